Source: an optimization exercise on an open RTL-to-GDS flow (aim: a short achievable clock period and few clock cycles). Production flows keep margins and buffers that such runs may drop. RTL that was checked went through simulation tests only; none was proved equivalent to the original. Runs are listed by start time; runs that overlapped did not see each other's results, and the first one shown may already differ from the original design. The series may have gaps, and a smaller design here may also do less where the tests do not look. Only the layout flow was run in run 2; the RTL was not checked for function there. Power is estimated from default activity; no workload was simulated.

$ cat flow/run.sh
#!/bin/bash
# synth_recipe.tcl (not shown) runs the flow's synth.tcl, then flattens the netlist and writes it again
# the make line also repeats each setting of config.mk as NAME=value (left out here)
make -C /OpenROAD-flow-scripts/flow DESIGN_CONFIG=/design/flow/config.mk WORK_HOME=/design/flow/orfs CLKGATE_MAP_FILE= SYNTH_SCRIPT=/design/flow/synth_recipe.tcl finish
$ cat flow/design.v
`timescale 1ns/10ps
package rvCorePkg;
	localparam int xlen = 32;
	localparam int regAddrBits = 5;
	typedef logic [xlen-1:0] word_t;
	typedef logic [regAddrBits-1:0] regAddr_t;
	localparam word_t nopWord = 32'h0000_0013;
	localparam logic [6:0] opOp     = 7'b0110011;
	localparam logic [6:0] opOpImm  = 7'b0010011;
	localparam logic [6:0] opLoad   = 7'b0000011;
	localparam logic [6:0] opStore  = 7'b0100011;
	localparam logic [6:0] opBranch = 7'b1100011;
	localparam logic [6:0] opJal    = 7'b1101111;
	localparam logic [6:0] opLui    = 7'b0110111;
	typedef enum logic [3:0] {
		aluAdd,
		aluSub,
		aluAnd,
		aluOr,
		aluXor,
		aluSlt,
		aluSll,
		aluSrl,
		aluSra,
		aluPassB
	} aluOp_e;
	typedef struct packed {
		logic [6:0] funct7;
		regAddr_t   rs2;
		regAddr_t   rs1;
		logic [2:0] funct3;
		regAddr_t   rd;
		logic [6:0] opcode;
	} rType_t;
	typedef struct packed {
		logic [11:0] imm;
		regAddr_t    rs1;
		logic [2:0]  funct3;
		regAddr_t    rd;
		logic [6:0]  opcode;
	} iType_t;
	typedef struct packed {
		logic [6:0] immHi;
		regAddr_t   rs2;
		regAddr_t   rs1;
		logic [2:0] funct3;
		logic [4:0] immLo;
		logic [6:0] opcode;
	} sType_t;
	typedef struct packed {
		logic       imm12;
		logic [5:0] imm10_5;
		regAddr_t   rs2;
		regAddr_t   rs1;
		logic [2:0] funct3;
		logic [3:0] imm4_1;
		logic       imm11;
		logic [6:0] opcode;
	} bType_t;
	typedef struct packed {
		logic       imm20;
		logic [9:0] imm10_1;
		logic       imm11;
		logic [7:0] imm19_12;
		regAddr_t   rd;
		logic [6:0] opcode;
	} jType_t;
	typedef union packed {
		rType_t rType;
		iType_t iType;
		sType_t sType;
		bType_t bType;
		jType_t jType;
	} instr_u;
	typedef struct packed {
		word_t    pc;
		regAddr_t rs1;
		regAddr_t rs2;
		regAddr_t rd;
		word_t    rs1Val;
		word_t    rs2Val;
		word_t    imm;
		aluOp_e   aluOp;
		logic     aluSrcImm;
		logic     aluSrcPc;
		logic     memRead;
		logic     memWrite;
		logic     regWrite;
		logic     memToReg;
	} decodedOp_t;
	typedef struct packed {
		logic     regWrite;
		logic     memRead;
		regAddr_t rd;
	} stageDest_t;
	typedef struct packed {
		logic     enable;
		regAddr_t addr;
		word_t    data;
	} regWrite_t;
endpackage
`timescale 1ns/10ps
module instrFetch (
	input  logic             clk,
	input  logic             reset,
	input  logic             stall,
	input  logic             redirect,
	input  rvCorePkg::word_t target,
	input  rvCorePkg::word_t instrData,
	output rvCorePkg::word_t pc,
	output rvCorePkg::word_t fetchPc,
	output rvCorePkg::word_t fetchInstr
);
	always_ff @(posedge clk) begin
		if (reset) begin
			pc <= '0;
		end else if (redirect) begin
			pc <= target;
		end else if (!stall) begin
			pc <= pc + 32'd4;
		end
	end
	always_ff @(posedge clk) begin
		if (reset) begin
			fetchPc    <= '0;
			fetchInstr <= rvCorePkg::nopWord;
		end else if (redirect) begin
			fetchPc    <= pc;
			fetchInstr <= rvCorePkg::nopWord;
		end else if (!stall) begin
			fetchPc    <= pc;
			fetchInstr <= instrData;
		end
	end
endmodule
`timescale 1ns/10ps
module instrDecode (
	input  rvCorePkg::word_t      fetchPc,
	input  rvCorePkg::word_t      fetchInstr,
	input  rvCorePkg::word_t      rd1,
	input  rvCorePkg::word_t      rd2,
	input  rvCorePkg::stageDest_t execDest,
	input  rvCorePkg::stageDest_t memDest,
	output rvCorePkg::regAddr_t   rs1,
	output rvCorePkg::regAddr_t   rs2,
	output rvCorePkg::decodedOp_t decoded,
	output logic                  stall,
	output logic                  redirect,
	output rvCorePkg::word_t      target
);
	rvCorePkg::instr_u instr;
	rvCorePkg::word_t  immI;
	rvCorePkg::word_t  immS;
	rvCorePkg::word_t  immB;
	rvCorePkg::word_t  immJ;
	rvCorePkg::word_t  immU;
	logic   isBranch;
	logic   isJal;
	logic   usesRs1;
	logic   usesRs2;
	logic   branchTaken;
	logic   loadUse;
	logic   branchHazard;
	function automatic rvCorePkg::aluOp_e aluFromFunct(logic [2:0] funct3, logic alt, logic allowSub);
		rvCorePkg::aluOp_e op;
		case (funct3)
			3'b000:  op = (alt && allowSub) ? rvCorePkg::aluSub : rvCorePkg::aluAdd;
			3'b001:  op = rvCorePkg::aluSll;
			3'b010:  op = rvCorePkg::aluSlt;
			3'b100:  op = rvCorePkg::aluXor;
			3'b101:  op = alt ? rvCorePkg::aluSra : rvCorePkg::aluSrl;
			3'b110:  op = rvCorePkg::aluOr;
			3'b111:  op = rvCorePkg::aluAnd;
			default: op = rvCorePkg::aluAdd;
		endcase
		aluFromFunct = op;
	endfunction
	function automatic logic writesReg(rvCorePkg::stageDest_t dest, rvCorePkg::regAddr_t r);
		writesReg = dest.regWrite && dest.rd != '0 && dest.rd == r;
	endfunction
	assign instr = fetchInstr;
	assign rs1   = instr.rType.rs1;
	assign rs2   = instr.rType.rs2;
	assign immI = {{(rvCorePkg::xlen-12){instr.iType.imm[11]}}, instr.iType.imm};
	assign immS = {{(rvCorePkg::xlen-12){instr.sType.immHi[6]}}, instr.sType.immHi, instr.sType.immLo};
	assign immB = {{(rvCorePkg::xlen-12){instr.bType.imm12}}, instr.bType.imm11,
		instr.bType.imm10_5, instr.bType.imm4_1, 1'b0};
	assign immJ = {{(rvCorePkg::xlen-20){instr.jType.imm20}}, instr.jType.imm19_12,
		instr.jType.imm11, instr.jType.imm10_1, 1'b0};
	assign immU = {instr.jType.imm20, instr.jType.imm10_1, instr.jType.imm11,
		instr.jType.imm19_12, 12'b0};
	always_comb begin
		decoded        = '0;
		decoded.pc     = fetchPc;
		decoded.rd     = instr.rType.rd;
		decoded.rs1Val = rd1;
		decoded.rs2Val = rd2;
		decoded.aluOp  = rvCorePkg::aluAdd;
		isBranch = 1'b0;
		isJal    = 1'b0;
		usesRs1  = 1'b0;
		usesRs2  = 1'b0;
		case (instr.rType.opcode)
			rvCorePkg::opOp: begin
				decoded.aluOp    = aluFromFunct(instr.rType.funct3, instr.rType.funct7[5], 1'b1);
				decoded.regWrite = 1'b1;
				usesRs1 = 1'b1;
				usesRs2 = 1'b1;
			end
			rvCorePkg::opOpImm: begin
				decoded.aluOp     = aluFromFunct(instr.iType.funct3, instr.rType.funct7[5], 1'b0);
				decoded.imm       = immI;
				decoded.aluSrcImm = 1'b1;
				decoded.regWrite  = 1'b1;
				usesRs1 = 1'b1;
			end
			rvCorePkg::opLoad: begin
				decoded.imm       = immI;
				decoded.aluSrcImm = 1'b1;
				decoded.memRead   = 1'b1;
				decoded.regWrite  = 1'b1;
				decoded.memToReg  = 1'b1;
				usesRs1 = 1'b1;
			end
			rvCorePkg::opStore: begin
				decoded.imm       = immS;
				decoded.aluSrcImm = 1'b1;
				decoded.memWrite  = 1'b1;
				usesRs1 = 1'b1;
				usesRs2 = 1'b1;
			end
			rvCorePkg::opLui: begin
				decoded.aluOp     = rvCorePkg::aluPassB;
				decoded.imm       = immU;
				decoded.aluSrcImm = 1'b1;
				decoded.regWrite  = 1'b1;
			end
			rvCorePkg::opJal: begin
				decoded.imm       = 32'd4;
				decoded.aluSrcImm = 1'b1;
				decoded.aluSrcPc  = 1'b1;
				decoded.regWrite  = 1'b1;
				isJal = 1'b1;
			end
			rvCorePkg::opBranch: begin
				isBranch = 1'b1;
				usesRs1  = 1'b1;
				usesRs2  = 1'b1;
			end
			default: begin
			end
		endcase
		decoded.rs1 = usesRs1 ? rs1 : '0;
		decoded.rs2 = usesRs2 ? rs2 : '0;
	end
	assign branchTaken = isBranch &&
		((instr.bType.funct3 == 3'b000 && rd1 == rd2) ||
		 (instr.bType.funct3 == 3'b001 && rd1 != rd2));
	assign loadUse = execDest.memRead &&
		((usesRs1 && writesReg(execDest, rs1)) || (usesRs2 && writesReg(execDest, rs2)));
	assign branchHazard = isBranch &&
		(writesReg(execDest, rs1) || writesReg(execDest, rs2) ||
		 writesReg(memDest, rs1) || writesReg(memDest, rs2));
	assign stall    = loadUse || branchHazard;
	assign redirect = (isJal || branchTaken) && !stall;
	assign target   = fetchPc + (isJal ? immJ : immB);
endmodule
`timescale 1ns/10ps
module regFile (
	input  logic                 clk,
	input  logic                 reset,
	input  rvCorePkg::regAddr_t  rs1,
	input  rvCorePkg::regAddr_t  rs2,
	input  rvCorePkg::regWrite_t write,
	output rvCorePkg::word_t     rd1,
	output rvCorePkg::word_t     rd2
);
	rvCorePkg::word_t regs [1:31];
	always_ff @(posedge clk) begin
		if (reset) begin
			for (int i = 1; i < 32; i++) begin
				regs[i] <= '0;
			end
		end else if (write.enable && write.addr != '0) begin
			regs[write.addr] <= write.data;
		end
	end
	assign rd1 = (rs1 == '0) ? '0 :
		(write.enable && write.addr == rs1) ? write.data : regs[rs1];
	assign rd2 = (rs2 == '0) ? '0 :
		(write.enable && write.addr == rs2) ? write.data : regs[rs2];
endmodule
`timescale 1ns/10ps
module decodeExecReg (
	input  logic                  clk,
	input  logic                  reset,
	input  logic                  stall,
	input  rvCorePkg::decodedOp_t decoded,
	output rvCorePkg::decodedOp_t execOp,
	output rvCorePkg::stageDest_t execDest
);
	always_ff @(posedge clk) begin
		execOp <= decoded;
		if (reset || stall) begin
			execOp.regWrite <= 1'b0;
			execOp.memRead  <= 1'b0;
			execOp.memWrite <= 1'b0;
			execOp.memToReg <= 1'b0;
		end
	end
	assign execDest.regWrite = execOp.regWrite;
	assign execDest.memRead  = execOp.memRead;
	assign execDest.rd       = execOp.rd;
endmodule
`timescale 1ns/10ps
module executeUnit (
	input  logic                  clk,
	input  logic                  reset,
	input  rvCorePkg::decodedOp_t execOp,
	input  rvCorePkg::word_t      memData,
	output rvCorePkg::stageDest_t memDest,
	output rvCorePkg::regWrite_t  write,
	output logic                  memRead,
	output logic                  memWrite,
	output rvCorePkg::word_t      rwAddress,
	output rvCorePkg::word_t      writeData
);
	typedef struct packed {
		logic     regWrite;
		logic     memRead;
		logic     memWrite;
		logic     memToReg;
		rvCorePkg::regAddr_t rd;
		rvCorePkg::word_t    aluOut;
		rvCorePkg::word_t    storeData;
	} memStage_t;
	typedef struct packed {
		logic     regWrite;
		logic     memToReg;
		rvCorePkg::regAddr_t rd;
		rvCorePkg::word_t    aluOut;
		rvCorePkg::word_t    loadData;
	} wbStage_t;
	memStage_t memStage;
	wbStage_t  wbStage;
	rvCorePkg::word_t     opA;
	rvCorePkg::word_t     opB;
	rvCorePkg::word_t     srcA;
	rvCorePkg::word_t     srcB;
	rvCorePkg::word_t     aluOut;
	rvCorePkg::word_t     wbData;
	function automatic rvCorePkg::word_t forwardValue(rvCorePkg::regAddr_t rs, rvCorePkg::word_t regVal, memStage_t m,
		rvCorePkg::regWrite_t w);
		rvCorePkg::word_t value;
		if (rs != '0 && m.regWrite && m.rd == rs) begin
			value = m.aluOut;
		end else if (rs != '0 && w.enable && w.addr == rs) begin
			value = w.data;
		end else begin
			value = regVal;
		end
		forwardValue = value;
	endfunction
	assign opA  = forwardValue(execOp.rs1, execOp.rs1Val, memStage, write);
	assign opB  = forwardValue(execOp.rs2, execOp.rs2Val, memStage, write);
	assign srcA = execOp.aluSrcPc ? execOp.pc : opA;
	assign srcB = execOp.aluSrcImm ? execOp.imm : opB;
	always_comb begin
		case (execOp.aluOp)
			rvCorePkg::aluAdd:   aluOut = srcA + srcB;
			rvCorePkg::aluSub:   aluOut = srcA - srcB;
			rvCorePkg::aluAnd:   aluOut = srcA & srcB;
			rvCorePkg::aluOr:    aluOut = srcA | srcB;
			rvCorePkg::aluXor:   aluOut = srcA ^ srcB;
			rvCorePkg::aluSlt:   aluOut = {{(rvCorePkg::xlen-1){1'b0}}, $signed(srcA) < $signed(srcB)};
			rvCorePkg::aluSll:   aluOut = srcA << srcB[4:0];
			rvCorePkg::aluSrl:   aluOut = srcA >> srcB[4:0];
			rvCorePkg::aluSra:   aluOut = $signed(srcA) >>> srcB[4:0];
			rvCorePkg::aluPassB: aluOut = srcB;
			default:  aluOut = srcA + srcB;
		endcase
	end
	always_ff @(posedge clk) begin
		memStage.rd        <= execOp.rd;
		memStage.aluOut    <= aluOut;
		memStage.storeData <= opB;
		wbStage.rd         <= memStage.rd;
		wbStage.aluOut     <= memStage.aluOut;
		wbStage.loadData   <= memData;
		if (reset) begin
			memStage.regWrite <= 1'b0;
			memStage.memRead  <= 1'b0;
			memStage.memWrite <= 1'b0;
			memStage.memToReg <= 1'b0;
			wbStage.regWrite  <= 1'b0;
			wbStage.memToReg  <= 1'b0;
		end else begin
			memStage.regWrite <= execOp.regWrite;
			memStage.memRead  <= execOp.memRead;
			memStage.memWrite <= execOp.memWrite;
			memStage.memToReg <= execOp.memToReg;
			wbStage.regWrite  <= memStage.regWrite;
			wbStage.memToReg  <= memStage.memToReg;
		end
	end
	assign memRead   = memStage.memRead;
	assign memWrite  = memStage.memWrite;
	assign rwAddress = memStage.aluOut;
	assign writeData = memStage.storeData;
	assign memDest.regWrite = memStage.regWrite;
	assign memDest.memRead  = memStage.memRead;
	assign memDest.rd       = memStage.rd;
	assign wbData       = wbStage.memToReg ? wbStage.loadData : wbStage.aluOut;
	assign write.enable = wbStage.regWrite;
	assign write.addr   = wbStage.rd;
	assign write.data   = wbData;
endmodule
`timescale 1ns/10ps
module rvCore (
	input  logic             clk,
	input  logic             reset,
	input  rvCorePkg::word_t instrData,
	input  rvCorePkg::word_t memData,
	output rvCorePkg::word_t pc,
	output logic             memRead,
	output logic             memWrite,
	output rvCorePkg::word_t rwAddress,
	output rvCorePkg::word_t writeData
);
	rvCorePkg::word_t      fetchPc;
	rvCorePkg::word_t      fetchInstr;
	rvCorePkg::word_t      target;
	rvCorePkg::word_t      rd1;
	rvCorePkg::word_t      rd2;
	rvCorePkg::regAddr_t   rs1;
	rvCorePkg::regAddr_t   rs2;
	rvCorePkg::decodedOp_t decoded;
	rvCorePkg::decodedOp_t execOp;
	rvCorePkg::stageDest_t execDest;
	rvCorePkg::stageDest_t memDest;
	rvCorePkg::regWrite_t  wbWrite;
	logic       stall;
	logic       redirect;
	instrFetch fetchStage (
		.clk        (clk),
		.reset      (reset),
		.stall      (stall),
		.redirect   (redirect),
		.target     (target),
		.instrData  (instrData),
		.pc         (pc),
		.fetchPc    (fetchPc),
		.fetchInstr (fetchInstr)
	);
	instrDecode decodeStage (
		.fetchPc    (fetchPc),
		.fetchInstr (fetchInstr),
		.rd1        (rd1),
		.rd2        (rd2),
		.execDest   (execDest),
		.memDest    (memDest),
		.rs1        (rs1),
		.rs2        (rs2),
		.decoded    (decoded),
		.stall      (stall),
		.redirect   (redirect),
		.target     (target)
	);
	regFile registers (
		.clk   (clk),
		.reset (reset),
		.rs1   (rs1),
		.rs2   (rs2),
		.write (wbWrite),
		.rd1   (rd1),
		.rd2   (rd2)
	);
	decodeExecReg decodeExec (
		.clk      (clk),
		.reset    (reset),
		.stall    (stall),
		.decoded  (decoded),
		.execOp   (execOp),
		.execDest (execDest)
	);
	executeUnit backEnd (
		.clk       (clk),
		.reset     (reset),
		.execOp    (execOp),
		.memData   (memData),
		.memDest   (memDest),
		.write     (wbWrite),
		.memRead   (memRead),
		.memWrite  (memWrite),
		.rwAddress (rwAddress),
		.writeData (writeData)
	);
endmodule
$ cat flow/config.mk
export PLATFORM = sky130hd
export DESIGN_NAME = rvCore
export DESIGN_NICKNAME = rvCore
export VERILOG_FILES = /design/flow/design.v
export SDC_FILE = /design/flow/constraint.sdc
export NUM_CORES = 4
export LEC_CHECK = 0
export CAP_MARGIN = 20
export CORE_MARGIN = 2
export CORE_UTILIZATION = 40
export SLEW_MARGIN = 20
$ cat flow/constraint.sdc
create_clock -name core_clock -period 8.0 [get_ports {clk}]
set_input_delay 1.6000 -clock core_clock [delete_from_list [all_inputs] [get_ports {clk}]]
set_output_delay 1.6000 -clock core_clock [all_outputs]
set_load 0.01 [all_outputs]
==> run summary, run 1 <==
- Outcome: timing/DRC/antenna clean
- R2R depth: 15
- Syn Area/Cell: 11.42 um2
- Starting density of the core: 40.22%
- Remaining antenna violation count: 0
- Top cell type's share of synthesized area: 39.74%
- Area share of and/or/nand/nor cells after synthesis: 11.98%
- Crit path time final: 7.124 ns
- Max-Cap Viols: 0
- RSZ-0062 raised after global routing: false
- Switching power: 7.798 mW
- NumNets Final: 6975
- Share of layout cells above drive strength 1: 17.09%
- Arrival time at the worst endpoint: 7.77 ns
- Worst hold stages: 0
- Clk slew on worst S/H paths: 0.06 ns
- Fill count: 17370
- Clock skew: 0.04325 ns
- Final setup viols: 0
- Startpoint types: flop
- Initial antenna violation count: 24
- XOR/XNOR Fraction of Synth Area: 1.279%
- Setup crit end kind: flop
- Clock Tree Root: clkbuf_16
- Iteration-0 DRC count of the detailed router: 9825
- Min-delay src: fetchStage.fetchPc[3]
- Clock Path Buffers: 3
- CP cell instances: buf_4, mux4_2, o221ai_1, a31oi_1, a211oi_1, a211oi_1, xnor2_1, nand4_1, nor4_1, nand4_1, mux2i_4, nor2_8, buf_12, nand3_1, a21oi_1
- Via Count: 61410
- Top Ports: 164
- R2r endpoint: fetchStage.fetchInstr[24]
- Die width: 443.8 um
- Area of the die: 197000 um2
- Yosys cell types: 85
- Endpoints failing hold: 0
- Synth area leader: edfxtp_1
- Routed wire length: 320500 um
- Post-synthesis compound-gate area fraction: 10.60%
- Slew Limit Fails: 0
- Sequential fraction of the synthesis area: 50.12%
- Post-synth EDFFs: 1024
- Buffer count from post-CTS setup fixing: 0
- Slew @ Worst Pin: 1.218 ns
- Core Area: 192400 um2
- Power Dens Cells: 253.5 nW/um2
- Critical path peak fanout: 37
- GRT Total Usage: 31.88%
- Synth warn: 5
- Hold buffer count at CTS: 0
- Row count: 161
- Post-CTS Resized: 0
- DR pass1 iterations: 6
- Ys async rst share: 0%
- CP peak stage delay: 1.01 ns
- Top_reg_cell synth: edfxtp_1
- Port-buffer cells: 163
- Main combinational cell family by area after synthesis: multiplexers
- Clock share of power: 33.4%
- Slowest cell on crit path: dfxtp_4
- Clk latency of the worst-skew pair: 0.85 ns
- First-pass GRT wire length: 449100 um
- Die extent in y: 443.8 um
- CTS tree: done
- Clock Sinks: 1425
- Syn Inst Count: 6775
- Area grow syn2layout: 13.29%
- Worst R2R Setup Slack: 0.88 ns
- Leakage: 32.61 nW
- Post-synthesis adder-cell area fraction: 2.147%
- Ranking of synthesized cells by area: edfxtp_1 (40%), mux4_2 (14%), dfxtp_1 (10%)
- Final period util: 89.05%
- Comb pwr share: 25.7%
- Fmax: 140.4 MHz
- Synth Cell Area: 77370 um2
- Worst EP required: 8.65 ns
- Post-placement cell area: 82440 um2
- Grt ovf: 0
- Post-synthesis mux area share: 19.55%
- Yosys reg bits: 1425
- Cts bufs inserted: 157
- Sequential share of power: 40.9%
- Gp weighted congestion: 0.9765
- Post-route design area: 87660 um2
- Setup CP Type: reg -> reg
- Internal Pwr Total: 14.42 mW
- DRC: 0
- Setup tns final: 0 ns
- Vias in the first global route: 59340
- WL/cell: 33.94 um
- Vias per cell: 6.503
- Max VDD drop: 196.3 uV
- Worst rel slew slack: 18.47%
- Hold path endpoint: decodeExec.execOp[124]
- Pin count of the biggest net entering global routing: 92
- Sw Share: 35.09%
- H-tree lvl count: 4
- Worst Hold Class: reg -> reg
- HPWL Detailed: 213000 um
## cell families (layout without fill, tap and decap cells)
group	count (synthesis)	in the layout
and+or+nand+nor	2196	2196
DFF	1425	1425
muxes	919	919
buffers and inverters	771	875
xor gates and xnor gates	113	113
other	1	40
AOI/OAI and AO/OA	1219	1219
adders and majority gates	131	131
## worst max path at each step
stage | start | end | depth (start not counted)
floorplan | backEnd.wbStage[69] | backEnd.memStage[63] | 24
global placement | flop | flop | 15
detailed placement | flop | flop | 15
CTS | flop | fetchStage.fetchInstr[24] | 15
global route | backEnd.wbStage[67] | backEnd.memStage[63] | 21
finish | flop | fetchStage.fetchInstr[24] | 15
## layout by cell type (no fill, tap or decap), types with 39 or more instances in the layout
| cell | netlist | layout |
|---|---|---|
| xnor2_1 | 67 | 67 |
| nand2_2 | 0 | 61 |
| inv_1 | 152 | 150 |
| ha_1 | 128 | 128 |
| a21o_1 | 66 | 66 |
| clkbuf_1 | 432 | 39 |
| buf_4 | 18 | 249 |
| nand2b_1 | 54 | 54 |
| o21ai_0 | 217 | 217 |
| and3_1 | 41 | 40 |
| edfxtp_1 | 1024 | 1024 |
| a22oi_1 | 88 | 88 |
| a31oi_1 | 50 | 48 |
| mux4_2 | 469 | 469 |
| clkdlybuf4s50_1 | 0 | 162 |
| xor2_1 | 46 | 46 |
| nand3_1 | 123 | 123 |
| mux2i_1 | 413 | 377 |
| nand2_1 | 473 | 411 |
| dfxtp_1 | 401 | 391 |
| a211oi_1 | 86 | 86 |
| and2_1 | 49 | 49 |
| nor2_1 | 1244 | 1241 |
| a221oi_1 | 77 | 77 |
| o22ai_1 | 66 | 66 |
| o211ai_1 | 48 | 48 |
| nor3_1 | 71 | 67 |
| a21oi_1 | 283 | 283 |
| clkbuf_16 | 0 | 158 |
## layer usage
metal / track usage [%] / wire length [um] / vias up
li1: - / - / 25230
met1: 42.19 / 120300 / 30970
met2: 47.54 / 140800 / 4323
met3: 8.120 / 38300 / 868
met4: 18.24 / 21020 / 22
met5: 0 / 127 / -
## cell type report
class	count	area, um2	share of cell area (%)
inverter	159	598.1	0.6823
clock inverter	85	949.7	1.083
multi-input combinational	4610	36120	41.21
timing repair buffer	425	3771	4.302
tap	2526	3161	3.606
clock buffer	206	4224	4.819
sequential	1425	38810	44.27
antenna	8	20.02	0.02284
## state kept, by name, summed over array words and instances, names as in the netlist, named ones only
register / cells
registers.regs: 1024
decodeExec.execOp: 152
backEnd.memStage: 72
backEnd.wbStage: 71
fetchStage.fetchInstr: 32
fetchStage.fetchPc: 32
fetchStage.pc: 32
## power groups by stage
stage               Sequential (mW)  Clock [mW]  Combinational [mW]
floorplan                      8.81           0                3.27
global placement               9.19           0                5.53
detailed placement             9.20           0                5.54
CTS                            9.05        7.45                5.56
global route                   9.10        7.73                5.94
finish                         9.08        7.42                5.72
## stage by stage
stage          std cells  hold slack, ns  setup slack (ns)  utilization, %  total power [mW]
2_1_floorplan       6806          0.3290             2.044               -             12.07
3_3_place_gp        9144          0.3653             1.128           42.85             14.73
3_5_place_dp        9145          0.3684             1.142           42.85             14.74
4_1_cts             9436          0.3705             1.125           45.54             22.07
5_1_grt             9440          0.3758            0.8123           45.56             22.76
6_report            9444          0.3701            0.8761           45.56             22.22
## Yosys cell counts, drive strengths merged (54+ instances only)
| cell | instances |
|---|---|
| buf | 180 |
| inv | 155 |
| dfxtp | 401 |
| a221oi | 80 |
| nor2 | 1245 |
| ha | 128 |
| a211oi | 87 |
| xnor2 | 67 |
| nor3 | 72 |
| a21oi | 283 |
| nand2b | 54 |
| edfxtp | 1024 |
| a22oi | 88 |
| nand3 | 123 |
| nand2 | 473 |
| o22ai | 66 |
| clkbuf | 432 |
| a21o | 66 |
| mux4 | 469 |
| o21ai | 220 |
| mux2i | 414 |
## critical path: cells and delay by family (launching register included)
| family | cells | cell delay (ns) |
|---|---|---|
| AOI/OAI and AO/OA | 5 | 1.92 |
| xor gates and xnor gates | 1 | 0.42 |
| buffers and inverters | 2 | 0.87 |
| DFF | 1 | 1.01 |
| muxes | 2 | 1.02 |
| and+or+nand+nor | 5 | 1.60 |
Testbench counts, summed over its fixed seeds: cycles 48,626.
==> run 2, diff against run 1 <==
==> flow/design.v (replaced) <==
`timescale 1ns/10ps
package rvCorePkg;
	localparam int xlen = 32;
	typedef logic [xlen-1:0] word_t;
	typedef logic [4:0] regAddr_t;
	localparam logic [6:0] opOp     = 7'b0110011;
	localparam logic [6:0] opOpImm  = 7'b0010011;
	localparam logic [6:0] opLoad   = 7'b0000011;
	localparam logic [6:0] opStore  = 7'b0100011;
	localparam logic [6:0] opBranch = 7'b1100011;
	localparam logic [6:0] opJal    = 7'b1101111;
	localparam logic [6:0] opLui    = 7'b0110111;
	localparam int btbEntries = 8;
	localparam int btbIdxBits = 3;
endpackage
`timescale 1ns/10ps
module instrFetch (
	input  logic             clk,
	input  logic             reset,
	input  logic             stall,
	input  logic             exRedirect,
	input  logic             misToTarget,
	input  logic             misToSeq,
	input  rvCorePkg::word_t exTarget,
	input  rvCorePkg::word_t exSeq,
	input  logic             idRedirect,
	input  rvCorePkg::word_t idTarget,
	input  logic             btbUpdate,
	input  logic             btbTaken,
	input  rvCorePkg::word_t btbPc,
	input  rvCorePkg::word_t btbTarget,
	input  rvCorePkg::word_t instrData,
	output rvCorePkg::word_t pc,
	output logic             fetchValid,
	output rvCorePkg::word_t fetchPc,
	output rvCorePkg::word_t fetchInstr,
	output logic             fetchPredTaken
);
	localparam int n = rvCorePkg::btbEntries;
	logic [n-1:0]     btbValid;
	rvCorePkg::word_t btbTag [n];
	rvCorePkg::word_t btbDest [n];
	logic [rvCorePkg::btbIdxBits-1:0] victim;
	logic             uValid;
	logic             uTaken;
	logic [n-1:0]     uHit;
	rvCorePkg::word_t uPc;
	rvCorePkg::word_t uTarget;
	logic [n-1:0]     hitF;
	logic [n-1:0]     hitE;
	logic             predF;
	rvCorePkg::word_t predPc;
	rvCorePkg::word_t pcNext;
	rvCorePkg::word_t pcFront;
	always_comb begin
		predPc = '0;
		for (int i = 0; i < n; i++) begin
			hitF[i] = btbValid[i] && btbTag[i] == pc;
			hitE[i] = btbValid[i] && btbTag[i] == btbPc;
			predPc = predPc | (hitF[i] ? btbDest[i] : '0);
		end
	end
	assign predF = |hitF;
	always_comb begin
		if (stall)           pcFront = pc;
		else if (idRedirect) pcFront = idTarget;
		else if (predF)      pcFront = predPc;
		else                 pcFront = pc + 32'd4;
		if (misToTarget)     pcNext = exTarget;
		else if (misToSeq)   pcNext = exSeq;
		else                 pcNext = pcFront;
	end
	always_ff @(posedge clk) begin
		if (reset) pc <= '0;
		else       pc <= pcNext;
	end
	always_ff @(posedge clk) begin
		if (reset || exRedirect || idRedirect) begin
			fetchValid <= 1'b0;
		end else if (!stall) begin
			fetchValid <= 1'b1;
		end
		if (!stall) begin
			fetchPc        <= pc;
			fetchInstr     <= instrData;
			fetchPredTaken <= predF;
		end
	end
	always_ff @(posedge clk) begin
		uPc     <= btbPc;
		uTarget <= btbTarget;
		uTaken  <= btbTaken;
		uHit    <= hitE;
		if (reset) uValid <= 1'b0;
		else       uValid <= btbUpdate;
	end
	always_ff @(posedge clk) begin
		if (reset) begin
			btbValid <= '0;
			victim   <= '0;
		end else if (uValid) begin
			if (uTaken) begin
				if (uHit == '0) begin
					btbValid[victim] <= 1'b1;
					btbTag[victim]   <= uPc;
					btbDest[victim]  <= uTarget;
					victim <= victim + 1'b1;
				end
			end else begin
				btbValid <= btbValid & ~uHit;
			end
		end
	end
endmodule
`timescale 1ns/10ps
module instrDecode (
	input  logic                valid,
	input  rvCorePkg::word_t    fetchPc,
	input  rvCorePkg::word_t    fetchInstr,
	input  logic                fetchPredTaken,
	input  rvCorePkg::word_t    rd1,
	input  rvCorePkg::word_t    rd2,
	input  logic                exRegWrite,
	input  logic                exLoad,
	input  rvCorePkg::regAddr_t exRd,
	input  logic                memRegWrite,
	input  logic                memLoad,
	input  rvCorePkg::regAddr_t memRd,
	input  rvCorePkg::word_t    memAlu,
	input  rvCorePkg::word_t    memData,
	input  logic                exRedirect,
	output rvCorePkg::regAddr_t rs1,
	output rvCorePkg::regAddr_t rs2,
	output logic                stall,
	output logic                idRedirect,
	output rvCorePkg::word_t    idTarget,
	output logic                dValid,
	output rvCorePkg::word_t    dA,
	output rvCorePkg::word_t    dB,
	output rvCorePkg::word_t    dS,
	output logic                dFwdA,
	output logic                dFwdB,
	output logic                dFwdS,
	output rvCorePkg::word_t    dConst,
	output logic [7:0]          dSel,
	output logic                dSub,
	output logic                dArith,
	output logic                dRegWrite,
	output logic                dLoad,
	output logic                dStore,
	output logic                dBranch,
	output logic                dBne,
	output logic                dJal,
	output logic                dPredTaken,
	output rvCorePkg::word_t    dPc,
	output rvCorePkg::word_t    dTarget,
	output rvCorePkg::word_t    dPc4,
	output rvCorePkg::regAddr_t dRd
);
	logic [6:0] opcode;
	logic [2:0] funct3;
	logic       alt;
	rvCorePkg::regAddr_t rd;
	rvCorePkg::word_t immI, immS, immB, immJ, immU;
	logic isOp, isOpImm, isLoad, isStore, isBranch, isJal, isLui;
	logic usesRs1, usesRs2;
	rvCorePkg::word_t v1, v2;
	logic staticTaken;
	rvCorePkg::word_t targetJ, targetB;
	assign opcode = fetchInstr[6:0];
	assign funct3 = fetchInstr[14:12];
	assign alt    = fetchInstr[30];
	assign rd     = fetchInstr[11:7];
	assign rs1    = fetchInstr[19:15];
	assign rs2    = fetchInstr[24:20];
	assign immI = {{20{fetchInstr[31]}}, fetchInstr[31:20]};
	assign immS = {{20{fetchInstr[31]}}, fetchInstr[31:25], fetchInstr[11:7]};
	assign immB = {{19{fetchInstr[31]}}, fetchInstr[31], fetchInstr[7], fetchInstr[30:25], fetchInstr[11:8], 1'b0};
	assign immJ = {{11{fetchInstr[31]}}, fetchInstr[31], fetchInstr[19:12], fetchInstr[20], fetchInstr[30:21], 1'b0};
	assign immU = {fetchInstr[31:12], 12'b0};
	assign isOp     = opcode == rvCorePkg::opOp;
	assign isOpImm  = opcode == rvCorePkg::opOpImm;
	assign isLoad   = opcode == rvCorePkg::opLoad;
	assign isStore  = opcode == rvCorePkg::opStore;
	assign isBranch = opcode == rvCorePkg::opBranch;
	assign isJal    = opcode == rvCorePkg::opJal;
	assign isLui    = opcode == rvCorePkg::opLui;
	assign usesRs1 = (isOp || isOpImm || isLoad || isStore || isBranch) && rs1 != '0;
	assign usesRs2 = (isOp || isStore || isBranch) && rs2 != '0;
	always_comb begin
		v1 = rd1;
		if (memRegWrite && memRd == rs1) v1 = memLoad ? memData : memAlu;
		if (rs1 == '0) v1 = '0;
		v2 = rd2;
		if (memRegWrite && memRd == rs2) v2 = memLoad ? memData : memAlu;
		if (rs2 == '0) v2 = '0;
	end
	assign stall = valid && exLoad && exRd != '0 &&
		((usesRs1 && exRd == rs1) || (usesRs2 && exRd == rs2));
	assign staticTaken = isJal || (isBranch && fetchInstr[31]);
	assign targetJ     = fetchPc + immJ;
	assign targetB     = fetchPc + immB;
	assign idTarget    = isJal ? targetJ : targetB;
	assign idRedirect  = valid && staticTaken && !fetchPredTaken && !stall && !exRedirect;
	assign dValid    = valid && !stall && !exRedirect;
	assign dA        = v1;
	assign dB        = isOp || isBranch ? v2 : (isStore ? immS : immI);
	assign dS        = v2;
	assign dFwdA     = usesRs1 && exRegWrite && exRd == rs1;
	assign dFwdB     = (isOp || isBranch) && usesRs2 && exRegWrite && exRd == rs2;
	assign dFwdS     = usesRs2 && exRegWrite && exRd == rs2;
	assign dConst    = isLui ? immU : fetchPc + 32'd4;
	assign dPc       = fetchPc;
	assign dPc4      = fetchPc + 32'd4;
	assign dTarget   = idTarget;
	assign dRd       = rd;
	always_comb begin
		dSel   = '0;
		dSub   = 1'b0;
		dArith = alt;
		if (isOp || isOpImm) begin
			case (funct3)
				3'b000: dSel[0] = 1'b1;
				3'b010: dSel[1] = 1'b1;
				3'b111: dSel[2] = 1'b1;
				3'b110: dSel[3] = 1'b1;
				3'b100: dSel[4] = 1'b1;
				3'b001: dSel[5] = 1'b1;
				3'b101: dSel[6] = 1'b1;
				default: dSel[0] = 1'b1;
			endcase
			dSub = (funct3 == 3'b000 && isOp && alt) || funct3 == 3'b010;
		end else if (isLui || isJal) begin
			dSel[7] = 1'b1;
		end else begin
			dSel[0] = 1'b1;
		end
	end
	assign dRegWrite  = (isOp || isOpImm || isLoad || isLui || isJal) && rd != '0;
	assign dLoad      = isLoad;
	assign dStore     = isStore;
	assign dBranch    = isBranch;
	assign dBne       = funct3[0];
	assign dJal       = isJal;
	assign dPredTaken = fetchPredTaken || staticTaken;
endmodule
`timescale 1ns/10ps
module regFile (
	input  logic                clk,
	input  logic                reset,
	input  rvCorePkg::regAddr_t rs1,
	input  rvCorePkg::regAddr_t rs2,
	input  logic                wrEn,
	input  rvCorePkg::regAddr_t wrAddr,
	input  rvCorePkg::word_t    wrData,
	output rvCorePkg::word_t    rd1,
	output rvCorePkg::word_t    rd2
);
	rvCorePkg::word_t regs [1:31];
	always_ff @(posedge clk) begin
		if (reset) begin
			for (int i = 1; i < 32; i++) begin
				regs[i] <= '0;
			end
		end else if (wrEn && wrAddr != '0) begin
			regs[wrAddr] <= wrData;
		end
	end
	assign rd1 = (rs1 == '0) ? '0 : (wrEn && wrAddr == rs1) ? wrData : regs[rs1];
	assign rd2 = (rs2 == '0) ? '0 : (wrEn && wrAddr == rs2) ? wrData : regs[rs2];
endmodule
`timescale 1ns/10ps
module decodeExecReg (
	input  logic                clk,
	input  logic                reset,
	input  logic                dValid,
	input  rvCorePkg::word_t    exResult,
	input  rvCorePkg::word_t    dA,
	input  rvCorePkg::word_t    dB,
	input  rvCorePkg::word_t    dS,
	input  logic                dFwdA,
	input  logic                dFwdB,
	input  logic                dFwdS,
	input  rvCorePkg::word_t    dConst,
	input  logic [7:0]          dSel,
	input  logic                dSub,
	input  logic                dArith,
	input  logic                dRegWrite,
	input  logic                dLoad,
	input  logic                dStore,
	input  logic                dBranch,
	input  logic                dBne,
	input  logic                dJal,
	input  logic                dPredTaken,
	input  rvCorePkg::word_t    dPc,
	input  rvCorePkg::word_t    dTarget,
	input  rvCorePkg::word_t    dPc4,
	input  rvCorePkg::regAddr_t dRd,
	output rvCorePkg::word_t    eA,
	output rvCorePkg::word_t    eB,
	output rvCorePkg::word_t    eS,
	output rvCorePkg::word_t    eConst,
	output logic [7:0]          eSel,
	output logic                eSub,
	output logic                eArith,
	output logic                eRegWrite,
	output logic                eLoad,
	output logic                eStore,
	output logic                eBranch,
	output logic                eBne,
	output logic                eJal,
	output logic                ePredTaken,
	output rvCorePkg::word_t    ePc,
	output rvCorePkg::word_t    eTarget,
	output rvCorePkg::word_t    ePc4,
	output rvCorePkg::regAddr_t eRd
);
	always_ff @(posedge clk) begin
		eA      <= dFwdA ? exResult : dA;
		eB      <= dFwdB ? exResult : dB;
		eS      <= dFwdS ? exResult : dS;
		eConst  <= dConst;
		eSel    <= dSel;
		eSub    <= dSub;
		eArith  <= dArith;
		eBne    <= dBne;
		ePc     <= dPc;
		eTarget <= dTarget;
		ePc4    <= dPc4;
		eRd     <= dRd;
		if (reset || !dValid) begin
			eRegWrite  <= 1'b0;
			eLoad      <= 1'b0;
			eStore     <= 1'b0;
			eBranch    <= 1'b0;
			eJal       <= 1'b0;
			ePredTaken <= 1'b0;
		end else begin
			eRegWrite  <= dRegWrite;
			eLoad      <= dLoad;
			eStore     <= dStore;
			eBranch    <= dBranch;
			eJal       <= dJal;
			ePredTaken <= dPredTaken;
		end
	end
endmodule
`timescale 1ns/10ps
module executeUnit (
	input  logic                clk,
	input  logic                reset,
	input  rvCorePkg::word_t    eA,
	input  rvCorePkg::word_t    eB,
	input  rvCorePkg::word_t    eS,
	input  rvCorePkg::word_t    eConst,
	input  logic [7:0]          eSel,
	input  logic                eSub,
	input  logic                eArith,
	input  logic                eRegWrite,
	input  logic                eLoad,
	input  logic                eStore,
	input  logic                eBranch,
	input  logic                eBne,
	input  logic                eJal,
	input  logic                ePredTaken,
	input  rvCorePkg::word_t    ePc,
	input  rvCorePkg::word_t    eTarget,
	input  rvCorePkg::word_t    ePc4,
	input  rvCorePkg::regAddr_t eRd,
	input  rvCorePkg::word_t    memData,
	output rvCorePkg::word_t    exResult,
	output logic                exRedirect,
	output logic                misToTarget,
	output logic                misToSeq,
	output logic                btbUpdate,
	output logic                btbTaken,
	output rvCorePkg::word_t    btbPc,
	output rvCorePkg::word_t    btbTarget,
	output logic                mRegWrite,
	output logic                mLoad,
	output rvCorePkg::regAddr_t mRd,
	output rvCorePkg::word_t    mAlu,
	output logic                wEn,
	output rvCorePkg::regAddr_t wAddr,
	output rvCorePkg::word_t    wData,
	output logic                memRead,
	output logic                memWrite,
	output rvCorePkg::word_t    rwAddress,
	output rvCorePkg::word_t    writeData
);
	rvCorePkg::word_t a, b, s, bx, sum, res, sra;
	logic lt, eq, taken;
	logic mStore;
	rvCorePkg::word_t mStoreData;
	assign a = eA;
	assign b = eB;
	assign s = eS;
	assign bx  = eSub ? ~b : b;
	assign sum = a + bx + {31'b0, eSub};
	assign lt  = (a[31] ^ b[31]) ? a[31] : sum[31];
	assign sra = $signed(a) >>> b[4:0];
	always_comb begin
		res = '0;
		if (eSel[0]) res = res | sum;
		if (eSel[1]) res = res | {31'b0, lt};
		if (eSel[2]) res = res | (a & b);
		if (eSel[3]) res = res | (a | b);
		if (eSel[4]) res = res | (a ^ b);
		if (eSel[5]) res = res | (a << b[4:0]);
		if (eSel[6]) res = res | (eArith ? sra : a >> b[4:0]);
		if (eSel[7]) res = res | eConst;
	end
	assign eq    = a == b;
	assign taken = eJal || (eBranch && (eq ^ eBne));
	assign misToTarget = eBranch && !ePredTaken && (eq ^ eBne);
	assign misToSeq    = (eBranch && ePredTaken && !(eq ^ eBne)) ||
		(!eBranch && !eJal && ePredTaken);
	assign exRedirect  = misToTarget || misToSeq;
	assign exResult    = res;
	assign btbUpdate = eBranch || eJal;
	assign btbTaken  = taken;
	assign btbPc     = ePc;
	assign btbTarget = eTarget;
	always_ff @(posedge clk) begin
		mAlu       <= res;
		mStoreData <= s;
		mRd        <= eRd;
		wAddr      <= mRd;
		wData      <= mLoad ? memData : mAlu;
		if (reset) begin
			mRegWrite <= 1'b0;
			mLoad     <= 1'b0;
			mStore    <= 1'b0;
			wEn       <= 1'b0;
		end else begin
			mRegWrite <= eRegWrite;
			mLoad     <= eLoad;
			mStore    <= eStore;
			wEn       <= mRegWrite;
		end
	end
	assign memRead   = mLoad;
	assign memWrite  = mStore;
	assign rwAddress = mAlu;
	assign writeData = mStoreData;
endmodule
`timescale 1ns/10ps
module rvCore (
	input  logic             clk,
	input  logic             reset,
	input  rvCorePkg::word_t instrData,
	input  rvCorePkg::word_t memData,
	output rvCorePkg::word_t pc,
	output logic             memRead,
	output logic             memWrite,
	output rvCorePkg::word_t rwAddress,
	output rvCorePkg::word_t writeData
);
	logic                fetchValid;
	rvCorePkg::word_t    fetchPc;
	rvCorePkg::word_t    fetchInstr;
	logic                fetchPredTaken;
	logic                stall;
	logic                idRedirect;
	rvCorePkg::word_t    idTarget;
	logic                exRedirect;
	logic                misToTarget;
	logic                misToSeq;
	rvCorePkg::word_t    exResult;
	logic                btbUpdate;
	logic                btbTaken;
	rvCorePkg::word_t    btbPc;
	rvCorePkg::word_t    btbTarget;
	rvCorePkg::regAddr_t rs1, rs2;
	rvCorePkg::word_t    rd1, rd2;
	logic                dValid, dFwdA, dFwdB, dFwdS, dSub, dArith;
	logic                dRegWrite, dLoad, dStore, dBranch, dBne, dJal, dPredTaken;
	rvCorePkg::word_t    dA, dB, dS, dConst, dPc, dTarget, dPc4;
	logic [7:0]          dSel;
	rvCorePkg::regAddr_t dRd;
	logic                eSub, eArith;
	logic                eRegWrite, eLoad, eStore, eBranch, eBne, eJal, ePredTaken;
	rvCorePkg::word_t    eA, eB, eS, eConst, ePc, eTarget, ePc4;
	logic [7:0]          eSel;
	rvCorePkg::regAddr_t eRd;
	logic                mRegWrite, mLoad;
	rvCorePkg::regAddr_t mRd;
	rvCorePkg::word_t    mAlu;
	logic                wEn;
	rvCorePkg::regAddr_t wAddr;
	rvCorePkg::word_t    wData;
	instrFetch fetchStage (
		.clk            (clk),
		.reset          (reset),
		.stall          (stall),
		.exRedirect     (exRedirect),
		.misToTarget    (misToTarget),
		.misToSeq       (misToSeq),
		.exTarget       (eTarget),
		.exSeq          (ePc4),
		.idRedirect     (idRedirect),
		.idTarget       (idTarget),
		.btbUpdate      (btbUpdate),
		.btbTaken       (btbTaken),
		.btbPc          (btbPc),
		.btbTarget      (btbTarget),
		.instrData      (instrData),
		.pc             (pc),
		.fetchValid     (fetchValid),
		.fetchPc        (fetchPc),
		.fetchInstr     (fetchInstr),
		.fetchPredTaken (fetchPredTaken)
	);
	instrDecode decodeStage (
		.valid          (fetchValid),
		.fetchPc        (fetchPc),
		.fetchInstr     (fetchInstr),
		.fetchPredTaken (fetchPredTaken),
		.rd1            (rd1),
		.rd2            (rd2),
		.exRegWrite     (eRegWrite),
		.exLoad         (eLoad),
		.exRd           (eRd),
		.memRegWrite    (mRegWrite),
		.memLoad        (mLoad),
		.memRd          (mRd),
		.memAlu         (mAlu),
		.memData        (memData),
		.exRedirect     (exRedirect),
		.rs1            (rs1),
		.rs2            (rs2),
		.stall          (stall),
		.idRedirect     (idRedirect),
		.idTarget       (idTarget),
		.dValid         (dValid),
		.dA             (dA),
		.dB             (dB),
		.dS             (dS),
		.dFwdA          (dFwdA),
		.dFwdB          (dFwdB),
		.dFwdS          (dFwdS),
		.dConst         (dConst),
		.dSel           (dSel),
		.dSub           (dSub),
		.dArith         (dArith),
		.dRegWrite      (dRegWrite),
		.dLoad          (dLoad),
		.dStore         (dStore),
		.dBranch        (dBranch),
		.dBne           (dBne),
		.dJal           (dJal),
		.dPredTaken     (dPredTaken),
		.dPc            (dPc),
		.dTarget        (dTarget),
		.dPc4           (dPc4),
		.dRd            (dRd)
	);
	regFile registers (
		.clk    (clk),
		.reset  (reset),
		.rs1    (rs1),
		.rs2    (rs2),
		.wrEn   (wEn),
		.wrAddr (wAddr),
		.wrData (wData),
		.rd1    (rd1),
		.rd2    (rd2)
	);
	decodeExecReg decodeExec (
		.clk        (clk),
		.reset      (reset),
		.dValid     (dValid),
		.exResult   (exResult),
		.dA         (dA),
		.dB         (dB),
		.dS         (dS),
		.dFwdA      (dFwdA),
		.dFwdB      (dFwdB),
		.dFwdS      (dFwdS),
		.dConst     (dConst),
		.dSel       (dSel),
		.dSub       (dSub),
		.dArith     (dArith),
		.dRegWrite  (dRegWrite),
		.dLoad      (dLoad),
		.dStore     (dStore),
		.dBranch    (dBranch),
		.dBne       (dBne),
		.dJal       (dJal),
		.dPredTaken (dPredTaken),
		.dPc        (dPc),
		.dTarget    (dTarget),
		.dPc4       (dPc4),
		.dRd        (dRd),
		.eA         (eA),
		.eB         (eB),
		.eS         (eS),
		.eConst     (eConst),
		.eSel       (eSel),
		.eSub       (eSub),
		.eArith     (eArith),
		.eRegWrite  (eRegWrite),
		.eLoad      (eLoad),
		.eStore     (eStore),
		.eBranch    (eBranch),
		.eBne       (eBne),
		.eJal       (eJal),
		.ePredTaken (ePredTaken),
		.ePc        (ePc),
		.eTarget    (eTarget),
		.ePc4       (ePc4),
		.eRd        (eRd)
	);
	executeUnit backEnd (
		.clk        (clk),
		.reset      (reset),
		.eA         (eA),
		.eB         (eB),
		.eS         (eS),
		.eConst     (eConst),
		.eSel       (eSel),
		.eSub       (eSub),
		.eArith     (eArith),
		.eRegWrite  (eRegWrite),
		.eLoad      (eLoad),
		.eStore     (eStore),
		.eBranch    (eBranch),
		.eBne       (eBne),
		.eJal       (eJal),
		.ePredTaken (ePredTaken),
		.ePc        (ePc),
		.eTarget    (eTarget),
		.ePc4       (ePc4),
		.eRd        (eRd),
		.memData    (memData),
		.exResult   (exResult),
		.exRedirect (exRedirect),
		.misToTarget(misToTarget),
		.misToSeq   (misToSeq),
		.btbUpdate  (btbUpdate),
		.btbTaken   (btbTaken),
		.btbPc      (btbPc),
		.btbTarget  (btbTarget),
		.mRegWrite  (mRegWrite),
		.mLoad      (mLoad),
		.mRd        (mRd),
		.mAlu       (mAlu),
		.wEn        (wEn),
		.wAddr      (wAddr),
		.wData      (wData),
		.memRead    (memRead),
		.memWrite   (memWrite),
		.rwAddress  (rwAddress),
		.writeData  (writeData)
	);
endmodule
--- a/flow/config.mk
+++ b/flow/config.mk
@@ -5,7 +5,9 @@
 export SDC_FILE = /design/flow/constraint.sdc
 export NUM_CORES = 4
 export LEC_CHECK = 0
+export ABC_CLOCK_PERIOD_IN_PS = 3000
 export CAP_MARGIN = 20
 export CORE_MARGIN = 2
 export CORE_UTILIZATION = 40
+export SETUP_SLACK_MARGIN = 4.5
 export SLEW_MARGIN = 20
==> run 2 against run 1 <==
Still clean on timing, DRC and antenna. Setup slack improved by 3.3 ns. Hold slack worse by 0.044 ns. Maximum frequency is 85% higher. Clock skew rose by 0.033 ns. Sequential cell count rose by 648. Die area grew 34%. Sequential power increased by 49%. Critical path type unchanged. Critical endpoint is now fetchStage.pc[31]. Largest power group unchanged.
==> run summary, run 2 <==
- Outcome: timing/DRC/antenna clean
- Post-route design area: 122100 um2 (+39%)
- R2r endpoint: fetchStage.pc[31]
- Fmax: 260.0 MHz (+85%)
- Max reg flops: 1024 (unchanged)
- Top cell type's share of synthesized area: 45.99% (+6.3 points)
- Initial antenna violation count: 52 (+120%)
- WL/cell: 36.98 um (+8.9%)
- Worst EP required: 8.77 ns (+0.12 ns)
- Most common cell after layout, fill and taps aside: edfxtp_1
- Max VDD drop: 265.6 uV (+35%)
- Slew @ Worst Pin: 1.250 ns (+0.03178 ns)
- Area grow syn2layout: 17.44%
- Min-delay src: decodeExec.eS[0]
- Fill count: 22440 (+29%)
- RSZ-0062 raised after global routing: true
- Row count: 187 (+16%)
- Port-buffer cells: 163 (unchanged)
- HPWL Detailed: 272900 um (+28%)
- Setup crit end kind: flop
- Setup tns final: 0 ns (unchanged)
- Sequential fraction of the synthesis area: 55.23% (+5.1 points)
- DRC: 0 (unchanged)
- Via Count: 72770 (+18%)
- Arrival time at the worst endpoint: 4.62 ns (-3.15 ns)
- Post-synth EDFFs: 1593 (+56%)
- Vias per cell: 6.366 (-2.1%)
- Top_reg_cell synth: edfxtp_1
- Routed wire length: 422600 um (+32%)
- First-pass GRT wire length: 561700 um (+25%)
- Endpoints failing hold: 0 (unchanged)
- Biggest regs: registers.regs: 1024 flops, fetchStage.btbDest: 256 flops, fetchStage.btbTag: 248 flops
- Clock skew: 0.07630 ns (+0.03305 ns)
- H-tree lvl count: 4 (unchanged)
- Slew Limit Fails: 0 (unchanged)
- Vias in the first global route: 68050 (+15%)
- Clock Tree Root: clkbuf_16
- DR pass1 iterations: 8 (+2)
- Final Worst Setup Slack: 4.154 ns (+3.278 ns)
- Setup CP Type: reg -> reg
- Utilization after layout: 47.16% (+1.6 points)
- Final Total Pwr: 28.12 mW (+27%)
- Core Area: 259000 um2 (+35%)
- Critical path peak fanout: 9 (-76%)
- Clk slew on worst S/H paths: 0.07 ns (about the same)
- Max-Cap Viols: 0 (unchanged)
- Final Non-Filler Cells: 11430 (+21%)
- Commonest cells after routing, fill and taps aside: edfxtp_1 (1593), and2_1 (1010), mux4_2 (688)
- Hold path endpoint: backEnd.mStoreData[0]
- Worst slack, placed: 2.727 ns (+1.585 ns)
- Yosys reg bits: 2073 (+45%)
- Synth area leader: edfxtp_1
- Reg2reg start: fetchStage.fetchInstr[4]
- Top Ports: 164 (unchanged)
- Share of layout cells above drive strength 1: 24.90% (+7.8 points)
- Clock Sinks: 2073 (+45%)
- CTS tree: done
- Cts bufs inserted: 217 (+38%)
- Starting density of the core: 40.16% (-0.063 points)
- NumNets Final: 8026 (+15%)
- Placed Instances: 10720 (+17%)
- GRT Total Usage: 30.54% (-1.3 points)
- Final setup viols: 0 (unchanged)
- Worst rel slew slack: 16.65% (-1.8 points)
- Startpoint types: flop
- Area of the die: 264100 um2 (+34%)
- Remaining antenna violation count: 0 (unchanged)
- Gp weighted congestion: 0.9995 (+2.4%)
- Final period util: 48.07% (-41 points)
- Post-placement cell area: 109300 um2 (+33%)
- Syn Area/Cell: 13.70 um2 (+20%)
- Pin count of the biggest net entering global routing: 65 (-29%)
- Iteration-0 DRC count of the detailed router: 12190 (+24%)
- Clock Path Buffers: 3 (unchanged)
- Ys async rst share: 0% (unchanged)
- Worst hold stages: 0 (unchanged)
- Hold slack: 0.3258 ns (-0.04429 ns)
- Die extent in y: 513.9 um (+16%)
- Leakage: 43.35 nW (+33%)
- Die width: 513.9 um (+16%)
- Synth warn: 5 (unchanged)
- Top-count cell post-synth: edfxtp_1
- Grt ovf: 0 (unchanged)
- Yosys cell types: 96 (+13%)
- Most flops, register: registers.regs
- Power Dens Cells: 230.3 nW/um2 (-9.2%)
- Clk latency of the worst-skew pair: 0.92 ns (+0.07 ns)
- Most frequent cells after synthesis: edfxtp_1 (1593), and2_1 (1011), mux4_2 (688), xnor2_1 (482), dfxtp_1 (480)
- Syn Inst Count: 7591 (+12%)
- Synth Cell Area: 104000 um2 (+34%)
- Worst Hold Class: reg -> reg
- Crit path time final: 3.846 ns (-3.278 ns)
- Worst R2R Setup Slack: 4.15 ns (+3.28 ns)
- R2R depth: 17 (+2)
- Ranking of synthesized cells by area: edfxtp_1 (46%), mux4_2 (15%), dfxtp_1 (9.2%)
run 2: cell count changes in the layout (fill, tap and decap cells not counted), moves of 142 or more:
cell / change
a21oi_1: -142
and2_1: +961
edfxtp_1: +569
mux2i_1: -247
mux4_2: +219
nand2_1: -161
nor2_1: -982
xnor2_1: +402
run 2: cell type report:
type,instances,area (um2),share of cell area [%]
antenna,9,22.52,0.01844
timing repair buffer,558,6030,4.936
inverter,139,524.3,0.4292
clock buffer,289,5988,4.902
tap,3402,4257,3.485
sequential,2073,57720,47.26
multi-input combinational,4836,46140,37.77
clock inverter,124,1463,1.197
run 2: per-layer routing:
metal	vias to the layer above	track usage, %	share of wire [%]
li1	29180	-	-
met1	37590	43.94	40
met2	5169	42.48	42
met3	811	9.952	14
met4	20	11.84	4.7
met5	-	0	0.034
run 2: timing repair:
action,4_1_cts,5_1_grt
cloned,19,43
gates resized for setup,435,253
endpoints found under the setup margin,1374,1013
pin swaps,57,138
setup buffers,122,102
hold buffers,0,0
run 2: kinds of logic (layout without fill, tap and decap cells):
group / Yosys count / after routing / share of synthesized area, %
simple gates: 2111 / 2157 / 11.33
compound gates: 949 / 949 / 6.251
buf+inv: 760 / 1110 / 2.973
mux: 889 / 890 / 16.91
fa+ha+maj: 135 / 135 / 1.638
flops: 2073 / 2073 / 55.23
xor+xnor: 673 / 673 / 5.667
other cells: 1 / 41 / 0.003605
run 2: worst max-delay path, stage by stage, from the launching register on:
cell and delay (ns):
edfxtp_1 0.43, nand2b_4 0.18, nor3_4 0.26, buf_4 0.16, buf_6 0.11, buf_6 0.13, a21o_1 0.18, ha_4 0.25
a211oi_2 0.21, nor2_2 0.10, o41ai_2 0.33, buf_4 0.18, a31oi_1 0.12, a211oi_4 0.30, o21ai_2 0.10, or4_4 0.49
a21oi_2 0.13, o211ai_1 0.08
run 2: how the worst max path moves through the flow:
stage / startpoint / end / slack (ns) / cells past startpoint
global placement: decodeExec.eB[1] / fetchStage.pc[29] / 2.82 / 12
CTS: reset / registers.regs[20][30] / 4.07 / 6
floorplan: reset / fetchStage.btbDest[6][0] / 3.53 / 4
detailed placement: decodeExec.eB[1] / fetchStage.pc[29] / 2.73 / 12
global route: fetchStage.fetchInstr[4] / fetchStage.pc[31] / 4.01 / 17
finish: fetchStage.fetchInstr[4] / fetchStage.pc[31] / 4.15 / 17
run 2: where the power goes:
part	total, mW	switching [mW]	internal, mW
Combinational	3.97	2.35	1.62
Sequential	13.5	1.38	12.1
Clock	10.7	4.66	5.99
==> run 3, diff against run 2 <==
--- a/flow/design.v
+++ b/flow/design.v
@@ -19,10 +19,7 @@
 	input  logic             reset,
 	input  logic             stall,
 	input  logic             exRedirect,
-	input  logic             misToTarget,
-	input  logic             misToSeq,
 	input  rvCorePkg::word_t exTarget,
-	input  rvCorePkg::word_t exSeq,
 	input  logic             idRedirect,
 	input  rvCorePkg::word_t idTarget,
 	input  logic             btbUpdate,
@@ -51,7 +48,6 @@
 	logic             predF;
 	rvCorePkg::word_t predPc;
 	rvCorePkg::word_t pcNext;
-	rvCorePkg::word_t pcFront;
 	always_comb begin
 		predPc = '0;
 		for (int i = 0; i < n; i++) begin
@@ -62,13 +58,11 @@
 	end
 	assign predF = |hitF;
 	always_comb begin
-		if (stall)           pcFront = pc;
-		else if (idRedirect) pcFront = idTarget;
-		else if (predF)      pcFront = predPc;
-		else                 pcFront = pc + 32'd4;
-		if (misToTarget)     pcNext = exTarget;
-		else if (misToSeq)   pcNext = exSeq;
-		else                 pcNext = pcFront;
+		if (exRedirect)      pcNext = exTarget;
+		else if (stall)      pcNext = pc;
+		else if (idRedirect) pcNext = idTarget;
+		else if (predF)      pcNext = predPc;
+		else                 pcNext = pc + 32'd4;
 	end
 	always_ff @(posedge clk) begin
 		if (reset) pc <= '0;
@@ -166,7 +160,6 @@
 	logic usesRs1, usesRs2;
 	rvCorePkg::word_t v1, v2;
 	logic staticTaken;
-	rvCorePkg::word_t targetJ, targetB;
 	assign opcode = fetchInstr[6:0];
 	assign funct3 = fetchInstr[14:12];
 	assign alt    = fetchInstr[30];
@@ -198,9 +191,7 @@
 	assign stall = valid && exLoad && exRd != '0 &&
 		((usesRs1 && exRd == rs1) || (usesRs2 && exRd == rs2));
 	assign staticTaken = isJal || (isBranch && fetchInstr[31]);
-	assign targetJ     = fetchPc + immJ;
-	assign targetB     = fetchPc + immB;
-	assign idTarget    = isJal ? targetJ : targetB;
+	assign idTarget    = fetchPc + (isJal ? immJ : immB);
 	assign idRedirect  = valid && staticTaken && !fetchPredTaken && !stall && !exRedirect;
 	assign dValid    = valid && !stall && !exRedirect;
 	assign dA        = v1;
@@ -274,7 +265,6 @@
 	input  logic                clk,
 	input  logic                reset,
 	input  logic                dValid,
-	input  rvCorePkg::word_t    exResult,
 	input  rvCorePkg::word_t    dA,
 	input  rvCorePkg::word_t    dB,
 	input  rvCorePkg::word_t    dS,
@@ -299,6 +289,9 @@
 	output rvCorePkg::word_t    eA,
 	output rvCorePkg::word_t    eB,
 	output rvCorePkg::word_t    eS,
+	output logic                eFwdA,
+	output logic                eFwdB,
+	output logic                eFwdS,
 	output rvCorePkg::word_t    eConst,
 	output logic [7:0]          eSel,
 	output logic                eSub,
@@ -316,9 +309,12 @@
 	output rvCorePkg::regAddr_t eRd
 );
 	always_ff @(posedge clk) begin
-		eA      <= dFwdA ? exResult : dA;
-		eB      <= dFwdB ? exResult : dB;
-		eS      <= dFwdS ? exResult : dS;
+		eA      <= dA;
+		eB      <= dB;
+		eS      <= dS;
+		eFwdA   <= dFwdA;
+		eFwdB   <= dFwdB;
+		eFwdS   <= dFwdS;
 		eConst  <= dConst;
 		eSel    <= dSel;
 		eSub    <= dSub;
@@ -352,6 +348,9 @@
 	input  rvCorePkg::word_t    eA,
 	input  rvCorePkg::word_t    eB,
 	input  rvCorePkg::word_t    eS,
+	input  logic                eFwdA,
+	input  logic                eFwdB,
+	input  logic                eFwdS,
 	input  rvCorePkg::word_t    eConst,
 	input  logic [7:0]          eSel,
 	input  logic                eSub,
@@ -368,10 +367,8 @@
 	input  rvCorePkg::word_t    ePc4,
 	input  rvCorePkg::regAddr_t eRd,
 	input  rvCorePkg::word_t    memData,
-	output rvCorePkg::word_t    exResult,
 	output logic                exRedirect,
-	output logic                misToTarget,
-	output logic                misToSeq,
+	output rvCorePkg::word_t    exTarget,
 	output logic                btbUpdate,
 	output logic                btbTaken,
 	output rvCorePkg::word_t    btbPc,
@@ -392,9 +389,9 @@
 	logic lt, eq, taken;
 	logic mStore;
 	rvCorePkg::word_t mStoreData;
-	assign a = eA;
-	assign b = eB;
-	assign s = eS;
+	assign a = eFwdA ? mAlu : eA;
+	assign b = eFwdB ? mAlu : eB;
+	assign s = eFwdS ? mAlu : eS;
 	assign bx  = eSub ? ~b : b;
 	assign sum = a + bx + {31'b0, eSub};
 	assign lt  = (a[31] ^ b[31]) ? a[31] : sum[31];
@@ -412,11 +409,9 @@
 	end
 	assign eq    = a == b;
 	assign taken = eJal || (eBranch && (eq ^ eBne));
-	assign misToTarget = eBranch && !ePredTaken && (eq ^ eBne);
-	assign misToSeq    = (eBranch && ePredTaken && !(eq ^ eBne)) ||
+	assign exRedirect = (eBranch && (taken != ePredTaken)) ||
 		(!eBranch && !eJal && ePredTaken);
-	assign exRedirect  = misToTarget || misToSeq;
-	assign exResult    = res;
+	assign exTarget   = taken ? eTarget : ePc4;
 	assign btbUpdate = eBranch || eJal;
 	assign btbTaken  = taken;
 	assign btbPc     = ePc;
@@ -464,9 +459,7 @@
 	logic                idRedirect;
 	rvCorePkg::word_t    idTarget;
 	logic                exRedirect;
-	logic                misToTarget;
-	logic                misToSeq;
-	rvCorePkg::word_t    exResult;
+	rvCorePkg::word_t    exTarget;
 	logic                btbUpdate;
 	logic                btbTaken;
 	rvCorePkg::word_t    btbPc;
@@ -478,7 +471,7 @@
 	rvCorePkg::word_t    dA, dB, dS, dConst, dPc, dTarget, dPc4;
 	logic [7:0]          dSel;
 	rvCorePkg::regAddr_t dRd;
-	logic                eSub, eArith;
+	logic                eFwdA, eFwdB, eFwdS, eSub, eArith;
 	logic                eRegWrite, eLoad, eStore, eBranch, eBne, eJal, ePredTaken;
 	rvCorePkg::word_t    eA, eB, eS, eConst, ePc, eTarget, ePc4;
 	logic [7:0]          eSel;
@@ -494,10 +487,7 @@
 		.reset          (reset),
 		.stall          (stall),
 		.exRedirect     (exRedirect),
-		.misToTarget    (misToTarget),
-		.misToSeq       (misToSeq),
-		.exTarget       (eTarget),
-		.exSeq          (ePc4),
+		.exTarget       (exTarget),
 		.idRedirect     (idRedirect),
 		.idTarget       (idTarget),
 		.btbUpdate      (btbUpdate),
@@ -570,7 +560,6 @@
 		.clk        (clk),
 		.reset      (reset),
 		.dValid     (dValid),
-		.exResult   (exResult),
 		.dA         (dA),
 		.dB         (dB),
 		.dS         (dS),
@@ -595,6 +584,9 @@
 		.eA         (eA),
 		.eB         (eB),
 		.eS         (eS),
+		.eFwdA      (eFwdA),
+		.eFwdB      (eFwdB),
+		.eFwdS      (eFwdS),
 		.eConst     (eConst),
 		.eSel       (eSel),
 		.eSub       (eSub),
@@ -617,6 +609,9 @@
 		.eA         (eA),
 		.eB         (eB),
 		.eS         (eS),
+		.eFwdA      (eFwdA),
+		.eFwdB      (eFwdB),
+		.eFwdS      (eFwdS),
 		.eConst     (eConst),
 		.eSel       (eSel),
 		.eSub       (eSub),
@@ -633,10 +628,8 @@
 		.ePc4       (ePc4),
 		.eRd        (eRd),
 		.memData    (memData),
-		.exResult   (exResult),
 		.exRedirect (exRedirect),
-		.misToTarget(misToTarget),
-		.misToSeq   (misToSeq),
+		.exTarget   (exTarget),
 		.btbUpdate  (btbUpdate),
 		.btbTaken   (btbTaken),
 		.btbPc      (btbPc),
==> run 3 against run 2 <==
Still clean on timing, DRC and antenna. Combinational power is 4% lower. Critical path depth is 2 lower. Wire length is 5.7% lower. Clock power hardly changed. Cell count is 2.1% higher. Design area is 1.1% higher. Critical endpoint is now fetchStage.pc[30].
==> run summary, run 3 <==
- Outcome: timing/DRC/antenna clean
- Vias in the first global route: 70920 (+4.2%)
- Most common cell after layout, fill and taps aside: edfxtp_1
- Ys async rst share: 0% (unchanged)
- Clk slew on worst S/H paths: 0.06 ns (about the same)
- Commonest cells after routing, fill and taps aside: edfxtp_1 (1593), and2_1 (1011), mux4_2 (640)
- Reg2reg start: decodeExec.eFwdB
- Synth warn: 5 (unchanged)
- R2r endpoint: fetchStage.pc[30]
- Worst Hold Class: reg -> reg
- Starting density of the core: 40.14% (about the same)
- Leakage: 44.65 nW (+3.0%)
- Clk latency of the worst-skew pair: 0.91 ns (about the same)
- Yosys reg bits: 2076 (+0.14%)
- Top-count cell post-synth: edfxtp_1
- Clock Path Buffers: 3 (unchanged)
- GRT Total Usage: 29.39% (-1.1 points)
- Arrival time at the worst endpoint: 4.75 ns (+0.13 ns)
- Yosys cell types: 96 (unchanged)
- Die width: 514.0 um (about the same)
- Critical path peak fanout: 6 (-3)
- Port-buffer cells: 163 (unchanged)
- Post-synth EDFFs: 1593 (unchanged)
- Clock Sinks: 2076 (+0.14%)
- Most frequent cells after synthesis: edfxtp_1 (1593), and2_1 (1013), mux4_2 (640), dfxtp_1 (483), nor2_1 (454)
- Iteration-0 DRC count of the detailed router: 10280 (-16%)
- Routed wire length: 398700 um (-5.7%)
- Top Ports: 164 (unchanged)
- Via Count: 72100 (-0.92%)
- Worst hold stages: 0 (unchanged)
- RSZ-0062 raised after global routing: true
- Max VDD drop: 238.1 uV (-10%)
- R2R depth: 15 (-2)
- Core Area: 259200 um2 (about the same)
- Placed Instances: 10980 (+2.4%)
- Most flops, register: registers.regs
- Die extent in y: 514.0 um (about the same)
- Final Non-Filler Cells: 11670 (+2.1%)
- Cts bufs inserted: 219 (+0.92%)
- Most used cell, CP: buf_6
- Startpoint types: flop
- Max reg flops: 1024 (unchanged)
- CP cell instances: buf_12, buf_6, mux2i_4, ha_4, nor4_4, nand4_1, buf_6, o21a_4, o311ai_4, o21ai_4, buf_8, or3_4, a31oi_4, or3b_1, nand3_1
- Max-Cap Viols: 0 (unchanged)
- Fmax: 250.4 MHz (-3.7%)
- Worst rel slew slack: 22.07% (+5.4 points)
- Slew @ Worst Pin: 1.167 ns (-0.08293 ns)
- Final period util: 49.93% (+1.9 points)
- DR pass1 iterations: 6 (-2)
- Crit path time final: 3.994 ns (+0.1486 ns)
- Sequential fraction of the synthesis area: 55.26% (about the same)
- Initial antenna violation count: 25 (-52%)
- Area grow syn2layout: 18.71%
- Grt ovf: 0 (unchanged)
- H-tree lvl count: 4 (unchanged)
- Share of layout cells above drive strength 1: 24.39% (-0.52 points)
- NumNets Final: 8272 (+3.1%)
- First-pass GRT wire length: 548600 um (-2.3%)
- Gp weighted congestion: 0.9634 (-3.6%)
- Synth area leader: edfxtp_1
- CTS tree: done
- Worst EP required: 8.76 ns (about the same)
- Area of the die: 264200 um2 (about the same)
- Endpoints failing hold: 0 (unchanged)
- Hold buffer count at CTS: 0 (unchanged)
- Top cell type's share of synthesized area: 45.97% (about the same)
- Setup CP Type: reg -> reg
- Ranking of synthesized cells by area: edfxtp_1 (46%), mux4_2 (14%), dfxtp_1 (9.3%)
- Vias per cell: 6.176 (-3.0%)
- Min-delay src: decodeExec.eTarget[31]
- Syn Inst Count: 7803 (+2.8%)
- Syn Area/Cell: 13.34 um2 (-2.7%)
- Row count: 187 (unchanged)
- Power Dens Cells: 223.0 nW/um2 (-3.1%)
- Hold path endpoint: fetchStage.uTarget[31]
- HPWL Detailed: 240900 um (-12%)
- Biggest regs: registers.regs: 1024 flops, fetchStage.btbDest: 256 flops, fetchStage.btbTag: 248 flops
- Top_reg_cell synth: edfxtp_1
- Synth Cell Area: 104100 um2 (about the same)
- Setup crit end kind: flop
- Pin count of the biggest net entering global routing: 104 (+60%)
- Remaining antenna violation count: 0 (unchanged)
- Slowest cell on crit path: dfxtp_4
- Final setup viols: 0 (unchanged)
- Clock Tree Root: clkbuf_16
- Clock skew: 0.1043 ns (+0.02801 ns)
- WL/cell: 34.16 um (-7.6%)
- CP peak stage delay: 0.44 ns (-0.05 ns)
- DRC: 0 (unchanged)
- Worst R2R Setup Slack: 4.01 ns (-0.15 ns)
- Slew Limit Fails: 0 (unchanged)
- Setup tns final: 0 ns (unchanged)
## run 3: cell types whose count changed after synthesis, moves of 35 or more
| cell | delta |
|---|---|
| a22o_1 | -38 |
| mux2i_1 | +77 |
| or2_2 | -35 |
| xor2_1 | +81 |
| nor2_1 | +148 |
| a221oi_1 | -37 |
| xnor2_1 | -78 |
| a21oi_1 | +130 |
| mux4_2 | -48 |
## run 3: cell families after synthesis
| kind of cell | Yosys count | synth area share [%] |
|---|---|---|
| AO/OA/AOI/OAI | 991 | 6.232 |
| XOR/XNOR | 676 | 5.690 |
| adder cells (fa/ha/maj) | 134 | 1.626 |
| buffers and inverters | 780 | 3.022 |
| flip-flops | 2076 | 55.26 |
| multiplexers | 918 | 16.60 |
| other | 1 | 0.003604 |
| AND/OR/NAND/NOR | 2227 | 11.56 |
## run 3: worst max path at each step
stage,startpoint,endpoint,slack [ns]
after CTS,fetchStage.pc[31],pc[31],3.86
after detailed placement,decodeExec.eFwdB,fetchStage.pc[23],2.55
after floorplan,reset,fetchStage.btbDest[6][0],3.82
after global placement,decodeExec.eFwdB,fetchStage.pc[23],2.57
after global routing,fetchStage.fetchInstr[2],fetchStage.pc[31],3.92
final,decodeExec.eFwdB,fetchStage.pc[30],4.01
## run 3: timing repair
| action | in CTS | in global routing |
|---|---|---|
| pin swaps | 77 | 106 |
| gates cloned | 22 | 10 |
| resized for setup | 521 | 261 |
| setup endpoints to repair | 1281 | 761 |
| setup buffers | 181 | 63 |
## run 3: critical path: cells and delay by family (launching register included)
kind | cells | cell delay, ns
and+or+nand+nor | 5 | 1.43
AOI/OAI and AO/OA | 4 | 0.84
buffers and inverters | 4 | 0.63
DFF | 1 | 0.44
muxes | 1 | 0.26
adders and majority gates | 1 | 0.25
## run 3: power by group
| group | internal [mW] | switching [mW] | leakage (nW) | total, mW |
|---|---|---|---|---|
| combinational | 1.55 | 2.28 | 21.1 | 3.83 |
| sequential | 12.2 | 0.976 | 19.9 | 13.1 |
| clock | 6.00 | 4.59 | 3.64 | 10.6 |
## run 3: routing by layer
metal	wire length [um]	global-route usage [%]	vias to the layer above
li1	-	-	29660
met1	151900	39.01	37050
met2	184300	46.57	4480
met3	38320	4.908	897
met4	24110	14.94	12
met5	83	0	-
## run 3: area by class of cell
class                      count  area [um2]
fill                       22450      135700
sequential                  2076       57720
multi-input combinational   4982       46420
timing repair buffer         647        7037
clock buffer                 283        6028
tap                         3402        4257
clock inverter               129        1451
inverter                     142       564.3
timing repair inverter         4       25.02
antenna                        9       22.52
## run 3: metrics by stage
step | cell area, um2 | hold WS [ns] | util, % | worst slack, ns | power, mW
CTS | 121700 | 0.3722 | 46.95 | 3.865 | 27.43
finish | 123500 | 0.3789 | 47.65 | 4.006 | 27.55
global placement | 110000 | 0.3611 | 42.45 | 2.570 | 16.59
detailed placement | 110100 | 0.3557 | 42.45 | 2.553 | 16.63
global route | 123500 | 0.3827 | 47.64 | 3.917 | 28.24
floorplan | 104400 | 0.3272 | - | 3.816 | 14.81
Testbench counts for the RTL of run 3, summed over its fixed seeds: cycles 40,624.
==> run 4, diff against run 3 <==
--- a/flow/design.v
+++ b/flow/design.v
@@ -17,9 +17,13 @@
 module instrFetch (
 	input  logic             clk,
 	input  logic             reset,
+	input  logic             bulkReset,
 	input  logic             stall,
 	input  logic             exRedirect,
+	input  logic             misToTarget,
+	input  logic             misToSeq,
 	input  rvCorePkg::word_t exTarget,
+	input  rvCorePkg::word_t exSeq,
 	input  logic             idRedirect,
 	input  rvCorePkg::word_t idTarget,
 	input  logic             btbUpdate,
@@ -30,8 +34,12 @@
 	output rvCorePkg::word_t pc,
 	output logic             fetchValid,
 	output rvCorePkg::word_t fetchPc,
+	output rvCorePkg::word_t fetchPc4,
+	output rvCorePkg::word_t fetchTarget,
 	output rvCorePkg::word_t fetchInstr,
-	output logic             fetchPredTaken
+	output logic             fetchPredTaken,
+	output logic [31:1]      fetchRs1Sel,
+	output logic [31:1]      fetchRs2Sel
 );
 	localparam int n = rvCorePkg::btbEntries;
 	logic [n-1:0]     btbValid;
@@ -48,6 +56,14 @@
 	logic             predF;
 	rvCorePkg::word_t predPc;
 	rvCorePkg::word_t pcNext;
+	rvCorePkg::word_t pcFront;
+	rvCorePkg::word_t pcPlus4;
+	rvCorePkg::word_t immJ, immB, targetJ, targetB;
+	assign immJ    = {{11{instrData[31]}}, instrData[31], instrData[19:12], instrData[20], instrData[30:21], 1'b0};
+	assign immB    = {{19{instrData[31]}}, instrData[31], instrData[7], instrData[30:25], instrData[11:8], 1'b0};
+	assign targetJ = pc + immJ;
+	assign targetB = pc + immB;
+	assign pcPlus4 = pc + 32'd4;
 	always_comb begin
 		predPc = '0;
 		for (int i = 0; i < n; i++) begin
@@ -58,11 +74,13 @@
 	end
 	assign predF = |hitF;
 	always_comb begin
-		if (exRedirect)      pcNext = exTarget;
-		else if (stall)      pcNext = pc;
-		else if (idRedirect) pcNext = idTarget;
-		else if (predF)      pcNext = predPc;
-		else                 pcNext = pc + 32'd4;
+		if (stall)           pcFront = pc;
+		else if (idRedirect) pcFront = idTarget;
+		else if (predF)      pcFront = predPc;
+		else                 pcFront = pcPlus4;
+		if (misToTarget)     pcNext = exTarget;
+		else if (misToSeq)   pcNext = exSeq;
+		else                 pcNext = pcFront;
 	end
 	always_ff @(posedge clk) begin
 		if (reset) pc <= '0;
@@ -76,8 +94,14 @@
 		end
 		if (!stall) begin
 			fetchPc        <= pc;
+			fetchPc4       <= pcPlus4;
+			fetchTarget    <= instrData[3] ? targetJ : targetB;
 			fetchInstr     <= instrData;
 			fetchPredTaken <= predF;
+			for (int i = 1; i < 32; i++) begin
+				fetchRs1Sel[i] <= instrData[19:15] == i;
+				fetchRs2Sel[i] <= instrData[24:20] == i;
+			end
 		end
 	end
 	always_ff @(posedge clk) begin
@@ -89,7 +113,7 @@
 		else       uValid <= btbUpdate;
 	end
 	always_ff @(posedge clk) begin
-		if (reset) begin
+		if (bulkReset) begin
 			btbValid <= '0;
 			victim   <= '0;
 		end else if (uValid) begin
@@ -110,6 +134,8 @@
 module instrDecode (
 	input  logic                valid,
 	input  rvCorePkg::word_t    fetchPc,
+	input  rvCorePkg::word_t    fetchPc4,
+	input  rvCorePkg::word_t    fetchTarget,
 	input  rvCorePkg::word_t    fetchInstr,
 	input  logic                fetchPredTaken,
 	input  rvCorePkg::word_t    rd1,
@@ -123,6 +149,8 @@
 	input  rvCorePkg::word_t    memAlu,
 	input  rvCorePkg::word_t    memData,
 	input  logic                exRedirect,
+	input  logic                exAdd,
+	input  logic                exSumZero,
 	output rvCorePkg::regAddr_t rs1,
 	output rvCorePkg::regAddr_t rs2,
 	output logic                stall,
@@ -155,11 +183,13 @@
 	logic [2:0] funct3;
 	logic       alt;
 	rvCorePkg::regAddr_t rd;
-	rvCorePkg::word_t immI, immS, immB, immJ, immU;
+	rvCorePkg::word_t immI, immS, immU;
 	logic isOp, isOpImm, isLoad, isStore, isBranch, isJal, isLui;
 	logic usesRs1, usesRs2;
 	rvCorePkg::word_t v1, v2;
 	logic staticTaken;
+	logic knownHere, knownTaken, predTaken;
+	rvCorePkg::word_t jumpTarget;
 	assign opcode = fetchInstr[6:0];
 	assign funct3 = fetchInstr[14:12];
 	assign alt    = fetchInstr[30];
@@ -168,8 +198,6 @@
 	assign rs2    = fetchInstr[24:20];
 	assign immI = {{20{fetchInstr[31]}}, fetchInstr[31:20]};
 	assign immS = {{20{fetchInstr[31]}}, fetchInstr[31:25], fetchInstr[11:7]};
-	assign immB = {{19{fetchInstr[31]}}, fetchInstr[31], fetchInstr[7], fetchInstr[30:25], fetchInstr[11:8], 1'b0};
-	assign immJ = {{11{fetchInstr[31]}}, fetchInstr[31], fetchInstr[19:12], fetchInstr[20], fetchInstr[30:21], 1'b0};
 	assign immU = {fetchInstr[31:12], 12'b0};
 	assign isOp     = opcode == rvCorePkg::opOp;
 	assign isOpImm  = opcode == rvCorePkg::opOpImm;
@@ -191,8 +219,13 @@
 	assign stall = valid && exLoad && exRd != '0 &&
 		((usesRs1 && exRd == rs1) || (usesRs2 && exRd == rs2));
 	assign staticTaken = isJal || (isBranch && fetchInstr[31]);
-	assign idTarget    = fetchPc + (isJal ? immJ : immB);
-	assign idRedirect  = valid && staticTaken && !fetchPredTaken && !stall && !exRedirect;
+	assign jumpTarget  = fetchTarget;
+	assign knownHere = isBranch && exAdd && exRegWrite &&
+		((rs2 == '0 && rs1 != '0 && exRd == rs1) || (rs1 == '0 && rs2 != '0 && exRd == rs2));
+	assign knownTaken = exSumZero ^ funct3[0];
+	assign predTaken  = knownHere ? knownTaken : (fetchPredTaken || staticTaken);
+	assign idTarget    = predTaken ? jumpTarget : fetchPc4;
+	assign idRedirect  = valid && (predTaken != fetchPredTaken) && !stall && !exRedirect;
 	assign dValid    = valid && !stall && !exRedirect;
 	assign dA        = v1;
 	assign dB        = isOp || isBranch ? v2 : (isStore ? immS : immI);
@@ -200,10 +233,10 @@
 	assign dFwdA     = usesRs1 && exRegWrite && exRd == rs1;
 	assign dFwdB     = (isOp || isBranch) && usesRs2 && exRegWrite && exRd == rs2;
 	assign dFwdS     = usesRs2 && exRegWrite && exRd == rs2;
-	assign dConst    = isLui ? immU : fetchPc + 32'd4;
+	assign dConst    = isLui ? immU : fetchPc4;
 	assign dPc       = fetchPc;
-	assign dPc4      = fetchPc + 32'd4;
-	assign dTarget   = idTarget;
+	assign dPc4      = fetchPc4;
+	assign dTarget   = jumpTarget;
 	assign dRd       = rd;
 	always_comb begin
 		dSel   = '0;
@@ -233,38 +266,53 @@
 	assign dBranch    = isBranch;
 	assign dBne       = funct3[0];
 	assign dJal       = isJal;
-	assign dPredTaken = fetchPredTaken || staticTaken;
+	assign dPredTaken = predTaken;
 endmodule
 `timescale 1ns/10ps
 module regFile (
 	input  logic                clk,
-	input  logic                reset,
+	input  logic                bulkReset,
 	input  rvCorePkg::regAddr_t rs1,
 	input  rvCorePkg::regAddr_t rs2,
+	input  logic [31:1]         rs1Sel,
+	input  logic [31:1]         rs2Sel,
 	input  logic                wrEn,
 	input  rvCorePkg::regAddr_t wrAddr,
 	input  rvCorePkg::word_t    wrData,
+	input  logic [31:1]         wrSel,
 	output rvCorePkg::word_t    rd1,
 	output rvCorePkg::word_t    rd2
 );
 	rvCorePkg::word_t regs [1:31];
 	always_ff @(posedge clk) begin
-		if (reset) begin
+		if (bulkReset) begin
 			for (int i = 1; i < 32; i++) begin
 				regs[i] <= '0;
 			end
-		end else if (wrEn && wrAddr != '0) begin
-			regs[wrAddr] <= wrData;
+		end else begin
+			for (int i = 1; i < 32; i++) begin
+				if (wrSel[i]) regs[i] <= wrData;
+			end
+		end
+	end
+	rvCorePkg::word_t read1, read2;
+	always_comb begin
+		read1 = '0;
+		read2 = '0;
+		for (int i = 1; i < 32; i++) begin
+			read1 = read1 | (rs1Sel[i] ? regs[i] : '0);
+			read2 = read2 | (rs2Sel[i] ? regs[i] : '0);
 		end
 	end
-	assign rd1 = (rs1 == '0) ? '0 : (wrEn && wrAddr == rs1) ? wrData : regs[rs1];
-	assign rd2 = (rs2 == '0) ? '0 : (wrEn && wrAddr == rs2) ? wrData : regs[rs2];
+	assign rd1 = (wrEn && wrAddr == rs1 && rs1 != '0) ? wrData : read1;
+	assign rd2 = (wrEn && wrAddr == rs2 && rs2 != '0) ? wrData : read2;
 endmodule
 `timescale 1ns/10ps
 module decodeExecReg (
 	input  logic                clk,
 	input  logic                reset,
 	input  logic                dValid,
+	input  rvCorePkg::word_t    exResult,
 	input  rvCorePkg::word_t    dA,
 	input  rvCorePkg::word_t    dB,
 	input  rvCorePkg::word_t    dS,
@@ -288,10 +336,8 @@
 	input  rvCorePkg::regAddr_t dRd,
 	output rvCorePkg::word_t    eA,
 	output rvCorePkg::word_t    eB,
+	output rvCorePkg::word_t    eBx,
 	output rvCorePkg::word_t    eS,
-	output logic                eFwdA,
-	output logic                eFwdB,
-	output logic                eFwdS,
 	output rvCorePkg::word_t    eConst,
 	output logic [7:0]          eSel,
 	output logic                eSub,
@@ -309,12 +355,10 @@
 	output rvCorePkg::regAddr_t eRd
 );
 	always_ff @(posedge clk) begin
-		eA      <= dA;
-		eB      <= dB;
-		eS      <= dS;
-		eFwdA   <= dFwdA;
-		eFwdB   <= dFwdB;
-		eFwdS   <= dFwdS;
+		eA      <= dFwdA ? exResult : dA;
+		eB      <= dFwdB ? exResult : dB;
+		eBx     <= dFwdB ? (dSub ? ~exResult : exResult) : (dSub ? ~dB : dB);
+		eS      <= dFwdS ? exResult : dS;
 		eConst  <= dConst;
 		eSel    <= dSel;
 		eSub    <= dSub;
@@ -347,10 +391,8 @@
 	input  logic                reset,
 	input  rvCorePkg::word_t    eA,
 	input  rvCorePkg::word_t    eB,
+	input  rvCorePkg::word_t    eBx,
 	input  rvCorePkg::word_t    eS,
-	input  logic                eFwdA,
-	input  logic                eFwdB,
-	input  logic                eFwdS,
 	input  rvCorePkg::word_t    eConst,
 	input  logic [7:0]          eSel,
 	input  logic                eSub,
@@ -367,8 +409,12 @@
 	input  rvCorePkg::word_t    ePc4,
 	input  rvCorePkg::regAddr_t eRd,
 	input  rvCorePkg::word_t    memData,
+	output rvCorePkg::word_t    exResult,
+	output logic                exAdd,
+	output logic                exSumZero,
 	output logic                exRedirect,
-	output rvCorePkg::word_t    exTarget,
+	output logic                misToTarget,
+	output logic                misToSeq,
 	output logic                btbUpdate,
 	output logic                btbTaken,
 	output rvCorePkg::word_t    btbPc,
@@ -380,6 +426,7 @@
 	output logic                wEn,
 	output rvCorePkg::regAddr_t wAddr,
 	output rvCorePkg::word_t    wData,
+	output logic [31:1]         wSel,
 	output logic                memRead,
 	output logic                memWrite,
 	output rvCorePkg::word_t    rwAddress,
@@ -389,10 +436,10 @@
 	logic lt, eq, taken;
 	logic mStore;
 	rvCorePkg::word_t mStoreData;
-	assign a = eFwdA ? mAlu : eA;
-	assign b = eFwdB ? mAlu : eB;
-	assign s = eFwdS ? mAlu : eS;
-	assign bx  = eSub ? ~b : b;
+	assign a = eA;
+	assign b = eB;
+	assign s = eS;
+	assign bx  = eBx;
 	assign sum = a + bx + {31'b0, eSub};
 	assign lt  = (a[31] ^ b[31]) ? a[31] : sum[31];
 	assign sra = $signed(a) >>> b[4:0];
@@ -409,9 +456,18 @@
 	end
 	assign eq    = a == b;
 	assign taken = eJal || (eBranch && (eq ^ eBne));
-	assign exRedirect = (eBranch && (taken != ePredTaken)) ||
+	assign misToTarget = eBranch && !ePredTaken && (eq ^ eBne);
+	assign misToSeq    = (eBranch && ePredTaken && !(eq ^ eBne)) ||
 		(!eBranch && !eJal && ePredTaken);
-	assign exTarget   = taken ? eTarget : ePc4;
+	assign exRedirect  = misToTarget || misToSeq;
+	assign exResult    = res;
+	assign exAdd = eSel[0] && !eSub && !eLoad;
+	always_comb begin
+		exSumZero = !(a[0] ^ b[0]);
+		for (int i = 1; i < 32; i++) begin
+			exSumZero = exSumZero && ((a[i] ^ b[i]) == (a[i-1] | b[i-1]));
+		end
+	end
 	assign btbUpdate = eBranch || eJal;
 	assign btbTaken  = taken;
 	assign btbPc     = ePc;
@@ -421,6 +477,9 @@
 		mStoreData <= s;
 		mRd        <= eRd;
 		wAddr      <= mRd;
+		for (int i = 1; i < 32; i++) begin
+			wSel[i] <= !reset && mRegWrite && mRd == i;
+		end
 		wData      <= mLoad ? memData : mAlu;
 		if (reset) begin
 			mRegWrite <= 1'b0;
@@ -452,14 +511,23 @@
 	output rvCorePkg::word_t writeData
 );
 	logic                fetchValid;
+	logic                bulkReset;
 	rvCorePkg::word_t    fetchPc;
+	rvCorePkg::word_t    fetchPc4;
+	rvCorePkg::word_t    fetchTarget;
 	rvCorePkg::word_t    fetchInstr;
 	logic                fetchPredTaken;
+	logic [31:1]         fetchRs1Sel;
+	logic [31:1]         fetchRs2Sel;
 	logic                stall;
 	logic                idRedirect;
 	rvCorePkg::word_t    idTarget;
 	logic                exRedirect;
-	rvCorePkg::word_t    exTarget;
+	logic                misToTarget;
+	logic                misToSeq;
+	rvCorePkg::word_t    exResult;
+	logic                exAdd;
+	logic                exSumZero;
 	logic                btbUpdate;
 	logic                btbTaken;
 	rvCorePkg::word_t    btbPc;
@@ -471,8 +539,9 @@
 	rvCorePkg::word_t    dA, dB, dS, dConst, dPc, dTarget, dPc4;
 	logic [7:0]          dSel;
 	rvCorePkg::regAddr_t dRd;
-	logic                eFwdA, eFwdB, eFwdS, eSub, eArith;
+	logic                eSub, eArith;
 	logic                eRegWrite, eLoad, eStore, eBranch, eBne, eJal, ePredTaken;
+	rvCorePkg::word_t    eBx;
 	rvCorePkg::word_t    eA, eB, eS, eConst, ePc, eTarget, ePc4;
 	logic [7:0]          eSel;
 	rvCorePkg::regAddr_t eRd;
@@ -482,12 +551,20 @@
 	logic                wEn;
 	rvCorePkg::regAddr_t wAddr;
 	rvCorePkg::word_t    wData;
+	logic [31:1]         wSel;
+	always_ff @(posedge clk) begin
+		bulkReset <= reset;
+	end
 	instrFetch fetchStage (
 		.clk            (clk),
 		.reset          (reset),
+		.bulkReset      (bulkReset),
 		.stall          (stall),
 		.exRedirect     (exRedirect),
-		.exTarget       (exTarget),
+		.misToTarget    (misToTarget),
+		.misToSeq       (misToSeq),
+		.exTarget       (eTarget),
+		.exSeq          (ePc4),
 		.idRedirect     (idRedirect),
 		.idTarget       (idTarget),
 		.btbUpdate      (btbUpdate),
@@ -498,12 +575,18 @@
 		.pc             (pc),
 		.fetchValid     (fetchValid),
 		.fetchPc        (fetchPc),
+		.fetchPc4       (fetchPc4),
+		.fetchTarget    (fetchTarget),
 		.fetchInstr     (fetchInstr),
-		.fetchPredTaken (fetchPredTaken)
+		.fetchPredTaken (fetchPredTaken),
+		.fetchRs1Sel    (fetchRs1Sel),
+		.fetchRs2Sel    (fetchRs2Sel)
 	);
 	instrDecode decodeStage (
 		.valid          (fetchValid),
 		.fetchPc        (fetchPc),
+		.fetchPc4       (fetchPc4),
+		.fetchTarget    (fetchTarget),
 		.fetchInstr     (fetchInstr),
 		.fetchPredTaken (fetchPredTaken),
 		.rd1            (rd1),
@@ -517,6 +600,8 @@
 		.memAlu         (mAlu),
 		.memData        (memData),
 		.exRedirect     (exRedirect),
+		.exAdd          (exAdd),
+		.exSumZero      (exSumZero),
 		.rs1            (rs1),
 		.rs2            (rs2),
 		.stall          (stall),
@@ -546,13 +631,16 @@
 		.dRd            (dRd)
 	);
 	regFile registers (
-		.clk    (clk),
-		.reset  (reset),
+		.clk       (clk),
+		.bulkReset (bulkReset),
 		.rs1    (rs1),
 		.rs2    (rs2),
+		.rs1Sel (fetchRs1Sel),
+		.rs2Sel (fetchRs2Sel),
 		.wrEn   (wEn),
 		.wrAddr (wAddr),
 		.wrData (wData),
+		.wrSel  (wSel),
 		.rd1    (rd1),
 		.rd2    (rd2)
 	);
@@ -560,6 +648,7 @@
 		.clk        (clk),
 		.reset      (reset),
 		.dValid     (dValid),
+		.exResult   (exResult),
 		.dA         (dA),
 		.dB         (dB),
 		.dS         (dS),
@@ -583,10 +672,8 @@
 		.dRd        (dRd),
 		.eA         (eA),
 		.eB         (eB),
+		.eBx        (eBx),
 		.eS         (eS),
-		.eFwdA      (eFwdA),
-		.eFwdB      (eFwdB),
-		.eFwdS      (eFwdS),
 		.eConst     (eConst),
 		.eSel       (eSel),
 		.eSub       (eSub),
@@ -608,10 +695,8 @@
 		.reset      (reset),
 		.eA         (eA),
 		.eB         (eB),
+		.eBx        (eBx),
 		.eS         (eS),
-		.eFwdA      (eFwdA),
-		.eFwdB      (eFwdB),
-		.eFwdS      (eFwdS),
 		.eConst     (eConst),
 		.eSel       (eSel),
 		.eSub       (eSub),
@@ -628,8 +713,12 @@
 		.ePc4       (ePc4),
 		.eRd        (eRd),
 		.memData    (memData),
+		.exResult   (exResult),
+		.exAdd      (exAdd),
+		.exSumZero  (exSumZero),
 		.exRedirect (exRedirect),
-		.exTarget   (exTarget),
+		.misToTarget(misToTarget),
+		.misToSeq   (misToSeq),
 		.btbUpdate  (btbUpdate),
 		.btbTaken   (btbTaken),
 		.btbPc      (btbPc),
@@ -641,6 +730,7 @@
 		.wEn        (wEn),
 		.wAddr      (wAddr),
 		.wData      (wData),
+		.wSel       (wSel),
 		.memRead    (memRead),
 		.memWrite   (memWrite),
 		.rwAddress  (rwAddress),
==> flow/config.mk (replaced) <==
export PLATFORM = sky130hd
export DESIGN_NAME = rvCore
export DESIGN_NICKNAME = rvCore
export VERILOG_FILES = /design/flow/design.v
export SDC_FILE = /design/flow/constraint.sdc
export NUM_CORES = 4
export LEC_CHECK = 0
export ABC_CLOCK_PERIOD_IN_PS = 2800
export CAP_MARGIN = 20
export CORE_MARGIN = 2
export CORE_UTILIZATION = 40
export SETUP_SLACK_MARGIN = 5
export SLEW_MARGIN = 20
==> run 4 against run 3 <==
Critical path depth did not move. Critical endpoint is now fetchStage.pc[7]. Area after synthesis is 3.1% lower. Wire length up 26%. Largest cell class unchanged. Cell count is 15% higher. Clock skew down 0.031 ns. Register-to-register slack improved by 0.20 ns. Combinational power decreased by 66%. Global-route usage is 7.9 points higher. Sequential share of layout area decreased by 5.0 points. Hold slack lost 0.051 ns. Power down 11%. Clock power rose by 8%.
==> run summary, run 4 <==
- Outcome: timing/DRC/antenna clean
- Area grow syn2layout: 23.07%
- Final period util: 47.47% (-2.5 points)
- Most flops, register: registers.regs
- Commonest cells after routing, fill and taps aside: dfxtp_1 (1351), nor2_1 (1289), mux2i_1 (1020)
- Vias in the first global route: 83890 (+18%)
- Clk slew on worst S/H paths: 0.07 ns (about the same)
- H-tree lvl count: 4 (unchanged)
- Port-buffer cells: 163 (unchanged)
- Clock Path Buffers: 3 (unchanged)
- DRC: 0 (unchanged)
- Synth Cell Area: 100800 um2 (-3.1%)
- Comb pwr share: 5.3% (-8.6 points)
- Remaining antenna violation count: 0 (unchanged)
- Pin count of the biggest net entering global routing: 237 (+130%)
- Internal Pwr Total: 18.60 mW (-5.6%)
- Synth warn: 7 (+2)
- Yosys cell types: 90 (-6.3%)
- Post-synth EDFFs: 692 (-57%)
- Gp weighted congestion: 1.020 (+5.8%)
- WL/cell: 37.60 um (+10%)
- Worst Hold Class: reg -> reg
- Routed wire length: 503000 um (+26%)
- Initial antenna violation count: 41 (+64%)
- Core Area: 250900 um2 (-3.2%)
- Max reg flops: 992 (-3.1%)
- Iteration-0 DRC count of the detailed router: 17880 (+74%)
- Top-count cell post-synth: dfxtp_1
- Setup tns final: 0 ns (unchanged)
- Syn Inst Count: 9448 (+21%)
- Top Ports: 164 (unchanged)
- Power Dens Cells: 198.7 nW/um2 (-11%)
- Worst rel slew slack: 10.21% (-12 points)
- Critical path peak fanout: 6 (unchanged)
- NumNets Final: 10000 (+21%)
- Clock skew: 0.07381 ns (-0.03050 ns)
- Top cell type's share of synthesized area: 30.30% (-16 points)
- Area of the die: 256100 um2 (-3.1%)
- Syn Area/Cell: 10.67 um2 (-20%)
- Slew @ Worst Pin: 1.347 ns (+0.1795 ns)
- CP delay by family, top: simple AND/OR/NAND/NOR gates
- First-pass GRT wire length: 678700 um (+24%)
- RSZ-0062 raised after global routing: true
- Most used cell, CP: buf_6
- Via Count: 90290 (+25%)
- CTS tree: done
- Final setup viols: 0 (unchanged)
- Setup CP Type: reg -> reg
- Sw Share: 24.55% (-3.9 points)
- Clk latency of the worst-skew pair: 0.94 ns (+0.03 ns)
- Fmax: 263.3 MHz (+5.2%)
- Sequential share of power: 48.6% (+1.0 points)
- Arrival time at the worst endpoint: 4.57 ns (-0.18 ns)
- Sequential fraction of the synthesis area: 50.91% (-4.3 points)
- Synth area leader: dfxtp_1
- Buf/Inv on CP: 5 (+1)
- Yosys reg bits: 2218 (+6.8%)
- Top_reg_cell synth: dfxtp_1
- Slew Limit Fails: 0 (unchanged)
- Worst EP required: 8.77 ns (about the same)
- Grt ovf: 0 (unchanged)
- Biggest regs: registers.regs: 992 flops, fetchStage.btbDest: 256 flops, fetchStage.btbTag: 248 flops
- Switching power: 6.051 mW (-23%)
- DR pass1 iterations: 13 (+7)
- Ranking of synthesized cells by area: dfxtp_1 (30%), edfxtp_1 (21%), mux2i_1 (10%)
- Clock Tree Root: clkbuf_16
- Slowest cell on crit path: nor4_4
- Vias per cell: 6.750 (+9.3%)
- Most frequent cells after synthesis: dfxtp_1 (1526), nor2_1 (1324), mux2i_1 (1034), edfxtp_1 (692), clkbuf_1 (597)
- Crit path time final: 3.798 ns (-0.1967 ns)
- Clock share of power: 46.1% (+7.6 points)
- Share of layout cells above drive strength 1: 22.03% (-2.4 points)
- Row count: 184 (-1.6%)
- HPWL Detailed: 295900 um (+23%)
- Die width: 506.0 um (-1.6%)
- Clock Sinks: 2218 (+6.8%)
- Ys async rst share: 0% (unchanged)
- Leakage: 43.62 nW (-2.3%)
- CP cell instances: inv_1, ha_4, nor4_4, nand4_1, buf_6, o2111a_2, or3_4, or2_4, nor2_8, buf_12, buf_6, a21oi_4, buf_6, a222oi_1, a211oi_2
- Endpoints failing hold: 0 (unchanged)
- Setup crit end kind: flop
- Max VDD drop: 258.5 uV (+8.6%)
- Startpoint types: flop
- Cts bufs inserted: 228 (+4.1%)
- Starting density of the core: 40.18% (about the same)
- Max-Cap Viols: 0 (unchanged)
- Most common cell after layout, fill and taps aside: dfxtp_1
- Die extent in y: 506.0 um (-1.6%)
- CP peak stage delay: 0.49 ns (+0.05 ns)
- Utilization after layout: 49.44% (+1.8 points)
- GRT Total Usage: 37.33% (+7.9 points)
-- run 4: final timing paths --
kind	from	slack, ns	end	depth (start not counted)
worst max-delay path	decodeExec.eA[17]	4.20	fetchStage.pc[7]	15
worst max register to register	decodeExec.eA[17]	4.20	fetchStage.pc[7]	15
worst min-delay path	decodeExec.eS[1]	0.33	backEnd.mStoreData[1]	0
worst min register to register	decodeExec.eS[1]	0.33	backEnd.mStoreData[1]	0
-- run 4: repair_timing --
action	CTS	global route
hold buffers	0	0
pin swaps	199	202
setup buffers	380	129
endpoints found under the setup margin	917	868
gates resized for setup	1513	389
cloned	22	7
-- run 4: cells by family (layout without fill, tap and decap cells) --
group	count (synthesis)	in the layout	synth area share, %
muxes	1184	1184	12.77
AOI/OAI and AO/OA	1879	1880	14.31
other	0	26	0
xor gates and xnor gates	680	680	5.908
buffers and inverters	962	1510	3.788
adders and majority gates	134	134	1.685
DFF	2218	2218	50.91
and+or+nand+nor	2391	2397	10.62
-- run 4: power by group through the flow --
stage	clock, mW	combinational [mW]	sequential, mW
after floorplan	0	0.619	12.0
after global placement	0	0.918	12.2
after detailed placement	0	0.917	12.2
after CTS	11.4	1.14	12.0
after global routing	11.8	1.30	12.0
final	11.4	1.30	12.0
-- run 4: layout make-up --
type	count	area, um2
flip-flops and latches	2218	51800
fillers	22250	126900
multi-input cells	6275	49650
inverters	130	578.1
clock buffers	328	6668
diodes	26	65.06
clock inverters	105	1333
well taps	3348	4189
repair buffers	941	9727
repair inverters	6	60.06
-- run 4: per-layer routing --
layer	vias up	GRT usage, %	wire length (um)
met2	8274	51.96	199800
met1	44000	47.28	180300
met4	32	24.42	43220
met5	-	0.6481	342
li1	35710	-	-
met3	2286	15.24	79290
-- run 4: stage by stage --
step / hold slack (ns) / worst slack [ns] / area, um2 / power, mW / cells
global placement: 0.3156 / 2.256 / 105800 / 13.15 / 12380
global route: 0.3308 / 4.227 / 124000 / 25.12 / 13360
finish: 0.3277 / 4.202 / 124100 / 24.65 / 13380
floorplan: 0.3096 / 3.547 / 101300 / 12.65 / 9448
detailed placement: 0.3128 / 2.295 / 105800 / 13.15 / 12380
CTS: 0.3236 / 4.255 / 121300 / 24.47 / 13220
Testbench counts for the RTL of run 4, summed over its fixed seeds: cycles 39,587.
==> run 5, diff against run 4 <==
--- a/flow/design.v
+++ b/flow/design.v
@@ -20,8 +20,11 @@
 	input  logic             bulkReset,
 	input  logic             stall,
 	input  logic             exRedirect,
-	input  logic             misToTarget,
-	input  logic             misToSeq,
+	input  logic             misToTargetEq,
+	input  logic             misToSeqEq,
+	input  logic             misToTargetNe,
+	input  logic             misToSeqNe,
+	input  logic             exEq,
 	input  rvCorePkg::word_t exTarget,
 	input  rvCorePkg::word_t exSeq,
 	input  logic             idRedirect,
@@ -38,6 +41,7 @@
 	output rvCorePkg::word_t fetchTarget,
 	output rvCorePkg::word_t fetchInstr,
 	output logic             fetchPredTaken,
+	output logic             fetchStatic,
 	output logic [31:1]      fetchRs1Sel,
 	output logic [31:1]      fetchRs2Sel
 );
@@ -57,13 +61,38 @@
 	rvCorePkg::word_t predPc;
 	rvCorePkg::word_t pcNext;
 	rvCorePkg::word_t pcFront;
+	rvCorePkg::word_t pcIfEq, pcIfNe;
 	rvCorePkg::word_t pcPlus4;
 	rvCorePkg::word_t immJ, immB, targetJ, targetB;
+	logic             staticF;
+	logic [12:0]      lowB, lowJ, fetchLowB, fetchLowJ;
+	logic [19:0]      hiInc, hiDec, hiIncF, hiDecF;
+	logic [11:0]      hiJInc, hiJDec, hiJIncF, hiJDecF;
+	logic [8:0]       midJ, midJ0, midJ1, midJ0F, midJ1F;
+	logic             signD;
 	assign immJ    = {{11{instrData[31]}}, instrData[31], instrData[19:12], instrData[20], instrData[30:21], 1'b0};
 	assign immB    = {{19{instrData[31]}}, instrData[31], instrData[7], instrData[30:25], instrData[11:8], 1'b0};
-	assign targetJ = pc + immJ;
-	assign targetB = pc + immB;
+	assign lowB    = {1'b0, pc[11:0]} + {1'b0, immB[11:0]};
+	assign lowJ    = {1'b0, pc[11:0]} + {1'b0, immJ[11:0]};
+	assign hiIncF  = pc[31:12] + 20'd1;
+	assign hiDecF  = pc[31:12] - 20'd1;
+	assign hiJIncF = pc[31:20] + 12'd1;
+	assign hiJDecF = pc[31:20] - 12'd1;
+	assign signD   = fetchInstr[31];
+	assign targetB[11:0]  = fetchLowB[11:0];
+	assign targetB[31:12] = (fetchPc[31:12] & {20{fetchLowB[12] == signD}}) |
+		(hiInc & {20{fetchLowB[12] && !signD}}) | (hiDec & {20{!fetchLowB[12] && signD}});
+	assign midJ0F  = {1'b0, pc[19:12]} + {1'b0, instrData[19:12]};
+	assign midJ1F  = {1'b0, pc[19:12]} + {1'b0, instrData[19:12]} + 9'd1;
+	assign midJ    = fetchLowJ[12] ? midJ1 : midJ0;
+	assign targetJ[11:0]  = fetchLowJ[11:0];
+	assign targetJ[19:12] = midJ[7:0];
+	assign targetJ[31:20] = (fetchPc[31:20] & {12{midJ[8] == signD}}) |
+		(hiJInc & {12{midJ[8] && !signD}}) | (hiJDec & {12{!midJ[8] && signD}});
+	assign fetchTarget = (targetJ & {32{fetchInstr[3]}}) | (targetB & {32{!fetchInstr[3]}});
 	assign pcPlus4 = pc + 32'd4;
+	assign staticF = (instrData[6:0] == rvCorePkg::opJal) ||
+		(instrData[6:0] == rvCorePkg::opBranch && instrData[31]);
 	always_comb begin
 		predPc = '0;
 		for (int i = 0; i < n; i++) begin
@@ -78,9 +107,13 @@
 		else if (idRedirect) pcFront = idTarget;
 		else if (predF)      pcFront = predPc;
 		else                 pcFront = pcPlus4;
-		if (misToTarget)     pcNext = exTarget;
-		else if (misToSeq)   pcNext = exSeq;
-		else                 pcNext = pcFront;
+		if (misToTargetEq)   pcIfEq = exTarget;
+		else if (misToSeqEq) pcIfEq = exSeq;
+		else                 pcIfEq = pcFront;
+		if (misToTargetNe)   pcIfNe = exTarget;
+		else if (misToSeqNe) pcIfNe = exSeq;
+		else                 pcIfNe = pcFront;
+		pcNext = exEq ? pcIfEq : pcIfNe;
 	end
 	always_ff @(posedge clk) begin
 		if (reset) pc <= '0;
@@ -95,9 +128,17 @@
 		if (!stall) begin
 			fetchPc        <= pc;
 			fetchPc4       <= pcPlus4;
-			fetchTarget    <= instrData[3] ? targetJ : targetB;
+			fetchLowB      <= lowB;
+			midJ0          <= midJ0F;
+			midJ1          <= midJ1F;
+			hiInc          <= hiIncF;
+			hiDec          <= hiDecF;
+			hiJInc         <= hiJIncF;
+			hiJDec         <= hiJDecF;
+			fetchLowJ      <= lowJ;
 			fetchInstr     <= instrData;
 			fetchPredTaken <= predF;
+			fetchStatic    <= staticF;
 			for (int i = 1; i < 32; i++) begin
 				fetchRs1Sel[i] <= instrData[19:15] == i;
 				fetchRs2Sel[i] <= instrData[24:20] == i;
@@ -138,6 +179,7 @@
 	input  rvCorePkg::word_t    fetchTarget,
 	input  rvCorePkg::word_t    fetchInstr,
 	input  logic                fetchPredTaken,
+	input  logic                fetchStatic,
 	input  rvCorePkg::word_t    rd1,
 	input  rvCorePkg::word_t    rd2,
 	input  logic                exRegWrite,
@@ -187,7 +229,6 @@
 	logic isOp, isOpImm, isLoad, isStore, isBranch, isJal, isLui;
 	logic usesRs1, usesRs2;
 	rvCorePkg::word_t v1, v2;
-	logic staticTaken;
 	logic knownHere, knownTaken, predTaken;
 	rvCorePkg::word_t jumpTarget;
 	assign opcode = fetchInstr[6:0];
@@ -218,12 +259,11 @@
 	end
 	assign stall = valid && exLoad && exRd != '0 &&
 		((usesRs1 && exRd == rs1) || (usesRs2 && exRd == rs2));
-	assign staticTaken = isJal || (isBranch && fetchInstr[31]);
 	assign jumpTarget  = fetchTarget;
 	assign knownHere = isBranch && exAdd && exRegWrite &&
 		((rs2 == '0 && rs1 != '0 && exRd == rs1) || (rs1 == '0 && rs2 != '0 && exRd == rs2));
 	assign knownTaken = exSumZero ^ funct3[0];
-	assign predTaken  = knownHere ? knownTaken : (fetchPredTaken || staticTaken);
+	assign predTaken  = knownHere ? knownTaken : (fetchPredTaken || fetchStatic);
 	assign idTarget    = predTaken ? jumpTarget : fetchPc4;
 	assign idRedirect  = valid && (predTaken != fetchPredTaken) && !stall && !exRedirect;
 	assign dValid    = valid && !stall && !exRedirect;
@@ -357,7 +397,7 @@
 	always_ff @(posedge clk) begin
 		eA      <= dFwdA ? exResult : dA;
 		eB      <= dFwdB ? exResult : dB;
-		eBx     <= dFwdB ? (dSub ? ~exResult : exResult) : (dSub ? ~dB : dB);
+		eBx     <= dFwdA ? (dSub ? ~exResult : exResult) : (dSub ? ~dA : dA);
 		eS      <= dFwdS ? exResult : dS;
 		eConst  <= dConst;
 		eSel    <= dSel;
@@ -413,8 +453,11 @@
 	output logic                exAdd,
 	output logic                exSumZero,
 	output logic                exRedirect,
-	output logic                misToTarget,
-	output logic                misToSeq,
+	output logic                misToTargetEq,
+	output logic                misToSeqEq,
+	output logic                misToTargetNe,
+	output logic                misToSeqNe,
+	output logic                exEq,
 	output logic                btbUpdate,
 	output logic                btbTaken,
 	output rvCorePkg::word_t    btbPc,
@@ -432,7 +475,7 @@
 	output rvCorePkg::word_t    rwAddress,
 	output rvCorePkg::word_t    writeData
 );
-	rvCorePkg::word_t a, b, s, bx, sum, res, sra;
+	rvCorePkg::word_t a, b, s, bx, sum, sumRaw, res, sra, other;
 	logic lt, eq, taken;
 	logic mStore;
 	rvCorePkg::word_t mStoreData;
@@ -440,26 +483,29 @@
 	assign b = eB;
 	assign s = eS;
 	assign bx  = eBx;
-	assign sum = a + bx + {31'b0, eSub};
+	ksAdd #(.w(32)) addEx (.a(bx), .b(b), .cin(1'b0), .sum(sumRaw), .cout());
+	assign sum = sumRaw ^ {32{eSub}};
 	assign lt  = (a[31] ^ b[31]) ? a[31] : sum[31];
 	assign sra = $signed(a) >>> b[4:0];
 	always_comb begin
-		res = '0;
-		if (eSel[0]) res = res | sum;
-		if (eSel[1]) res = res | {31'b0, lt};
-		if (eSel[2]) res = res | (a & b);
-		if (eSel[3]) res = res | (a | b);
-		if (eSel[4]) res = res | (a ^ b);
-		if (eSel[5]) res = res | (a << b[4:0]);
-		if (eSel[6]) res = res | (eArith ? sra : a >> b[4:0]);
-		if (eSel[7]) res = res | eConst;
+		other = '0;
+		if (eSel[1]) other = other | {31'b0, lt};
+		if (eSel[2]) other = other | (a & b);
+		if (eSel[3]) other = other | (a | b);
+		if (eSel[4]) other = other | (a ^ b);
+		if (eSel[5]) other = other | (a << b[4:0]);
+		if (eSel[6]) other = other | (eArith ? sra : a >> b[4:0]);
+		if (eSel[7]) other = other | eConst;
 	end
+	assign res = eSel[0] ? sum : other;
 	assign eq    = a == b;
 	assign taken = eJal || (eBranch && (eq ^ eBne));
-	assign misToTarget = eBranch && !ePredTaken && (eq ^ eBne);
-	assign misToSeq    = (eBranch && ePredTaken && !(eq ^ eBne)) ||
-		(!eBranch && !eJal && ePredTaken);
-	assign exRedirect  = misToTarget || misToSeq;
+	assign misToTargetEq = eBranch && !ePredTaken && !eBne;
+	assign misToTargetNe = eBranch && !ePredTaken && eBne;
+	assign misToSeqEq    = (eBranch && ePredTaken && eBne) || (!eBranch && !eJal && ePredTaken);
+	assign misToSeqNe    = (eBranch && ePredTaken && !eBne) || (!eBranch && !eJal && ePredTaken);
+	assign exEq          = eq;
+	assign exRedirect    = eq ? (misToTargetEq || misToSeqEq) : (misToTargetNe || misToSeqNe);
 	assign exResult    = res;
 	assign exAdd = eSel[0] && !eSub && !eLoad;
 	always_comb begin
@@ -498,6 +544,38 @@
 	assign rwAddress = mAlu;
 	assign writeData = mStoreData;
 endmodule
+module ksAdd #(
+	parameter int w = 32
+) (
+	input  logic [w-1:0] a,
+	input  logic [w-1:0] b,
+	input  logic         cin,
+	output logic [w-1:0] sum,
+	output logic         cout
+);
+	logic [w-1:0] p;
+	logic [w-1:0] g [6];
+	logic [w-1:0] q [6];
+	assign p = a ^ b;
+	always_comb begin
+		g[0] = a & b;
+		g[0][0] = (a[0] & b[0]) | (p[0] & cin);
+		q[0] = p;
+		for (int l = 0; l < 5; l++) begin
+			for (int i = 0; i < w; i++) begin
+				if (i >= (1 << l)) begin
+					g[l+1][i] = g[l][i] | (q[l][i] & g[l][i-(1<<l)]);
+					q[l+1][i] = q[l][i] & q[l][i-(1<<l)];
+				end else begin
+					g[l+1][i] = g[l][i];
+					q[l+1][i] = q[l][i];
+				end
+			end
+		end
+	end
+	assign sum  = p ^ {g[5][w-2:0], cin};
+	assign cout = g[5][w-1];
+endmodule
 `timescale 1ns/10ps
 module rvCore (
 	input  logic             clk,
@@ -517,14 +595,16 @@
 	rvCorePkg::word_t    fetchTarget;
 	rvCorePkg::word_t    fetchInstr;
 	logic                fetchPredTaken;
+	logic                fetchStatic;
 	logic [31:1]         fetchRs1Sel;
 	logic [31:1]         fetchRs2Sel;
 	logic                stall;
 	logic                idRedirect;
 	rvCorePkg::word_t    idTarget;
 	logic                exRedirect;
-	logic                misToTarget;
-	logic                misToSeq;
+	logic                misToTargetEq, misToSeqEq;
+	logic                misToTargetNe, misToSeqNe;
+	logic                exEq;
 	rvCorePkg::word_t    exResult;
 	logic                exAdd;
 	logic                exSumZero;
@@ -561,8 +641,11 @@
 		.bulkReset      (bulkReset),
 		.stall          (stall),
 		.exRedirect     (exRedirect),
-		.misToTarget    (misToTarget),
-		.misToSeq       (misToSeq),
+		.misToTargetEq  (misToTargetEq),
+		.misToSeqEq     (misToSeqEq),
+		.misToTargetNe  (misToTargetNe),
+		.misToSeqNe     (misToSeqNe),
+		.exEq           (exEq),
 		.exTarget       (eTarget),
 		.exSeq          (ePc4),
 		.idRedirect     (idRedirect),
@@ -579,6 +662,7 @@
 		.fetchTarget    (fetchTarget),
 		.fetchInstr     (fetchInstr),
 		.fetchPredTaken (fetchPredTaken),
+		.fetchStatic    (fetchStatic),
 		.fetchRs1Sel    (fetchRs1Sel),
 		.fetchRs2Sel    (fetchRs2Sel)
 	);
@@ -589,6 +673,7 @@
 		.fetchTarget    (fetchTarget),
 		.fetchInstr     (fetchInstr),
 		.fetchPredTaken (fetchPredTaken),
+		.fetchStatic    (fetchStatic),
 		.rd1            (rd1),
 		.rd2            (rd2),
 		.exRegWrite     (eRegWrite),
@@ -717,8 +802,11 @@
 		.exAdd      (exAdd),
 		.exSumZero  (exSumZero),
 		.exRedirect (exRedirect),
-		.misToTarget(misToTarget),
-		.misToSeq   (misToSeq),
+		.misToTargetEq(misToTargetEq),
+		.misToSeqEq   (misToSeqEq),
+		.misToTargetNe(misToTargetNe),
+		.misToSeqNe   (misToSeqNe),
+		.exEq         (exEq),
 		.btbUpdate  (btbUpdate),
 		.btbTaken   (btbTaken),
 		.btbPc      (btbPc),
==> flow/flow/run.sh (new file) <==
#!/bin/bash
# The standard layout (standard.sh runs the standard flow's own ORFS flow), with one
# change: the buffers put on the input and output ports are buf_4 cells
# instead of the slow delay cell the port buffering picks by default.
# ORFS writes each step's full log under orfs/logs/; the make output goes
# to standard.log here.
set -euo pipefail
export BUFFER_PORTS_ARGS="-buffer_cell sky130_fd_sc_hd__buf_4"
bash standard.sh > standard.log 2>&1
==> flow/standard.sh (new file) <==
#!/bin/bash
# synth_recipe.tcl (not shown) runs the flow's synth.tcl, then flattens the netlist and writes it again
# the make line also repeats each setting of config.mk as NAME=value (left out here)
make -C /OpenROAD-flow-scripts/flow DESIGN_CONFIG=/design/flow/config.mk WORK_HOME=/design/flow/orfs CLKGATE_MAP_FILE= SYNTH_SCRIPT=/design/flow/synth_recipe.tcl "${@:-finish}"
removed: flow/run.sh
==> run 5 against run 4 <==
Synthesized cell count up 3.8%. Maximum frequency up 4.0%. Via count up 0.57%. Die area up 4.4%. Count of clock-buffer cells in the layout up 56. Critical path depth down 2. Critical endpoint is now decodeExec.eBx[30]. Highest routed layer unchanged.
==> run summary, run 5 <==
- Outcome: timing/DRC/antenna clean
- Setup CP Type: reg -> reg
- Core Area: 262000 um2 (+4.4%)
- RSZ-0062 raised after global routing: true
- Grt ovf: 0 (unchanged)
- Worst EP required: 8.65 ns (-0.12 ns)
- Hold buffer count at CTS: 0 (unchanged)
- Worst rel slew slack: 13.61% (+3.4 points)
- Fmax: 273.8 MHz (+4.0%)
- Yosys cell types: 93 (+3.3%)
- Syn Area/Cell: 10.73 um2 (+0.56%)
- Final Worst Setup Slack: 4.348 ns (+0.1458 ns)
- Max VDD drop: 172.4 uV (-33%)
- CTS tree: done
- Row count: 188 (+2.2%)
- Placed Instances: 12870 (+3.9%)
- Slew @ Worst Pin: 1.296 ns (-0.05105 ns)
- GRT Total Usage: 35.95% (-1.4 points)
- Clock skew: 0.09590 ns (+0.02209 ns)
- Worst Hold Class: reg -> reg
- Endpoints failing hold: 0 (unchanged)
- Vias in the first global route: 85410 (+1.8%)
- Ys async rst share: 0% (unchanged)
- Hold slack: 0.3220 ns (-0.005688 ns)
- Vias per cell: 6.642 (-1.6%)
- Utilization after layout: 47.85% (-1.6 points)
- Sw Share: 24.02% (-0.53 points)
- DRC: 0 (unchanged)
- Top cell type's share of synthesized area: 29.06% (-1.2 points)
- NumNets Final: 10150 (+1.5%)
- Setup tns final: 0 ns (unchanged)
- Initial antenna violation count: 41 (unchanged)
- Post-synth EDFFs: 774 (+12%)
- Max-Cap Viols: 0 (unchanged)
- Biggest regs: registers.regs: 992 flops, fetchStage.btbDest: 256 flops, fetchStage.btbTag: 256 flops
- HPWL Detailed: 291200 um (-1.6%)
- Port-buffer cells: 163 (unchanged)
- Synth area leader: dfxtp_1
- First-pass GRT wire length: 679600 um (+0.14%)
- Startpoint types: flop
- Clock share of power: 46.9% (+0.8 points)
- Clock Path Buffers: 4 (+1)
- Die width: 517.0 um (+2.2%)
- Most flops, register: registers.regs
- Ranking of synthesized cells by area: dfxtp_1 (29%), edfxtp_1 (22%), mux2i_1 (10%)
- Clock Sinks: 2302 (+3.8%)
- Final setup viols: 0 (unchanged)
- Syn Inst Count: 9811 (+3.8%)
- Setup crit end kind: flop
- Remaining antenna violation count: 0 (unchanged)
- H-tree lvl count: 5 (+1)
- DR pass1 iterations: 11 (-2)
- Critical path peak fanout: 7 (+1)
- Fill count: 23660 (+6.3%)
- Internal Pwr Total: 19.61 mW (+5.5%)
- Top_reg_cell synth: dfxtp_1
- Post-route design area: 125400 um2 (+1.1%)
- Clock Tree Root: clkbuf_16
- Top-count cell post-synth: dfxtp_1
- Starting density of the core: 40.17% (about the same)
- Routed wire length: 501400 um (-0.33%)
- Top Ports: 164 (unchanged)
- Cts bufs inserted: 266 (+17%)
- Yosys reg bits: 2302 (+3.8%)
- Commonest cells after routing, fill and taps aside: dfxtp_1 (1383), nor2_1 (1361), mux2i_1 (1065)
- WL/cell: 36.67 um (-2.5%)
- Synth warn: 10 (+3)
- Iteration-0 DRC count of the detailed router: 17070 (-4.5%)
- Final period util: 45.65% (-1.8 points)
- Sequential fraction of the synthesis area: 51.14% (+0.22 points)
- Via Count: 90810 (+0.57%)
- Power Dens Cells: 205.9 nW/um2 (+3.6%)
- Comb pwr share: 5.0% (-0.3 points)
- Switching power: 6.199 mW (+2.5%)
- Sequential share of power: 48.1% (-0.5 points)
- Clk latency of the worst-skew pair: 0.89 ns (-0.05 ns)
- Final Non-Filler Cells: 13670 (+2.2%)
- Max reg flops: 992 (unchanged)
- Area grow syn2layout: 19.11%
- Die extent in y: 517.0 um (+2.2%)
- Clk slew on worst S/H paths: 0.06 ns (about the same)
- Leakage: 43.61 nW (about the same)
- Pin count of the biggest net entering global routing: 210 (-11%)
- Crit path time final: 3.652 ns (-0.1458 ns)
- Arrival time at the worst endpoint: 4.30 ns (-0.27 ns)
- Post-placement cell area: 110200 um2 (+4.1%)
- Area of the die: 267300 um2 (+4.4%)
- Synth Cell Area: 105300 um2 (+4.4%)
- Worst slack, placed: 2.981 ns (+0.6860 ns)
- Most common cell after layout, fill and taps aside: dfxtp_1
- Share of layout cells above drive strength 1: 18.02% (-4.0 points)
- Gp weighted congestion: 1.011 (-0.89%)
- Slew Limit Fails: 0 (unchanged)
- Final Total Pwr: 25.81 mW (+4.7%)
- Most frequent cells after synthesis: dfxtp_1 (1528), nor2_1 (1375), mux2i_1 (1080), edfxtp_1 (774), clkbuf_1 (617)
[run 5: final cells by class]
class                      count  area, um2  area share (%)
sequential                  2302      54260           43.27
multi-input combinational   6504      50030           39.90
clock buffer                 384       7710           6.149
timing repair buffer         734       7660           6.109
tap                         3515       4398           3.507
clock inverter                85      778.2          0.6206
inverter                     133      521.8          0.4161
antenna                       14      35.03         0.02794
[run 5: per-layer routing]
layer / vias to the layer above / routed length [um] / GRT usage [%]
met2: 7625 / 205300 / 51.65
li1: 36560 / - / -
met4: 36 / 48420 / 27.62
met3: 2207 / 67030 / 11.34
met1: 44380 / 180400 / 44.74
met5: - / 238 / 0
[run 5: worst paths after layout]
check,startpoint,endpoint,slack (ns),cells past startpoint
max reg2reg,decodeExec.eB[1],decodeExec.eBx[30],4.35,13
min reg2reg,decodeExec.eTarget[31],fetchStage.uTarget[31],0.32,0
max,decodeExec.eB[1],decodeExec.eBx[30],4.35,13
min,decodeExec.eTarget[31],fetchStage.uTarget[31],0.32,0
[run 5: cells by family (layout without fill, tap and decap cells)]
kind of cell | after synthesis | in the layout | synth area share, %
adder cells (fa/ha/maj) | 143 | 143 | 1.728
buffers and inverters | 1012 | 1336 | 3.835
multiplexers | 1229 | 1233 | 12.59
flip-flops | 2302 | 2302 | 51.14
AND/OR/NAND/NOR | 2407 | 2410 | 10.29
XOR/XNOR | 778 | 778 | 6.473
AO/OA/AOI/OAI | 1940 | 1940 | 13.95
other | 0 | 14 | 0
[run 5: power by group through the flow]
stage	Clock [mW]	Sequential, mW	Combinational (mW)
after floorplan	0	12.6	0.670
after global placement	0	12.7	1.02
after detailed placement	0	12.7	1.03
after CTS	12.1	12.4	1.19
after global routing	12.5	12.4	1.30
final	12.1	12.4	1.28
[run 5: timing repair]
action / 4_1_cts / 5_1_grt
setup buffers: 241 / 39
endpoints found under the setup margin: 650 / 554
gates resized for setup: 627 / 167
pin swaps: 90 / 74
gates cloned: 33 / 5
[run 5: critical path, stage by stage (launching register included)]
cell and delay, ns:
dfxtp_4 0.36, buf_16 0.14, fa_2 0.36, a211o_1 0.35, a2111oi_4 0.29, buf_4 0.20
nor2_4 0.06, a311o_1 0.35, a221o_1 0.39, a31oi_2 0.25, o21ai_1 0.10, o31a_1 0.30
o2bb2ai_2 0.15, xor2_1 0.17
Testbench counts for the RTL of run 5, summed over its fixed seeds: cycles 39,587.
==> run 6, diff against run 5 <==
--- a/flow/design.v
+++ b/flow/design.v
@@ -483,7 +483,7 @@
 	assign b = eB;
 	assign s = eS;
 	assign bx  = eBx;
-	ksAdd #(.w(32)) addEx (.a(bx), .b(b), .cin(1'b0), .sum(sumRaw), .cout());
+	csAdd addEx (.a(bx), .b(b), .sum(sumRaw));
 	assign sum = sumRaw ^ {32{eSub}};
 	assign lt  = (a[31] ^ b[31]) ? a[31] : sum[31];
 	assign sra = $signed(a) >>> b[4:0];
@@ -544,37 +544,27 @@
 	assign rwAddress = mAlu;
 	assign writeData = mStoreData;
 endmodule
-module ksAdd #(
-	parameter int w = 32
-) (
-	input  logic [w-1:0] a,
-	input  logic [w-1:0] b,
-	input  logic         cin,
-	output logic [w-1:0] sum,
-	output logic         cout
+module csAdd (
+	input  logic [31:0] a,
+	input  logic [31:0] b,
+	output logic [31:0] sum
 );
-	logic [w-1:0] p;
-	logic [w-1:0] g [6];
-	logic [w-1:0] q [6];
-	assign p = a ^ b;
+	logic [8:0] s0 [4];
+	logic [8:0] s1 [4];
+	logic [4:0] c;
 	always_comb begin
-		g[0] = a & b;
-		g[0][0] = (a[0] & b[0]) | (p[0] & cin);
-		q[0] = p;
-		for (int l = 0; l < 5; l++) begin
-			for (int i = 0; i < w; i++) begin
-				if (i >= (1 << l)) begin
-					g[l+1][i] = g[l][i] | (q[l][i] & g[l][i-(1<<l)]);
-					q[l+1][i] = q[l][i] & q[l][i-(1<<l)];
-				end else begin
-					g[l+1][i] = g[l][i];
-					q[l+1][i] = q[l][i];
-				end
-			end
+		for (int k = 0; k < 4; k++) begin
+			s0[k] = {1'b0, a[8*k +: 8]} + {1'b0, b[8*k +: 8]};
+			s1[k] = {1'b0, a[8*k +: 8]} + {1'b0, b[8*k +: 8]} + 9'd1;
+		end
+	end
+	assign c[0] = 1'b0;
+	always_comb begin
+		for (int k = 0; k < 4; k++) begin
+			sum[8*k +: 8] = (s1[k][7:0] & {8{c[k]}}) | (s0[k][7:0] & {8{!c[k]}});
+			c[k+1]        = (s1[k][8] & c[k]) | (s0[k][8] & !c[k]);
 		end
 	end
-	assign sum  = p ^ {g[5][w-2:0], cin};
-	assign cout = g[5][w-1];
 endmodule
 `timescale 1ns/10ps
 module rvCore (
==> run 6 against run 5 <==
Sequential share of layout area decreased by 0.45 points. Clock power about the same. Sequential cell count is the same. Combinational power grew 3%. Power rose by 0.34%. Via count is 0.71% higher. Synthesized cell count increased by 0.18%. Non-clock buffer count grew 77. Count of clock-buffer cells in the layout decreased by 46. Critical endpoint is now decodeExec.eBx[25]. Largest cell class unchanged. Highest routed layer unchanged.
==> run summary, run 6 <==
- Area of the die: 267700 um2 (+0.15%)
- Most common cell after layout, fill and taps aside: nor2_1
- Area grow syn2layout: 20.34%
- DRC: 0 (unchanged)
- Main combinational cell family by area after synthesis: compound AO/OA/AOI/OAI gates
- Fill count: 23420 (-0.99%)
- Top cell type's share of synthesized area: 29.01% (-0.043 points)
- Most flops, register: registers.regs
- Row count: 188 (unchanged)
- Clock skew: 0.1065 ns (+0.01057 ns)
- Final Non-Filler Cells: 13740 (+0.53%)
- HPWL Detailed: 293800 um (+0.88%)
- Outcome: timing/DRC/antenna clean
- Worst EP required: 8.81 ns (+0.16 ns)
- Critical path peak fanout: 21 (+14)
- Clock Path Buffers: 4 (unchanged)
- Top_reg_cell synth: dfxtp_1
- Clk latency of the worst-skew pair: 0.96 ns (+0.07 ns)
- Remaining antenna violation count: 0 (unchanged)
- Worst R2R Setup Slack: 4.32 ns (-0.03 ns)
- Iteration-0 DRC count of the detailed router: 16870 (-1.1%)
- Crit path time final: 3.677 ns (+0.02544 ns)
- GRT Total Usage: 36.15% (+0.20 points)
- Endpoints failing hold: 0 (unchanged)
- Met3 usage: 12.53% (+1.2 points)
- Via Count: 91460 (+0.71%)
- Ys async rst share: 0% (unchanged)
- Pin count of the biggest net entering global routing: 233 (+11%)
- CP cell instances: buf_4, buf_4, a22o_1, a221oi_1, nand4_1, nor3_2, a211oi_1, a21oi_1, o2bb2ai_4, xnor2_1
- Final setup viols: 0 (unchanged)
- Startpoint types: flop
- Slowest cell on crit path: nor3_2
- Initial antenna violation count: 37 (-9.8%)
- DR pass1 iterations: 13 (+2)
- Arrival time at the worst endpoint: 4.49 ns (+0.19 ns)
- Hold slack: 0.3100 ns (-0.01202 ns)
- Power Dens Cells: 204.1 nW/um2 (-0.83%)
- Gp weighted congestion: 0.9839 (-2.6%)
- Post-synthesis compound-gate area fraction: 13.67% (-0.28 points)
- Vias per cell: 6.654 (+0.18%)
- Clock Tree Root: clkbuf_16
- Clock Sinks: 2302 (unchanged)
- Ranking of synthesized cells by area: dfxtp_1 (29%), edfxtp_1 (22%), mux2i_1 (10%)
- XOR/XNOR Fraction of Synth Area: 6.594% (+0.12 points)
- CTS tree: done
- Fmax: 271.9 MHz (-0.69%)
- GRT busiest layer: met2
- Yosys reg bits: 2302 (unchanged)
- Commonest cells after routing, fill and taps aside: nor2_1 (1349), dfxtp_1 (1342), mux2i_1 (1085)
- Syn Area/Cell: 10.73 um2 (about the same)
- Die width: 517.4 um (about the same)
- Syn Inst Count: 9829 (+0.18%)
- Synth warn: 10 (unchanged)
- Share of layout cells above drive strength 1: 19.32% (+1.3 points)
- Max reg flops: 992 (unchanged)
- Die extent in y: 517.4 um (about the same)
- First-pass GRT wire length: 684600 um (+0.73%)
- CP peak stage delay: 0.69 ns (+0.30 ns)
- Max VDD drop: 206.9 uV (+20%)
- Synth Cell Area: 105400 um2 (+0.15%)
- RSZ-0062 raised after global routing: true
- Setup crit end kind: flop
- Routed wire length: 503000 um (+0.33%)
- Most used cell, CP: buf_4
- WL/cell: 36.60 um (-0.20%)
- Grt ovf: 0 (unchanged)
- Slew @ Worst Pin: 1.326 ns (+0.03062 ns)
- Setup CP Type: reg -> reg
- Most frequent cells after synthesis: dfxtp_1 (1528), nor2_1 (1367), mux2i_1 (1105), edfxtp_1 (774), clkbuf_1 (609)
- Starting density of the core: 40.20% (about the same)
- Final period util: 45.97% (+0.32 points)
- Biggest regs: registers.regs: 992 flops, fetchStage.btbDest: 256 flops, fetchStage.btbTag: 256 flops
- Met1 Use GR: 45.54% (+0.80 points)
- Slew Limit Fails: 0 (unchanged)
- Area share of and/or/nand/nor cells after synthesis: 10.35% (+0.067 points)
- Synth area leader: dfxtp_1
- Top-count cell post-synth: dfxtp_1
- Placed Instances: 12900 (+0.26%)
- Yosys cell types: 103 (+11%)
- Core Area: 262300 um2 (about the same)
- Top Ports: 164 (unchanged)
- Vias in the first global route: 86170 (+0.89%)
- Worst rel slew slack: 11.57% (-2.0 points)
- Max-Cap Viols: 0 (unchanged)
- Utilization after layout: 48.37% (+0.52 points)
- Cts bufs inserted: 245 (-7.9%)
- Worst Hold Class: reg -> reg
- Port-buffer cells: 163 (unchanged)
- Post-synth EDFFs: 774 (unchanged)
- Post-synthesis mux area share: 12.67% (+0.072 points)
- H-tree lvl count: 4 (-1)
- Clk slew on worst S/H paths: 0.07 ns (about the same)
- Post-synthesis adder-cell area fraction: 1.877% (+0.15 points)
- Leakage: 44.08 nW (+1.1%)
- Sequential fraction of the synthesis area: 51.06% (-0.075 points)
- NumNets Final: 10230 (+0.82%)
- M2 GR Usage: 51.12% (-0.53 points)
- Setup tns final: 0 ns (unchanged)
-- run 6: changes by cell type in the layout (fill, tap and decap cells not counted), moves of 20 or more --
cell / delta
a22oi_1: +25
buf_6: +75
bufinv_16: +21
clkbuf_1: -28
clkbuf_16: -24
dfxtp_1: -41
dfxtp_2: +36
mux2i_1: +20
o21ai_0: +26
o21ai_1: -25
-- run 6: path summary, 6_finish.rpt --
kind | cells past startpoint | startpoint | end
max | 10 | fetchStage.fetchRs1Sel[25] | decodeExec.eBx[25]
min reg2reg | 0 | decodeExec.eS[31] | backEnd.mStoreData[31]
min | 0 | decodeExec.eS[31] | backEnd.mStoreData[31]
max reg2reg | 10 | fetchStage.fetchRs1Sel[25] | decodeExec.eBx[25]
-- run 6: per-stage QoR --
stage	total power, mW	worst slack [ns]	instance area (um2)
after floorplan	13.19	4.565	105800
after global placement	13.69	2.849	110100
after detailed placement	13.70	2.832	110200
after CTS	25.78	4.327	125400
after global routing	26.38	4.264	126900
final	25.90	4.323	126900
-- run 6: cell type report --
class | instances | area [um2] | share of cell area, %
timing repair inverter | 2 | 20.02 | 0.01578
antenna | 12 | 30.03 | 0.02367
clock buffer | 338 | 7089 | 5.588
timing repair buffer | 811 | 8593 | 6.773
clock inverter | 113 | 1429 | 1.126
inverter | 140 | 563.0 | 0.4438
tap | 3515 | 4398 | 3.466
multi-input combinational | 6511 | 50430 | 39.75
sequential | 2302 | 54320 | 42.82
-- run 6: report_power, final --
part           internal [mW]  leakage, nW  switching, mW
Combinational          0.444         19.8          0.874
Sequential              12.2         20.1          0.242
Clock                   7.14         4.20           5.02
-- run 6: what timing repair did --
item / 4_1_cts / 5_1_grt
pin swaps: 117 / 64
hold buffers: 0 / 0
cloned: 36 / 2
setup endpoints to repair: 1338 / 964
setup buffers: 278 / 62
resized for setup: 837 / 181
-- run 6: kinds of logic (layout without fill, tap and decap cells) --
group / after synthesis / count (layout)
AND/OR/NAND/NOR: 2407 / 2409
flip-flops: 2302 / 2302
AO/OA/AOI/OAI: 1907 / 1908
multiplexers: 1251 / 1251
buffers and inverters: 1019 / 1404
XOR/XNOR: 789 / 789
adder cells (fa/ha/maj): 154 / 154
other: 0 / 12
-- run 6: metal layers --
layer  up-vias  routed length, um  part of all wire (%)
met5         -                348                 0.069
met4        37              46600                   9.3
met3      2314              71320                    14
met2      7816             202000                    40
met1     44630             182700                    36
li1      36660                  -                     -
-- run 6: worst max-delay path: cells and delay by family, from the launching register on --
| family | cells | cell delay, ns |
|---|---|---|
| AOI/OAI and AO/OA | 5 | 1.53 |
| xor gates and xnor gates | 1 | 0.15 |
| buffers and inverters | 2 | 0.68 |
| DFF | 1 | 0.35 |
| and+or+nand+nor | 2 | 0.87 |
Testbench counts for the RTL of run 6, summed over its fixed seeds: cycles 39,587.

port drivers added, routing unchanged:
How much do the figures lean on ideal ports? The routed layouts below were timed once more, with nothing changed but the port constraints.
Step 1 assumes that a clkbuf_16 drives the clock port and a buf_2 every other input.
Step 2, shift: input delay + t, output delay - t, t = (earliest + latest rising clock arrival at the registers) / 2. This alone moves slack from input paths to output paths.
a / b / c = no drivers / after step 1 / after step 2; a / b = the first two.
run	shift t [ns]	setup slack, ns	clock arrival spread, ns	worst data-port slew with drivers (ns)
run 1	0.913	0.876 / 0.876 / 0.876	0.047 / 0.047	0.11
run 2	0.987	4.154 / 4.154 / 3.271	0.088 / 0.088	0.25
run 3	0.964	4.006 / 4.006 / 3.604	0.109 / 0.109	0.05
run 4	1.013	4.202 / 4.202 / 3.332	0.076 / 0.076	0.17
run 5	0.934	4.348 / 4.348 / 4.117	0.097 / 0.097	0.28
run 6	1.014	4.323 / 4.323 / 4.115	0.107 / 0.107	0.25
After both steps setup and hold are still met in every run listed. For run 2, which loses most, drivers alone change the setup slack by 0.000 ns; drivers and shift together by -0.883 ns.
